What follows belongs to an exercise in optimizing a design on an open flow for small area, a short achievable clock period and few clock cycles per item; a production flow would make more cautious choices. The RTL was checked by simulation tests, not by an equivalence proof against the original design. The runs stand in the order in which they began. Some may have run side by side, so a run need not build on the results above it, and the first need not be the original design. Not every run is shown, and edits may drop behaviour that the tests do not exercise.

==> design.v <==
`timescale 1ns / 1ps
package plist_pkg;
    localparam int POS_W = 16;
    localparam int VAL_W = 32;
    typedef enum logic [1:0] {
        CMD_INS_POS  = 2'd0,
        CMD_REM_POS  = 2'd1,
        CMD_INS_BACK = 2'd2,
        CMD_REM_BACK = 2'd3
    } cmd_t;
    typedef struct packed {
        logic ins;
        logic rem;
        logic shift;
    } cell_ctl_t;
endpackage
`timescale 1ns / 1ps
module plist_cell #(
    parameter int IW       = 6,
    parameter int CELL_IDX = 0
) (
    input  logic                        clk,
    input  plist_pkg::cell_ctl_t        ctl,
    input  logic [IW-1:0]               idx,
    input  logic [plist_pkg::VAL_W-1:0] value_in,
    input  logic [plist_pkg::VAL_W-1:0] left_data,
    input  logic [plist_pkg::VAL_W-1:0] right_data,
    input  logic [plist_pkg::VAL_W-1:0] carry_in,
    output logic [plist_pkg::VAL_W-1:0] data,
    output logic [plist_pkg::VAL_W-1:0] carry
);
    localparam logic [IW-1:0] MY_IDX = CELL_IDX[IW-1:0];
    logic [plist_pkg::VAL_W-1:0] data_reg;
    logic [plist_pkg::VAL_W-1:0] carry_reg;
    logic             hit;
    logic             above;
    assign hit   = (idx == MY_IDX);
    assign above = (MY_IDX > idx);
    always_ff @(posedge clk)
    begin
        if (ctl.ins)
        begin
            if (hit)
                data_reg <= value_in;
            else if (above)
                data_reg <= left_data;
        end
        else if (ctl.rem && (hit || above))
        begin
            data_reg <= right_data;
        end
    end
    always_ff @(posedge clk)
    begin
        if (ctl.rem || ctl.shift)
        begin
            carry_reg <= (ctl.rem && hit) ? data_reg : carry_in;
        end
    end
    assign data  = data_reg;
    assign carry = carry_reg;
endmodule
`timescale 1ns / 1ps
module positional_list_engine #(
    parameter int CAPACITY = 64
) (
    input  logic                                    clk,
    input  logic                                    rst_n,
    input  logic                                    in_valid,
    output logic                                    in_ready,
    input  logic [1:0]                              cmd,
    input  logic signed [plist_pkg::POS_W-1:0]      position,
    input  logic signed [plist_pkg::VAL_W-1:0]      value_in,
    output logic                                    out_valid,
    input  logic                                    out_ready,
    output logic signed [plist_pkg::VAL_W-1:0]      value_out,
    output logic [$clog2(CAPACITY+1)-1:0]           entry_count,
    output logic                                    full_drop,
    output logic                                    remove_miss
);
    localparam int IW   = $clog2(CAPACITY);
    localparam int CW   = $clog2(CAPACITY + 1);
    localparam int CMPW = (CW > plist_pkg::POS_W) ? CW : plist_pkg::POS_W;
    typedef enum logic [1:0] {
        S_IDLE  = 2'b01,
        S_DRAIN = 2'b10
    } state_t;
    state_t           state_reg, state_next;
    logic [CW-1:0]    count_reg, count_next;
    logic [IW-1:0]    drain_reg, drain_next;
    logic             out_valid_reg, out_valid_next;
    logic [plist_pkg::VAL_W-1:0] out_value_reg, out_value_next;
    logic [CW-1:0]    out_count_reg, out_count_next;
    logic             out_drop_reg, out_drop_next;
    logic             out_miss_reg, out_miss_next;
    logic [plist_pkg::VAL_W-1:0] data_w  [CAPACITY];
    logic [plist_pkg::VAL_W-1:0] carry_w [CAPACITY];
    plist_pkg::cmd_t             op;
    plist_pkg::cell_ctl_t        ctl;
    logic             go;
    logic             is_ins;
    logic             pos_front;
    logic             beyond;
    logic             full;
    logic             empty;
    logic             miss;
    logic [IW-1:0]    idx;
    assign op        = plist_pkg::cmd_t'(cmd);
    assign is_ins    = (op == plist_pkg::CMD_INS_POS) || (op == plist_pkg::CMD_INS_BACK);
    assign pos_front = (position == '0) || position[plist_pkg::POS_W-1];
    assign beyond    = CMPW'($unsigned(position)) >= CMPW'(count_reg);
    assign full      = (count_reg == CW'(CAPACITY));
    assign empty     = (count_reg == '0);
    assign miss      = empty || ((op == plist_pkg::CMD_REM_POS) && !pos_front && beyond);
    always_comb
    begin
        if (is_ins)
        begin
            if (op == plist_pkg::CMD_INS_BACK)
                idx = count_reg[IW-1:0];
            else if (pos_front)
                idx = '0;
            else if (beyond)
                idx = count_reg[IW-1:0];
            else
                idx = position[IW-1:0];
        end
        else
        begin
            if (op == plist_pkg::CMD_REM_BACK)
                idx = IW'(count_reg - 1'b1);
            else if (pos_front)
                idx = '0;
            else
                idx = position[IW-1:0];
        end
    end
    assign in_ready  = (state_reg == S_IDLE) && (!out_valid_reg || out_ready);
    assign go        = in_valid && in_ready;
    assign ctl.ins   = go && is_ins && !full;
    assign ctl.rem   = go && !is_ins && !miss;
    assign ctl.shift = (state_reg == S_DRAIN);
    for (genvar i = 0; i < CAPACITY; i++)
    begin : g_cell
        logic [plist_pkg::VAL_W-1:0] left_d;
        logic [plist_pkg::VAL_W-1:0] right_d;
        logic [plist_pkg::VAL_W-1:0] carry_d;
        if (i == 0)
        begin : g_first
            assign left_d = value_in;
        end
        else
        begin : g_left
            assign left_d = data_w[i-1];
        end
        if (i == CAPACITY - 1)
        begin : g_last
            assign right_d = '0;
            assign carry_d = '0;
        end
        else
        begin : g_right
            assign right_d = data_w[i+1];
            assign carry_d = carry_w[i+1];
        end
        plist_cell #(
            .IW       (IW),
            .CELL_IDX (i)
        ) u_cell (
            .clk        (clk),
            .ctl        (ctl),
            .idx        (idx),
            .value_in   (value_in),
            .left_data  (left_d),
            .right_data (right_d),
            .carry_in   (carry_d),
            .data       (data_w[i]),
            .carry      (carry_w[i])
        );
    end
    always_comb
    begin
        state_next     = state_reg;
        count_next     = count_reg;
        drain_next     = drain_reg;
        out_valid_next = out_valid_reg && !out_ready;
        out_value_next = out_value_reg;
        out_count_next = out_count_reg;
        out_drop_next  = out_drop_reg;
        out_miss_next  = out_miss_reg;
        unique case (state_reg)
            S_IDLE:
            begin
                if (go)
                begin
                    if (ctl.ins)
                        count_next = count_reg + 1'b1;
                    else if (ctl.rem)
                        count_next = count_reg - 1'b1;
                    out_count_next = count_next;
                    out_drop_next  = is_ins && full;
                    out_miss_next  = !is_ins && miss;
                    out_value_next = '0;
                    if (ctl.rem && (idx != '0))
                    begin
                        drain_next = idx;
                        state_next = S_DRAIN;
                    end
                    else
                    begin
                        if (ctl.rem)
                            out_value_next = data_w[0];
                        out_valid_next = 1'b1;
                    end
                end
            end
            S_DRAIN:
            begin
                drain_next = drain_reg - 1'b1;
                if (drain_reg == IW'(1))
                begin
                    out_value_next = carry_w[1];
                    out_valid_next = 1'b1;
                    state_next     = S_IDLE;
                end
            end
            default:
            begin
                state_next = S_IDLE;
            end
        endcase
    end
    always_ff @(posedge clk or negedge rst_n)
    begin
        if (!rst_n)
        begin
            state_reg     <= S_IDLE;
            count_reg     <= '0;
            drain_reg     <= '0;
            out_valid_reg <= 1'b0;
        end
        else
        begin
            state_reg     <= state_next;
            count_reg     <= count_next;
            drain_reg     <= drain_next;
            out_valid_reg <= out_valid_next;
        end
    end
    always_ff @(posedge clk)
    begin
        out_value_reg <= out_value_next;
        out_count_reg <= out_count_next;
        out_drop_reg  <= out_drop_next;
        out_miss_reg  <= out_miss_next;
    end
    assign out_valid   = out_valid_reg;
    assign value_out   = out_value_reg;
    assign entry_count = out_count_reg;
    assign full_drop   = out_drop_reg;
    assign remove_miss = out_miss_reg;
endmodule
==> run.sh <==
#!/bin/bash
# synth_recipe.tcl (not shown) runs the flow's synth.tcl, then flattens the netlist and writes it again
# the make line also repeats each setting of config.mk as NAME=value (left out here)
make -C /OpenROAD-flow-scripts/flow DESIGN_CONFIG=/design/flow/config.mk WORK_HOME=/design/flow/orfs CLKGATE_MAP_FILE= SYNTH_SCRIPT=/design/flow/synth_recipe.tcl finish
==> config.mk <==
export PLATFORM = sky130hd
export DESIGN_NAME = positional_list_engine
export DESIGN_NICKNAME = positional_list_engine
export VERILOG_FILES = /design/flow/design.v
export SDC_FILE = /design/flow/constraint.sdc
export NUM_CORES = 4
export LEC_CHECK = 0
export CAP_MARGIN = 20
export CORE_MARGIN = 2
export CORE_UTILIZATION = 40
export SLEW_MARGIN = 20
==> constraint.sdc <==
create_clock -name core_clock -period 5.0 [get_ports {clk}]
set_input_delay 1.0000 -clock core_clock [delete_from_list [all_inputs] [get_ports {clk}]]
set_output_delay 1.0000 -clock core_clock [all_outputs]
set_load 0.01 [all_outputs]
==> results of run 1 <==
layer usage:
layer  GRT usage  vias to the layer above  share of wire
li1            -                    54890              -
met1      0.3134                    62870           0.44
met2      0.3503                     3891           0.47
met3     0.02180                      752          0.057
met4     0.05535                        0          0.025
met5           0                        -              0
cell families after synthesis:
| logic type | count (synthesis) | synth area share |
|---|---|---|
| flip-flops | 4121 | 0.6606 |
| adder cells (fa/ha/maj) | 14 | 0.0009357 |
| multiplexers | 2048 | 0.1228 |
| AO/OA/AOI/OAI | 2178 | 0.08553 |
| buffers and inverters | 1289 | 0.02638 |
| AND/OR/NAND/NOR | 4379 | 0.1032 |
| XOR/XNOR | 13 | 0.0006082 |
Yosys cell counts, types with 3 or more instances:
cell type,count
inv_1,18
nand4_1,9
nor3_2,7
mux2_1,13
and3_1,9
mux2_2,1971
mux2i_1,64
nor4_1,4
clkbuf_1,914
nor3_1,20
nor4b_1,4
nand2b_1,3
a211o_1,3
a21oi_1,63
xnor2_1,13
nand3_1,1989
buf_1,275
and2_1,36
o21ai_0,113
nor2_2,3
a21o_1,7
a31oi_1,5
o211ai_1,1925
a22o_1,33
nor3b_1,3
nor2_1,59
ha_1,14
nand2_1,2211
dfrtp_1,15
a221oi_1,3
nor4_2,6
nor2b_1,5
edfxtp_1,4105
o31ai_1,3
buf_2,80
final cells by class:
type | count | area, µm² | share of cell area
Timing Repair Buffer | 1133 | 13270 | 0.06079
Inverter | 20 | 75.07 | 0.0003439
Multi-Input combinational cell | 8632 | 59900 | 0.2744
Tap cell | 6198 | 7755 | 0.03553
Clock buffer | 538 | 11380 | 0.05212
Sequential cell | 4121 | 123700 | 0.5665
Antenna cell | 4 | 10.01 | 0.00004585
Clock inverter | 265 | 2233 | 0.01023
per-stage QoR:
stage,TNS (ps),setup slack (ps)
floorplan,-,-5984
global placement,-374560,-479.8
detailed placement,-211240,-416.9
CTS,0,401.7
global route,0,181.2
finish,0,313.4
how the worst max path moves through the flow:
stage / slack [ps] / from / depth (start not counted) / to
global placement: -480 / position[5] / 15 / g_cell[2].u_cell.data_reg[24]$_DFFE_PP_
detailed placement: -420 / position[5] / 15 / g_cell[2].u_cell.data_reg[24]$_DFFE_PP_
finish: 310 / count_reg[5]$_DFFE_PN0P_ / 14 / g_cell[2].u_cell.data_reg[24]$_DFFE_PP_
CTS: 400 / count_reg[5]$_DFFE_PN0P_ / 14 / g_cell[2].u_cell.data_reg[24]$_DFFE_PP_
floorplan: -5980 / position[11] / 8 / g_cell[10].u_cell.carry_reg[0]$_DFFE_PP_
global route: 180 / count_reg[5]$_DFFE_PN0P_ / 17 / g_cell[4].u_cell.data_reg[24]$_DFFE_PP_
critical path, cell delays in order, from the launching register on:
cell and delay [ps]:
dfrtp_1 440, clkinv_1 280, ha_1 390, a21oi_1 150, nor3b_1 70, buf_4 140, nor4_4 300, buf_4 230
a21oi_2 80, o21ai_0 560, nand3b_1 400, buf_4 350, buf_12 220, nor3_2 380, buf_12 300
==> results_dict.tcl, run 1 <==
set metrics [dict create \
    core.rowCount 251 \
    die_w_um 688.1 \
    r2r-start "count_reg[5]$_DFFE_PN0P_" \
    place_area_um2 204600 \
    cts_buffers 435 \
    largest_reg_flops 2048 \
    syn_inst 14040 \
    synth_largest_area_cell "edfxtp_1" \
    ys_seq_area_frac 0.6606 \
    utilization 0.4678 \
    placed_cells 20100 \
    drive_gt1_frac 0.2596 \
    postRouteAntennaNets 0 \
    post-route-min-period_ps 4687 \
    synth_top_area_share 0.6585 \
    cp_max_fo 32 \
    ff2ff_setup_slack_ps 310 \
    top_level_ports 97 \
    core_area_um2 466700 \
    crit_required_ps 5660 \
    cts_hold_buf 0 \
    synth.distinct_cells 62 \
    initial_core_util 0.4012 \
    crit_type "reg2reg" \
    vias 122400 \
    synthTopCellsByArea "edfxtp_1, mux2_2, o211ai_1, nand3_1, nand2_1" \
    drt_pre_antenna_iters 8 \
    die_area_um2 473500 \
    relSlewSlack 0.3896 \
    nFillCells 41530 \
    max_slew.worst_pin.slew_ps 912.2 \
    final_common_cell "edfxtp_1" \
    cts-root-buf "clkbuf_16" \
    finalHoldViolCount 0 \
    rsz0062_at_grt "false" \
    antenna_found_initial 8 \
    first_iter_violations 12930 \
    final_nets 14410 \
    cts_setup_buffers 0 \
    wirelength_mm 525.1 \
    grt_pass1_wl_mm 803.0 \
    grt_pass1_vias 124200 \
    synth.avg_cell_area_um2 13.33 \
    syn2layout_area_growth_pct 16.60 \
    synth_ff_type "edfxtp_1" \
    cts_tree "built" \
    vias_per_cell 5.854 \
    arrival_ps 5350 \
    grt_usage 0.2167 \
    clockBufferDepth 4 \
    synthesis.area_um2 187200 \
    drt-wirelength-per-cell_um 25.11 \
    dpl.hpwl_mm 349.8 \
    r2r-end "g_cell[2].u_cell.data_reg[24]$_DFFE_PP_" \
    gp_congestion 0.8385 \
    min_period_over_period 0.9373 \
    status "finished clean" \
    grt.overflow.total 0 \
    skew_ps 56.75 \
    timing.fmax_ghz 0.2134 \
    slew_violations 0 \
    worstSkewPairLatency_ps 990 \
    grt_max_degree 143 \
    finalInstanceArea_um2 218300 \
    mostFrequentLayoutCells "edfxtp_1, nand2_1, nand3_1" \
    remaining_drc_errors 0 \
    setup_viol 0 \
    ys_warn_count 67 \
    r2r_cells 14 \
    ys_seq_elements 4121 \
    port_buffers 96 \
    start_kind "register" \
    instances_no_fill 20910 \
    synth_enable_flop_cells 4105 \
    ctsResizeCount 0 \
    hold_ws_ps 403.9 \
    async_flop_share 0.003883 \
    clkSinkCount 4121 \
    synth_nets 14110 \
    clk_pin_slew_worst_paths_ps 60 \
    dieHeight_um 688.1 \
    crit_path_end_kind "register" \
    hp-class "in2async" \
    cts-htree-levels 5 \
    max-cap-violations 0 \
]
Testbench counts, summed over its fixed seeds: cycles 184,316, items 16,000.
Power of run 1 is not shown: the default activity estimate is doubtful for this run.
==> run 2, diff against run 1 <==
==> design.v (replaced) <==
`timescale 1ns / 1ps
package plist_pkg;
    localparam int POS_W = 16;
    localparam int VAL_W = 32;
    localparam int CAP   = 64;
    typedef enum logic [1:0] {
        CMD_INS_POS  = 2'd0,
        CMD_REM_POS  = 2'd1,
        CMD_INS_BACK = 2'd2,
        CMD_REM_BACK = 2'd3
    } cmd_t;
endpackage
`timescale 1ns / 1ps
module plist_cell (
    input  logic                        clk,
    input  logic                        we,
    input  logic [plist_pkg::VAL_W-1:0] value_in,
    output logic [plist_pkg::VAL_W-1:0] data
);
    always_ff @(posedge clk)
    begin
        if (we)
            data <= value_in;
    end
endmodule
`timescale 1ns / 1ps
module positional_list_engine #(
    parameter int CAPACITY = 64
) (
    input  logic                                    clk,
    input  logic                                    rst_n,
    input  logic                                    in_valid,
    output logic                                    in_ready,
    input  logic [1:0]                              cmd,
    input  logic signed [plist_pkg::POS_W-1:0]      position,
    input  logic signed [plist_pkg::VAL_W-1:0]      value_in,
    output logic                                    out_valid,
    input  logic                                    out_ready,
    output logic signed [plist_pkg::VAL_W-1:0]      value_out,
    output logic [$clog2(CAPACITY+1)-1:0]           entry_count,
    output logic                                    full_drop,
    output logic                                    remove_miss
);
    localparam int N  = plist_pkg::CAP;
    localparam int VW = plist_pkg::VAL_W;
    localparam int RW = VW + 7 + 2;         
    localparam int QD = 4;                  
    logic            accept;
    logic            r_v;
    logic            r_ins;
    logic            r_back;
    logic [6:0]      r_pc;                  
    logic [VW-1:0]   r_val;
    logic [6:0]      pc_in;
    assign accept = in_valid && in_ready;
    always_comb
    begin
        if (position[plist_pkg::POS_W-1])
            pc_in = 7'd0;
        else if (|position[plist_pkg::POS_W-2:6])
            pc_in = 7'd64;
        else
            pc_in = {1'b0, position[5:0]};
    end
    always_ff @(posedge clk)
    begin
        r_ins  <= !cmd[0];
        r_back <= cmd[1];
        r_pc   <= pc_in;
        r_val  <= value_in;
    end
    logic [6:0]      n;
    logic [6:0]      n_next;
    logic            full;
    logic            empty;
    logic            pc_ge_n;
    logic            ok;
    logic            do_ins;
    logic            do_rem;
    logic [N:0]      t_n;                   
    logic [N-1:0]    t_p;                   
    logic [N-1:0]    ge;                    
    function automatic logic [N:0] therm65(input logic [6:0] v);
        logic [8:0] hi_oh;                  
        logic [7:0] lo_oh;                  
        logic [8:0] hi_gt;                  
        logic [7:0] lo_ge;                  
        logic [N:0] t;
        for (int h = 0; h < 9; h++)
            hi_oh[h] = (v[6:3] == 4'(h));
        for (int l = 0; l < 8; l++)
            lo_oh[l] = (v[2:0] == 3'(l));
        hi_gt[0] = 1'b0;
        for (int h = 1; h < 9; h++)
            hi_gt[h] = hi_gt[h-1] || hi_oh[h-1];
        lo_ge[0] = lo_oh[0];
        for (int l = 1; l < 8; l++)
            lo_ge[l] = lo_ge[l-1] || lo_oh[l];
        for (int c = 0; c <= N; c++)
            t[c] = hi_gt[c / 8] || (hi_oh[c / 8] && lo_ge[c % 8]);
        therm65 = t;
    endfunction
    assign full    = n[6];
    assign empty   = (n == 7'd0);
    assign pc_ge_n = (r_pc >= n);
    always_comb
    begin
        if (r_ins)
            ok = !full;
        else if (r_back)
            ok = !empty;
        else
            ok = !empty && !pc_ge_n;
    end
    assign do_ins = r_v && r_ins && ok;
    assign do_rem = r_v && !r_ins && ok;
    always_comb
    begin
        n_next = n;
        if (do_ins)
            n_next = n + 7'd1;
        else if (do_rem)
            n_next = n - 7'd1;
    end
    logic [N:0]      t_p65;
    assign t_n   = therm65(n);
    assign t_p65 = therm65(r_pc);
    assign t_p   = t_p65[N-1:0];
    always_comb
    begin
        for (int c = 0; c < N; c++)
        begin
            if (r_ins)
                ge[c] = (t_p[c] && !r_back) || t_n[c];
            else if (r_back)
                ge[c] = t_n[c+1];
            else
                ge[c] = t_p[c];
        end
    end
    logic            s_v;
    logic            s_ins;
    logic            s_rem;
    logic [N-1:0]    s_ge;
    logic [N-1:0]    s_eq;
    logic [VW-1:0]   s_val;
    logic [6:0]      s_cnt;
    logic            s_drop;
    logic            s_miss;
    logic [N-1:0]    s_slot;                
    logic [5:0]      s_slot_n;              
    logic [N-1:0]    pick;                  
    logic [5:0]      pick_n;
    always_ff @(posedge clk)
    begin
        s_slot   <= pick;
        s_slot_n <= pick_n;
        s_ge   <= ge;
        s_eq   <= ge & ~{ge[N-2:0], 1'b0};
        s_val  <= r_val;
        s_cnt  <= n_next;
        s_drop <= r_ins && !ok;
        s_miss <= !r_ins && !ok;
    end
    logic [N-1:0]    free_map;
    logic [N-1:0]    avail;
    logic [N-1:0]    first_free;            
    logic            any_free;
    logic [5:0]      first_n;
    logic [5:0]      rem_slot;              
    logic [N-1:0]    rem_dec;
    function automatic logic [7:0] first8(input logic [7:0] v);
        logic [7:0] f;
        for (int k = 0; k < 8; k++)
            f[k] = v[k] && !(|(v & ((8'd1 << k) - 8'd1)));
        first8 = f;
    endfunction
    function automatic logic [2:0] enc8(input logic [7:0] v);
        logic [2:0] e;
        e = '0;
        for (int k = 0; k < 8; k++)
            e = e | ({3{v[k]}} & 3'(k));
        enc8 = e;
    endfunction
    assign avail = free_map & ~({N{s_ins}} & s_slot);
    logic [7:0]      grp_any;
    logic [7:0]      grp_first;
    logic [7:0]      in_first [8];
    logic [7:0]      in_sel;
    always_comb
    begin
        for (int g = 0; g < 8; g++)
        begin
            grp_any[g] = |avail[8*g +: 8];
            in_first[g] = first8(avail[8*g +: 8]);
        end
        grp_first = first8(grp_any);
        any_free  = |grp_any;
        in_sel    = '0;
        for (int g = 0; g < 8; g++)
        begin
            in_sel = in_sel | ({8{grp_first[g]}} & in_first[g]);
            for (int k = 0; k < 8; k++)
                first_free[8*g + k] = grp_first[g] && in_first[g][k];
        end
        first_n = {enc8(grp_first), enc8(in_sel)};
    end
    assign pick   = any_free ? first_free : rem_dec;
    assign pick_n = any_free ? first_n : rem_slot;
    logic [5:0]      ptr [N];
    logic [N-1:0]    t_rsel;                
    logic [VW-1:0]   data_w [N];
    always_comb
    begin
        rem_slot = '0;
        for (int p = 0; p < N; p++)
            rem_slot = rem_slot | ({6{s_eq[p]}} & ptr[p]);
        for (int s = 0; s < N; s++)
            rem_dec[s] = (rem_slot == 6'(s));
    end
    for (genvar p = 0; p < N; p++)
    begin : g_ptr
        logic [5:0] left_p;
        logic [5:0] right_p;
        logic       sel_hold;
        logic       sel_left;
        logic       sel_right;
        logic       sel_new;
        if (p == 0)
        begin : g_first
            assign left_p = s_slot_n;
        end
        else
        begin : g_left
            assign left_p = ptr[p-1];
        end
        if (p == N - 1)
        begin : g_last
            assign right_p = '0;
        end
        else
        begin : g_right
            assign right_p = ptr[p+1];
        end
        assign sel_hold  = !(s_ge[p] && (s_ins || s_rem));
        assign sel_left  = s_ins && s_ge[p] && !s_eq[p];
        assign sel_right = s_rem && s_ge[p];
        assign sel_new   = s_ins && s_eq[p];
        always_ff @(posedge clk)
        begin
            ptr[p] <= ({6{sel_hold}}  & ptr[p])
                    | ({6{sel_left}}  & left_p)
                    | ({6{sel_right}} & right_p)
                    | ({6{sel_new}}   & s_slot_n);
        end
    end
    for (genvar s = 0; s < N; s++)
    begin : g_slot
        plist_cell u_cell (
            .clk      (clk),
            .we       (s_ins && s_slot[s]),
            .value_in (s_val),
            .data     (data_w[s])
        );
    end
    always_ff @(posedge clk or negedge rst_n)
    begin
        if (!rst_n)
            free_map <= '1;
        else
            free_map <= (free_map & ~({N{s_ins}} & s_slot))
                      | ({N{s_rem}} & rem_dec);
    end
    logic            t_v;
    logic [6:0]      t_cnt;
    logic            t_drop;
    logic            t_miss;
    logic [VW-1:0]   rd_val;
    always_ff @(posedge clk)
    begin
        t_rsel <= {N{s_rem}} & rem_dec;
        t_cnt  <= s_cnt;
        t_drop <= s_drop;
        t_miss <= s_miss;
    end
    always_comb
    begin
        rd_val = '0;
        for (int s = 0; s < N; s++)
            rd_val = rd_val | ({VW{t_rsel[s]}} & data_w[s]);
    end
    logic [RW-1:0]   q [QD];
    logic [RW-1:0]   res;
    logic [QD:0]     occ;                   
    logic [QD-1:0]   kept;                  
    logic [QD-1:0]   occ_next;
    logic            take;
    logic [2:0]      owed;                  
    logic [2:0]      owed_next;
    logic            room;
    assign res  = {rd_val, t_cnt, t_drop, t_miss};
    assign take = occ[0] && out_ready;
    always_comb
    begin
        for (int j = 0; j < QD; j++)
            kept[j] = take ? occ[j+1] : occ[j];
        for (int j = 0; j < QD; j++)
            occ_next[j] = kept[j] || (t_v && ((j == 0) || kept[(j + QD - 1) % QD]));
    end
    always_ff @(posedge clk)
    begin
        for (int j = 0; j < QD; j++)
        begin
            if (take || !occ[j])
                q[j] <= (take && occ[j+1]) ? q[(j + 1) % QD] : res;
        end
    end
    assign owed_next = owed + {2'b0, accept} - {2'b0, take};
    assign in_ready  = room || take;
    always_ff @(posedge clk or negedge rst_n)
    begin
        if (!rst_n)
        begin
            n         <= '0;
            r_v       <= 1'b0;
            s_v       <= 1'b0;
            s_ins     <= 1'b0;
            s_rem     <= 1'b0;
            t_v       <= 1'b0;
            occ       <= '0;
            owed      <= '0;
            room      <= 1'b0;
        end
        else
        begin
            n         <= n_next;
            r_v       <= accept;
            s_v       <= r_v;
            s_ins     <= do_ins;
            s_rem     <= do_rem;
            t_v       <= s_v;
            occ       <= {1'b0, occ_next};
            owed      <= owed_next;
            room      <= (owed_next < 3'(QD));
        end
    end
    assign out_valid   = occ[0];
    assign value_out   = q[0][RW-1 -: VW];
    assign entry_count = q[0][8:2];
    assign full_drop   = q[0][1];
    assign remove_miss = q[0][0];
endmodule
--- a/config.mk
+++ b/config.mk
@@ -8,4 +8,11 @@
 export CAP_MARGIN = 20
+export CELL_PAD_IN_SITES_DETAIL_PLACEMENT = 1
+export CELL_PAD_IN_SITES_GLOBAL_PLACEMENT = 1
 export CORE_MARGIN = 2
 export CORE_UTILIZATION = 40
+export CTS_CLUSTER_DIAMETER = 60
+export CTS_CLUSTER_SIZE = 30
+export PLACE_DENSITY = 0.55
+export SETUP_SLACK_MARGIN = 2.5
 export SLEW_MARGIN = 20
+export TNS_END_PERCENT = 30
==> results_dict.tcl, run 2 <==
set metrics [dict create \
    synth_top_area_share 0.5896 \
    arrival_ps 4010 \
    worst-path-buf-inv 2 \
    grt_usage 0.4063 \
    synthTopCellsByArea "edfxtp_1, dfxtp_1, a22oi_1, nand2_1, a222oi_1" \
    gr-usage-met1 0.5110 \
    synth_xor_area_frac 0.0004664 \
    core_area_um2 279900 \
    cts_tree "built" \
    start_kind "register" \
    syn_inst 7841 \
    synth_largest_area_cell "edfxtp_1" \
    cts-root-buf "clkbuf_16" \
    max-cap-violations 0 \
    mostFrequentLayoutCells "edfxtp_1, nand2_1, a22oi_1" \
    yosys.area_share.simple 0.08555 \
    ys_seq_area_frac 0.7397 \
    first_iter_violations 15840 \
    synth_nets 7912 \
    hp-class "in2async" \
    drive_gt1_frac 0.2201 \
    setup_viol 0 \
    worstSkewPairLatency_ps 980 \
    wirelength_mm 599.6 \
    cp_slowest_stage_delay_ps 720 \
    r2r-start "s_ins$_DFF_PN0_" \
    slew_violations 0 \
    grt_pass1_vias 81710 \
    ys_warn_count 9 \
    crit_path_cell_trace "buf_4, bufbuf_16, and2_4, nand2b_1, a211oi_1, nor2_1, nand4_1, nor4_2, a21oi_1" \
    largest_reg_flops 2048 \
    grt.overflow.total 0 \
    synth.distinct_cells 80 \
    setup_ws_ps 1787 \
    min_period_over_period 0.6425 \
    die_w_um 534.7 \
    relSlewSlack 0.1640 \
    nFillCells 27060 \
    final_common_cell "edfxtp_1" \
    cts-htree-levels 4 \
    async_flop_share 0.02770 \
    clockBufferDepth 4 \
    grt_pass1_wl_mm 778.5 \
    multi_input_area_um2 30850 \
    status "finished clean" \
    die_area_um2 285900 \
    dieHeight_um 534.7 \
    grt_use_met3 0.07307 \
    syn2layout_area_growth_pct 19.58 \
    crit_path_end_kind "register" \
    pre_cts_ws_ps 890.5 \
    ff2ff_setup_slack_ps 1790 \
    synth_ff_type "edfxtp_1" \
    finalHoldViolCount 0 \
    top_level_ports 97 \
    cts_buffers 218 \
    post-route-min-period_ps 3213 \
    seq_area_um2 83740 \
    drt-wirelength-per-cell_um 48.99 \
    clk_pin_slew_worst_paths_ps 90 \
    final_nets 8369 \
    cp_max_fo 18 \
    postRouteAntennaNets 0 \
    core.rowCount 194 \
    synth_comb_area_leader "compound AO/OA/AOI/OAI gates" \
    ys_seq_elements 3032 \
    synth_compound_area_frac 0.1504 \
    vias_per_cell 7.062 \
    synthAdderAreaFrac 0.001955 \
    crit_family "simple AND/OR/NAND/NOR gates" \
    grt_max_degree 65 \
    timing.fmax_ghz 0.3113 \
    crit_start "s_ins$_DFF_PN0_" \
    busiest_layer "met2" \
    initial_core_util 0.4026 \
    synth_enable_flop_cells 2212 \
    cts_hold_buf 0 \
    synthesis.area_um2 112700 \
    crit_required_ps 5800 \
    synth_most_common_cell "edfxtp_1" \
    clkSinkCount 3032 \
    crit_type "reg2reg" \
    yosys-mux-area-fraction 0.002699 \
    max_slew.worst_pin.slew_ps 1252 \
    cpMaxStageDelayCell "and2_4" \
    skew_ps 106.5 \
    gp_congestion 1.005 \
    use_met2 0.6365 \
    synth_common_cells "edfxtp_1, nand2_1, dfxtp_1" \
    drt_pre_antenna_iters 11 \
    antenna_found_initial 38 \
    remaining_drc_errors 0 \
    synth.avg_cell_area_um2 14.37 \
    port_buffers 96 \
    vias 86440 \
    tns_ps 0 \
    dpl.hpwl_mm 368.4 \
    rsz0062_at_grt "true" \
]
## run 2: cell count changes after synthesis, moves of 248 or more
cell	delta
edfxtp_1	-1893
a22oi_1	+677
nand2_1	-1205
dfxtp_1	+736
a22o_1	+248
clkbuf_1	-528
a222oi_1	+355
nand3_1	-1830
a221oi_1	+281
nor2_1	+251
o211ai_1	-1915
mux2_2	-1944
## run 2: layer usage
metal	share of wire	wire length, µm
met5	0.00018	108
met1	0.36	214000
met4	0.090	54140
met2	0.45	270200
met3	0.10	61140
## run 2: final cells by class
class	instances	area share
repair buffers	704	0.05252
multi-input cells	4262	0.2290
diodes	33	0.0006130
well taps	3724	0.03459
clock inverters	171	0.01600
inverters	80	0.002786
clock buffers	234	0.04290
flip-flops and latches	3032	0.6216
## run 2: cells by family after synthesis
kind of cell    after synthesis
fa+ha+maj                    17
xor+xnor                      6
simple gates               2088
buf+inv                     567
compound gates             2104
flops                      3032
mux                          27
## run 2: worst reg2reg max path, stage by stage, from the launching register on
cell,delay (ps)
dfrtp_4,490
buf_4,150
bufbuf_16,320
and2_4,720
nand2b_1,280
a211oi_1,110
nor2_1,190
nand4_1,320
nor4_2,390
a21oi_1,120
## run 2: repair_timing
item	CTS	global route
resized for setup	866	270
endpoints found under the setup margin	1534	1313
setup buffers	185	69
pin swaps	129	96
gates cloned	24	8
endpoints found under the hold margin	0	0
## run 2: worst paths after layout
path                                     endpoint  cells after the start
setup / recovery              s_slot_n[0]$_DFF_P_                      9
hold / removal                   occ[2]$_DFF_PN0_                      1
setup reg to reg              s_slot_n[0]$_DFF_P_                      9
hold reg to reg                  s_val[2]$_DFF_P_                      0
max in group asynchronous  free_map[15]$_DFF_PN1_                      2
min in group core_clock          s_val[2]$_DFF_P_                      0
## run 2: through the flow
step | util | instances | instance area, µm² | hold slack, ps
after global placement | 0.4278 | 11500 | 119700 | 310.0
after floorplan | - | 7841 | 112800 | 309.6
after detailed placement | 0.4284 | 11510 | 119900 | 313.1
after global routing | 0.4813 | 12230 | 134700 | 91.29
final | 0.4814 | 12240 | 134700 | 126.6
after CTS | 0.4747 | 12130 | 132900 | 47.28
Testbench counts for the RTL of run 2, summed over its fixed seeds: cycles 16,032, items 16,000.
Power of run 2 is not shown: the default activity estimate is doubtful for this run.
==> run 3, diff against run 2 <==
--- a/design.v
+++ b/design.v
@@ -46,3 +46,3 @@
     localparam int RW = VW + 7 + 2;         
-    localparam int QD = 4;                  
+    localparam int QD = 3;                  
     logic            accept;
@@ -51,6 +51,9 @@
     logic            r_back;
-    logic [6:0]      r_pc;                  
+    logic [6:0]      r_pc;
     logic [VW-1:0]   r_val;
-    logic [6:0]      pc_in;
     assign accept = in_valid && in_ready;
+    assign r_v    = accept;
+    assign r_ins  = !cmd[0];
+    assign r_back = cmd[1];
+    assign r_val  = value_in;
     always_comb
@@ -58,14 +61,7 @@
         if (position[plist_pkg::POS_W-1])
-            pc_in = 7'd0;
+            r_pc = 7'd0;
         else if (|position[plist_pkg::POS_W-2:6])
-            pc_in = 7'd64;
+            r_pc = 7'd64;
         else
-            pc_in = {1'b0, position[5:0]};
-    end
-    always_ff @(posedge clk)
-    begin
-        r_ins  <= !cmd[0];
-        r_back <= cmd[1];
-        r_pc   <= pc_in;
-        r_val  <= value_in;
+            r_pc = {1'b0, position[5:0]};
     end
@@ -149,10 +145,10 @@
     logic            s_miss;
-    logic [N-1:0]    s_slot;                
+    logic [N-1:0]    s_wsel;                
     logic [5:0]      s_slot_n;              
-    logic [N-1:0]    pick;                  
-    logic [5:0]      pick_n;
+    logic            s_reuse;               
     always_ff @(posedge clk)
     begin
-        s_slot   <= pick;
-        s_slot_n <= pick_n;
+        s_wsel   <= {N{do_ins && any_free}} & first_free;
+        s_slot_n <= first_n;
+        s_reuse  <= do_ins && !any_free;
         s_ge   <= ge;
@@ -171,2 +167,6 @@
     logic [N-1:0]    rem_dec;
+    logic [N-1:0]    t_rsel;                
+    logic [5:0]      t_slot_n;              
+    logic [N-1:0]    s_we;                  
+    logic [5:0]      s_new_n;               
     function automatic logic [7:0] first8(input logic [7:0] v);
@@ -184,3 +184,5 @@
     endfunction
-    assign avail = free_map & ~({N{s_ins}} & s_slot);
+    assign s_we    = s_reuse ? t_rsel : s_wsel;
+    assign s_new_n = s_reuse ? t_slot_n : s_slot_n;
+    assign avail   = free_map & ~s_wsel;
     logic [7:0]      grp_any;
@@ -207,6 +209,3 @@
     end
-    assign pick   = any_free ? first_free : rem_dec;
-    assign pick_n = any_free ? first_n : rem_slot;
     logic [5:0]      ptr [N];
-    logic [N-1:0]    t_rsel;                
     logic [VW-1:0]   data_w [N];
@@ -230,3 +229,3 @@
         begin : g_first
-            assign left_p = s_slot_n;
+            assign left_p = s_new_n;
         end
@@ -253,3 +252,3 @@
                     | ({6{sel_right}} & right_p)
-                    | ({6{sel_new}}   & s_slot_n);
+                    | ({6{sel_new}}   & s_new_n);
         end
@@ -260,3 +259,3 @@
             .clk      (clk),
-            .we       (s_ins && s_slot[s]),
+            .we       (s_we[s]),
             .value_in (s_val),
@@ -270,4 +269,4 @@
         else
-            free_map <= (free_map & ~({N{s_ins}} & s_slot))
-                      | ({N{s_rem}} & rem_dec);
+            free_map <= (free_map & ~s_wsel)
+                      | ({N{s_rem && !(do_ins && !any_free)}} & rem_dec);
     end
@@ -280,3 +279,4 @@
     begin
-        t_rsel <= {N{s_rem}} & rem_dec;
+        t_rsel   <= {N{s_rem}} & rem_dec;
+        t_slot_n <= rem_slot;
         t_cnt  <= s_cnt;
@@ -324,3 +324,2 @@
             n         <= '0;
-            r_v       <= 1'b0;
             s_v       <= 1'b0;
@@ -336,3 +335,2 @@
             n         <= n_next;
-            r_v       <= accept;
             s_v       <= r_v;
--- a/config.mk
+++ b/config.mk
@@ -15,4 +15,4 @@
 export PLACE_DENSITY = 0.55
-export SETUP_SLACK_MARGIN = 2.5
+export SETUP_SLACK_MARGIN = 2.3
 export SLEW_MARGIN = 20
-export TNS_END_PERCENT = 30
+export TNS_END_PERCENT = 100
==> results_dict.tcl, run 3 <==
set metrics [dict create \
    synth_ff_type "edfxtp_1" \
    synth.avg_cell_area_um2 14.32 \
    clk_pin_slew_worst_paths_ps 80 \
    remaining_drc_errors 0 \
    post-route-min-period_ps 3052 \
    crit_required_ps 5820 \
    synth_enable_flop_cells 2171 \
    final_nets 8211 \
    nFillCells 27110 \
    syn2layout_area_growth_pct 18.04 \
    drive_gt1_frac 0.2032 \
    ys_warn_count 9 \
    clockBufferDepth 4 \
    utilization 0.4749 \
    rsz0062_at_grt "true" \
    grt_pass1_wl_mm 770.9 \
    cts-root-buf "clkbuf_16" \
    synth_most_common_cell "edfxtp_1" \
    seq_area_um2 81860 \
    grt_pass1_vias 80340 \
    drt_pre_antenna_iters 13 \
    synthesis.area_um2 112500 \
    port_buffers 96 \
    first_iter_violations 17060 \
    largest_reg_flops 2048 \
    gp_congestion 1.040 \
    async_flop_share 0.02775 \
    cts-htree-levels 4 \
    cts_hold_buf 0 \
    finalHoldViolCount 0 \
    hp-class "in2async" \
    final_common_cell "edfxtp_1" \
    setup_viol 0 \
    min_period_over_period 0.6104 \
    multi_input_area_um2 31330 \
    status "finished clean" \
    vias 87340 \
    initial_core_util 0.4024 \
    cts_buffers 225 \
    dieHeight_um 534.4 \
    vias_per_cell 7.229 \
    postRouteAntennaNets 0 \
    core_area_um2 279600 \
    synth_largest_area_cell "edfxtp_1" \
    cp_max_fo 8 \
    synth_top_area_share 0.5794 \
    top_level_ports 97 \
    synth_common_cells "edfxtp_1, dfxtp_1, a22oi_1" \
    synth_nets 7931 \
    antenna_found_initial 65 \
    grt_max_degree 143 \
    ys_seq_area_frac 0.7233 \
    clkSinkCount 2955 \
    crit_path_cell_trace "buf_8, a22o_4, a221oi_4, nand4_1, or4_4, or3b_4, or2_4, o21ai_2" \
    ys_seq_elements 2955 \
    tns_ps 0 \
    timing.fmax_ghz 0.3276 \
    max_slew.worst_pin.slew_ps 1288 \
    die_w_um 534.4 \
    cp_slowest_stage_delay_ps 610 \
    drt-wirelength-per-cell_um 49.17 \
    core.rowCount 194 \
    start_kind "register" \
    cpMaxStageDelayCell "or4_4" \
    crit_type "reg2reg" \
    slew_violations 0 \
    synthTopCellsByArea "edfxtp_1, dfxtp_1, a22o_1, a22oi_1, a221oi_1" \
    grt_usage 0.4029 \
    dpl.hpwl_mm 366.9 \
    mostFrequentLayoutCells "edfxtp_1, a22oi_1, a22o_1" \
    synth.distinct_cells 71 \
    skew_ps 94.65 \
    crit_path_end_kind "register" \
    die_area_um2 285500 \
    worstSkewPairLatency_ps 970 \
    grt.overflow.total 0 \
    setup_ws_ps 1948 \
    pre_cts_ws_ps 299.4 \
    relSlewSlack 0.1415 \
    cts_tree "built" \
    wirelength_mm 594.1 \
    max-cap-violations 0 \
    arrival_ps 3870 \
    syn_inst 7859 \
]
-- run 3: final cells by class --
type,instances,area share
timing repair buffer,586,0.04224
antenna,23,0.0004334
inverter,296,0.008564
clock inverter,175,0.01670
tap,3724,0.03508
multi-input combinational,4075,0.2359
clock buffer,249,0.04473
sequential,2955,0.6164
-- run 3: worst paths after layout --
kind                                   from                      to  slack [ps]  depth (start not counted)
max                        s_eq[32]$_DFF_P_  free_map[24]$_DFF_PN1_        1950                          8
min                                   rst_n        occ[0]$_DFF_PN0_         120                          1
max reg2reg                s_eq[32]$_DFF_P_  free_map[24]$_DFF_PN1_        1950                          8
min reg2reg                s_cnt[2]$_DFF_P_        t_cnt[2]$_DFF_P_         340                          0
max in group asynchronous             rst_n   free_map[0]$_DFF_PN1_        3600                          2
min in group core_clock    s_cnt[2]$_DFF_P_        t_cnt[2]$_DFF_P_         340                          0
-- run 3: timing repair --
| item | CTS | global route |
|---|---|---|
| setup endpoints to repair | 518 | 396 |
| cloned | 7 | 2 |
| resized for setup | 622 | 360 |
| pin swaps | 73 | 98 |
| hold endpoints to repair | 0 | 0 |
| setup buffers | 72 | 75 |
-- run 3: worst max-delay path, delay by kind of cell, from the launching register on --
kind	cells	cell delay, ps
AOI/OAI and AO/OA	3	700
DFF	1	360
and+or+nand+nor	4	1730
buffers and inverters	1	120
-- run 3: per-stage QoR --
stage          std cells  hold slack (ps)  instance area [µm²]
2_1_floorplan       7859            309.6               112600
3_3_place_gp       11480            316.7               119500
3_5_place_dp       11480            315.0               119500
4_1_cts            11980            104.5               130400
5_1_grt            12060            147.2               132800
6_report           12080            115.3               132800
-- run 3: cells by family after synthesis --
kind of cell	Yosys count	synth area share
DFF	2955	0.7233
AOI/OAI and AO/OA	2343	0.1673
and+or+nand+nor	1611	0.06941
buffers and inverters	834	0.02833
muxes	92	0.009163
adders and majority gates	18	0.002068
xor gates and xnor gates	6	0.0004671
-- run 3: layer usage --
layer | part of all wire | vias to the layer above | routed length [µm] | GRT usage
li1 | - | 32220 | - | -
met1 | 0.39 | 46870 | 233400 | 0.5700
met2 | 0.43 | 6976 | 253200 | 0.5866
met3 | 0.14 | 1241 | 80240 | 0.1160
met4 | 0.045 | 42 | 26980 | 0.1495
met5 | 0.00053 | - | 313 | 0
Testbench counts for the RTL of run 3, summed over its fixed seeds: cycles 16,024, items 16,000.
Power of run 3 is not shown: the default activity estimate is doubtful for this run.
==> run 4, diff against run 3 <==
--- a/design.v
+++ b/design.v
@@ -100,3 +100,4 @@
     assign empty   = (n == 7'd0);
-    assign pc_ge_n = (r_pc >= n);
+    assign pc_ge_n = !position[plist_pkg::POS_W-1]
+                   && ((|position[plist_pkg::POS_W-2:6]) || t_n[position[5:0]]);
     always_comb
@@ -112,10 +113,8 @@
     assign do_rem = r_v && !r_ins && ok;
-    always_comb
-    begin
-        n_next = n;
-        if (do_ins)
-            n_next = n + 7'd1;
-        else if (do_rem)
-            n_next = n - 7'd1;
-    end
+    logic [6:0]      n_inc;
+    logic [6:0]      n_dec;
+    assign n_inc  = n + 7'd1;
+    assign n_dec  = n - 7'd1;
+    assign n_next = ({7{do_ins}} & n_inc) | ({7{do_rem}} & n_dec)
+                  | ({7{!do_ins && !do_rem}} & n);
     logic [N:0]      t_p65;
==> results_dict.tcl, run 4 <==
set metrics [dict create \
    cts_tree "built" \
    remaining_drc_errors 0 \
    gp_congestion 1.061 \
    rsz0062_at_grt "true" \
    synth_enable_flop_cells 2171 \
    arrival_ps 1980 \
    grt.overflow.total 0 \
    status "finished clean" \
    synth_largest_area_cell "edfxtp_1" \
    clkSinkCount 2955 \
    min_period_over_period 0.5954 \
    drt_pre_antenna_iters 13 \
    cts-root-buf "clkbuf_16" \
    grt_max_degree 128 \
    ys_seq_elements 2955 \
    initial_core_util 0.4009 \
    tns_ps 0 \
    crit_path_cell_trace "buf_2" \
    skew_ps 96.12 \
    first_iter_violations 16530 \
    placed_cells 11510 \
    timing.fmax_ghz 0.3359 \
    worstSkewPairLatency_ps 980 \
    final_nets 8250 \
    synth_ff_type "edfxtp_1" \
    worst-path-buf-inv 1 \
    antenna_found_initial 65 \
    crit_path_end_kind "output pin" \
    vias_per_cell 7.175 \
    multi_input_area_um2 32080 \
    cp_slowest_stage_delay_ps 750 \
    synth.avg_cell_area_um2 14.34 \
    finalInstanceArea_um2 133500 \
    vias 87200 \
    cp_max_fo 1 \
    cts-htree-levels 4 \
    synthTopCellsByArea "edfxtp_1, dfxtp_1, a22o_1, a22oi_1, a221oi_1" \
    synth_nets 7939 \
    crit_family "flip-flops" \
    mostFrequentLayoutCells "edfxtp_1, a22oi_1, a22o_1" \
    final_common_cell "edfxtp_1" \
    slew_violations 0 \
    dieHeight_um 535.2 \
    cpMaxStageDelayCell "edfxtp_1" \
    max_slew.worst_pin.slew_ps 1277 \
    grt_pass1_wl_mm 772.0 \
    postRouteAntennaNets 0 \
    hp-class "in2async" \
    crit_required_ps 4000 \
    cts_hold_buf 0 \
    async_flop_share 0.02775 \
    setup_viol 0 \
    core.rowCount 195 \
    syn2layout_area_growth_pct 18.24 \
    instances_no_fill 12150 \
    wirelength_mm 591.9 \
    finalHoldViolCount 0 \
    post-route-min-period_ps 2977 \
    synth.distinct_cells 95 \
    synthesis.area_um2 112900 \
    largest_reg_flops 2048 \
    max-cap-violations 0 \
    start_kind "register" \
    cts_buffers 224 \
    ys_warn_count 9 \
    nFillCells 27380 \
    place_area_um2 119900 \
    synth_most_common_cell "edfxtp_1" \
    die_area_um2 286500 \
    synth_top_area_share 0.5775 \
    syn_inst 7874 \
    drt-wirelength-per-cell_um 48.71 \
    relSlewSlack 0.1484 \
    die_w_um 535.2 \
    port_buffers 96 \
    top_level_ports 97 \
    clk_pin_slew_worst_paths_ps 90 \
    grt_pass1_vias 80470 \
    drive_gt1_frac 0.2123 \
    grt_usage 0.4022 \
    clockBufferDepth 4 \
    seq_area_um2 81880 \
    synth_common_cells "edfxtp_1, dfxtp_1, a22oi_1" \
    ys_seq_area_frac 0.7209 \
    core_area_um2 281600 \
    dpl.hpwl_mm 369.1 \
    crit_type "reg2out" \
]
==> run 4: per-stage QoR <==
step	hold slack [ps]	util	worst slack [ps]
3_3_place_gp	317.5	0.4257	703.7
5_1_grt	135.4	0.4738	2063
4_1_cts	113.2	0.4639	2059
2_1_floorplan	309.6	-	2237
3_5_place_dp	313.6	0.4259	673.1
6_report	132.4	0.4740	2023
==> run 4: final timing paths <==
check	start	end	slack (ps)	cells after the start
max	q[0][35]$_DFFE_PP_	value_out[26]	2020	1
min	rst_n	t_v$_DFF_PN0_	130	1
max reg2reg	s_eq[44]$_DFF_P_	free_map[50]$_DFF_PN1_	2040	8
min reg2reg	s_cnt[1]$_DFF_P_	t_cnt[1]$_DFF_P_	320	0
max in group asynchronous	rst_n	free_map[20]$_DFF_PN1_	3750	2
min in group core_clock	s_cnt[1]$_DFF_P_	t_cnt[1]$_DFF_P_	320	0
==> run 4: cells by family (layout without fill, tap and decap cells) <==
logic type,count (synthesis),count (layout),share of synthesized area
flip-flops,2955,2955,0.7209
AO/OA/AOI/OAI,2419,2420,0.1709
buffers and inverters,776,1272,0.02661
other,0,33,0
adder cells (fa/ha/maj),11,11,0.001286
multiplexers,93,93,0.009211
XOR/XNOR,3,3,0.0002328
AND/OR/NAND/NOR,1617,1622,0.07086
==> run 4: final cells by class <==
| type | instances | area share |
|---|---|---|
| sequential | 2955 | 0.6134 |
| multi-input combinational | 4149 | 0.2404 |
| timing repair buffer | 623 | 0.04391 |
| clock buffer | 234 | 0.04276 |
| tap | 3743 | 0.03509 |
| clock inverter | 183 | 0.01719 |
| inverter | 232 | 0.006618 |
| antenna | 33 | 0.0006187 |
==> run 4: what timing repair did <==
item                                    4_1_cts  5_1_grt
endpoints found under the setup margin      804      413
gates cloned                                  7        4
endpoints found under the hold margin         0        0
setup buffers                                89       88
pin swaps                                    55      137
resized for setup                           564      408
==> run 4: metal layers <==
metal / GRT usage / vias to the layer above / wire [µm]
li1: - / 32410 / -
met1: 0.5802 / 46900 / 237500
met5: 0.0004997 / - / 146
met3: 0.1081 / 1126 / 78760
met4: 0.1319 / 22 / 23860
met2: 0.5858 / 6731 / 251700
Testbench counts for the RTL of run 4, summed over its fixed seeds: cycles 16,024, items 16,000.
Power of run 4 is not shown: the default activity estimate is doubtful for this run.
==> run 5, diff against run 4 <==
--- a/design.v
+++ b/design.v
@@ -147,7 +147,12 @@
     logic            s_reuse;               
+    logic [7:0]      t_hi;                  
+    logic [7:0]      t_lo;                  
+    logic            t_rem;                 
+    logic [N-1:0]    t_rsel;                
+    logic [5:0]      t_slot_n;              
     always_ff @(posedge clk)
     begin
-        s_wsel   <= {N{do_ins && any_free}} & first_free;
-        s_slot_n <= first_n;
-        s_reuse  <= do_ins && !any_free;
+        s_wsel   <= {N{do_ins}} & (any_free ? first_free : t_rsel);
+        s_slot_n <= any_free ? first_n : t_slot_n;
+        s_reuse  <= do_ins && !any_free && !t_rem;
         s_ge   <= ge;
@@ -165,5 +170,2 @@
     logic [5:0]      rem_slot;              
-    logic [N-1:0]    rem_dec;
-    logic [N-1:0]    t_rsel;                
-    logic [5:0]      t_slot_n;              
     logic [N-1:0]    s_we;                  
@@ -215,4 +217,8 @@
             rem_slot = rem_slot | ({6{s_eq[p]}} & ptr[p]);
+    end
+    assign t_rem = |t_hi;
+    always_comb
+    begin
         for (int s = 0; s < N; s++)
-            rem_dec[s] = (rem_slot == 6'(s));
+            t_rsel[s] = t_hi[s / 8] && t_lo[s % 8];
     end
@@ -268,4 +274,3 @@
         else
-            free_map <= (free_map & ~s_wsel)
-                      | ({N{s_rem && !(do_ins && !any_free)}} & rem_dec);
+            free_map <= (free_map & ~s_wsel) | (t_rsel & ~{N{s_reuse}});
     end
@@ -278,3 +283,7 @@
     begin
-        t_rsel   <= {N{s_rem}} & rem_dec;
+        for (int k = 0; k < 8; k++)
+        begin
+            t_hi[k] <= s_rem && (rem_slot[5:3] == 3'(k));
+            t_lo[k] <= (rem_slot[2:0] == 3'(k));
+        end
         t_slot_n <= rem_slot;
@@ -286,5 +295,11 @@
     begin
+        logic [VW-1:0] grp;
         rd_val = '0;
-        for (int s = 0; s < N; s++)
-            rd_val = rd_val | ({VW{t_rsel[s]}} & data_w[s]);
+        for (int h = 0; h < 8; h++)
+        begin
+            grp = '0;
+            for (int l = 0; l < 8; l++)
+                grp = grp | ({VW{t_lo[l]}} & data_w[8*h + l]);
+            rd_val = rd_val | ({VW{t_hi[h]}} & grp);
+        end
     end
@@ -308,5 +323,12 @@
     end
+    always_ff @(posedge clk or negedge rst_n)
+    begin
+        if (!rst_n)
+            q[0] <= '0;
+        else if (take || !occ[0])
+            q[0] <= (take && occ[1]) ? q[1] : res;
+    end
     always_ff @(posedge clk)
     begin
-        for (int j = 0; j < QD; j++)
+        for (int j = 1; j < QD; j++)
         begin
--- a/config.mk
+++ b/config.mk
@@ -12,3 +12,3 @@
 export CORE_UTILIZATION = 40
-export CTS_CLUSTER_DIAMETER = 60
+export CTS_CLUSTER_DIAMETER = 50
 export CTS_CLUSTER_SIZE = 30
==> results_dict.tcl, run 5 <==
set metrics [dict create \
    crit_type "reg2reg" \
    dieHeight_um 535.2 \
    seq_area_um2 80390 \
    start_kind "register" \
    max-cap-violations 0 \
    grt_usage 0.3423 \
    cp_max_fo 6 \
    gp_congestion 1.013 \
    setup_viol 0 \
    synth_largest_area_cell "edfxtp_1" \
    die_area_um2 286400 \
    synthTopCellsByArea "edfxtp_1, dfxtp_1, a22oi_1, a22o_1, nand4_1" \
    post-route-min-period_ps 2898 \
    cts-htree-levels 5 \
    arrival_ps 3590 \
    drt-wirelength-per-cell_um 40.43 \
    synth_ff_type "edfxtp_1" \
    top_level_ports 97 \
    synth_most_common_cell "edfxtp_1" \
    cts_buffers 349 \
    rsz0062_at_grt "true" \
    drive_gt1_frac 0.2111 \
    wirelength_mm 509.6 \
    drt_pre_antenna_iters 10 \
    status "finished clean" \
    crit_required_ps 5690 \
    largest_reg_flops 2048 \
    clockBufferDepth 4 \
    synth.distinct_cells 82 \
    min_period_over_period 0.5797 \
    core.rowCount 195 \
    die_w_um 535.2 \
    grt_max_degree 180 \
    initial_core_util 0.4009 \
    grt_pass1_vias 80570 \
    cts-root-buf "clkbuf_16" \
    multi_input_area_um2 32140 \
    tns_ps 0 \
    postRouteAntennaNets 0 \
    syn_inst 8147 \
    syn2layout_area_growth_pct 22.45 \
    slew_violations 0 \
    synthesis.area_um2 112900 \
    first_iter_violations 11770 \
    synth_enable_flop_cells 2130 \
    nFillCells 27320 \
    hp-class "reg2reg" \
    vias 83890 \
    remaining_drc_errors 0 \
    synth.avg_cell_area_um2 13.85 \
    max_slew.worst_pin.slew_ps 1143 \
    skew_ps 61.32 \
    ys_seq_elements 2907 \
    port_buffers 96 \
    dpl.hpwl_mm 312.3 \
    clkSinkCount 2907 \
    finalHoldViolCount 0 \
    final_nets 8612 \
    crit_path_end_kind "register" \
    whs_path_depth 0 \
    relSlewSlack 0.2219 \
    synth_nets 8212 \
    ys_seq_area_frac 0.7107 \
    antenna_found_initial 31 \
    ys_warn_count 9 \
    cts_tree "built" \
    worstSkewPairLatency_ps 960 \
    final_common_cell "edfxtp_1" \
    clk_pin_slew_worst_paths_ps 70 \
    grt_pass1_wl_mm 686.2 \
    synth_top_area_share 0.5667 \
    core_area_um2 281600 \
    synth_common_cells "edfxtp_1, a22oi_1, dfxtp_1" \
    mostFrequentLayoutCells "edfxtp_1, a22oi_1, dfxtp_1" \
    grt.overflow.total 0 \
    vias_per_cell 6.655 \
    async_flop_share 0.04231 \
    r2r_cells 10 \
    timing.fmax_ghz 0.3450 \
]
## run 5: cell count changes after synthesis, sizes merged, moves of 86 or more
cell	previous run	this run
a22oi	632	1251
a221oi	293	51
a22o	545	348
nand4	175	336
clkbuf	451	537
## run 5: final timing paths
check,start,endpoint,slack [ps]
worst max-delay path,t_lo[2]$_DFF_P_,q[1][19]$_DFFE_PP_,2100
worst min-delay path,s_drop$_DFF_P_,t_drop$_DFF_P_,330
worst max register to register,t_lo[2]$_DFF_P_,q[1][19]$_DFFE_PP_,2100
worst min register to register,s_drop$_DFF_P_,t_drop$_DFF_P_,330
max in group asynchronous,rst_n,free_map[30]$_DFF_PN1_,3490
min in group asynchronous,rst_n,q[0][15]$_DFFE_PN0P_,560
## run 5: area by class of cell
class	instances	area share
Clock inverter	263	0.02316
Clock buffer	386	0.06630
Timing Repair Buffer	667	0.05353
Antenna cell	17	0.0003078
Tap cell	3743	0.03389
Multi-Input combinational cell	4307	0.2325
Inverter	315	0.008556
Sequential cell	2907	0.5817
## run 5: per-layer routing
metal | share of wire | global-route usage | up-vias
met1 | 0.41 | 0.4754 | 44810
met5 | 0.000096 | 0 | -
li1 | - | - | 33590
met4 | 0.043 | 0.1279 | 8
met3 | 0.086 | 0.05955 | 908
met2 | 0.46 | 0.5375 | 4570
## run 5: through the flow
stage	cell area, µm²	hold slack [ps]	utilization	cells	worst slack, ps
finish	138200	327.3	0.4908	12610	2102
global route	138200	333.2	0.4907	12590	2093
CTS	135200	331.3	0.4803	12460	2116
detailed placement	120000	315.7	0.4261	11650	752.3
global placement	119900	310.5	0.4260	11650	807.2
floorplan	113300	309.6	-	8147	1724
## run 5: logic make-up (layout without fill, tap and decap cells)
group / after synthesis / count (layout) / synth area share
flops: 2907 / 2907 / 0.7107
fa+ha+maj: 11 / 11 / 0.001286
xor+xnor: 6 / 6 / 0.0004656
compound gates: 2622 / 2622 / 0.1767
mux: 93 / 93 / 0.008769
simple gates: 1571 / 1575 / 0.07051
other cells: 0 / 17 / 0
buf+inv: 937 / 1631 / 0.03156
## run 5: what timing repair did
action / in CTS / in global routing
resized for setup: 325 / 354
hold buffers: 1 / 0
setup buffers: 153 / 104
endpoints found under the setup margin: 1925 / 249
pin swaps: 96 / 196
endpoints found under the hold margin: 18 / 0
gates cloned: 13 / 19
## run 5: worst max-delay path, stage by stage, from the launching register on
cell and delay (ps):
dfxtp_4 430, buf_12 180, buf_12 150, buf_12 140, clkbuf_16 160, a22oi_2 160
nand4_1 220, a22oi_2 550, nand4_1 190, buf_6 180, mux2_2 250
Testbench counts for the RTL of run 5, summed over its fixed seeds: cycles 16,024, items 16,000.
Power of run 5 is not shown: the default activity estimate is doubtful for this run.
==> run 6, diff against run 5 <==
--- a/design.v
+++ b/design.v
@@ -98,4 +98,4 @@
     endfunction
-    assign full    = n[6];
-    assign empty   = (n == 7'd0);
+    assign full    = !t_n[N-1];
+    assign empty   = t_n[0];
     assign pc_ge_n = !position[plist_pkg::POS_W-1]
@@ -120,3 +120,12 @@
     logic [N:0]      t_p65;
-    assign t_n   = therm65(n);
+    always_ff @(posedge clk or negedge rst_n)
+    begin
+        if (!rst_n)
+            t_n[N-1:0] <= '1;
+        else if (do_ins)
+            t_n[N-1:0] <= {t_n[N-2:0], 1'b0};
+        else if (do_rem)
+            t_n[N-1:0] <= t_n[N:1];
+    end
+    assign t_n[N] = 1'b1;
     assign t_p65 = therm65(r_pc);
==> results_dict.tcl, run 6 <==
set metrics [dict create \
    arrival_ps 3480 \
    start_kind "register" \
    crit_required_ps 5670 \
    synth_common_cells "edfxtp_1, a22oi_1, dfxtp_1" \
    vias_per_cell 6.580 \
    cts_buffers 357 \
    synth_nets 8338 \
    post-route-min-period_ps 2809 \
    syn2layout_area_growth_pct 20.23 \
    syn_inst 8279 \
    vias 83640 \
    crit_path_cell_trace "buf_12, buf_16, buf_12, a22oi_2, nand4_1, a22oi_2, nand4_1, buf_6, mux2_2" \
    status "finished clean" \
    worstSkewPairLatency_ps 940 \
    clk_pin_slew_worst_paths_ps 70 \
    ys_seq_area_frac 0.7094 \
    grt_usage 0.3233 \
    ff2ff_setup_slack_ps 2190 \
    pre_cts_ws_ps 530.6 \
    r2r-start "t_lo[3]$_DFF_P_" \
    final_common_cell "edfxtp_1" \
    synth_top_area_share 0.5541 \
    hp-class "in2async" \
    crit_type "reg2reg" \
    drt_pre_antenna_iters 10 \
    relSlewSlack 0.1961 \
    setup_ws_ps 2191 \
    cts-htree-levels 5 \
    max_slew.worst_pin.slew_ps 1206 \
    rsz0062_at_grt "true" \
    drt-wirelength-per-cell_um 38.52 \
    grt_pass1_wl_mm 670.9 \
    port_buffers 96 \
    dpl.hpwl_mm 309.0 \
    r2r_cells 9 \
    synth_enable_flop_cells 2130 \
    core.rowCount 197 \
    hold_ws_ps 57.55 \
    timing.fmax_ghz 0.3560 \
    cp_max_fo 8 \
    die_area_um2 292900 \
    dieHeight_um 541.2 \
    largest_reg_flops 2048 \
    place_area_um2 122700 \
    crit_path_end_kind "register" \
    wirelength_mm 489.7 \
    finalInstanceArea_um2 138800 \
    core_area_um2 287700 \
    cts_tree "built" \
    initial_core_util 0.4013 \
    cp_slowest_stage_delay_ps 540 \
    drive_gt1_frac 0.1912 \
    gp_congestion 1.006 \
    min_period_over_period 0.5617 \
    setup_viol 0 \
    slew_violations 0 \
    r2r-end "q[1][32]$_DFFE_PP_" \
    grt.overflow.total 0 \
    clockBufferDepth 4 \
    async_flop_share 0.06294 \
    postRouteAntennaNets 0 \
    cts-root-buf "clkbuf_16" \
    skew_ps 39.40 \
    remaining_drc_errors 0 \
    die_w_um 541.2 \
    mostFrequentLayoutCells "edfxtp_1, a22oi_1, nand2_1" \
    ys_warn_count 11 \
    tns_ps 0 \
    top_level_ports 97 \
    grt_pass1_vias 81360 \
    synthesis.area_um2 115400 \
    first_iter_violations 11920 \
    synth_largest_area_cell "edfxtp_1" \
    grt_max_degree 149 \
    ys_seq_elements 2971 \
    final_nets 8666 \
    synth_most_common_cell "edfxtp_1" \
    synth_ff_type "edfxtp_1" \
    synth.distinct_cells 79 \
    synth.avg_cell_area_um2 13.94 \
    finalHoldViolCount 0 \
    max-cap-violations 0 \
    synthTopCellsByArea "edfxtp_1, dfxtp_1, a22oi_1, dfstp_2, a22o_1" \
    antenna_found_initial 36 \
    cpMaxStageDelayCell "a22oi_2" \
    clkSinkCount 2971 \
]
[run 6: per-stage QoR]
step / instances / util
after floorplan: 8279 / -
after global placement: 11840 / 0.4260
after detailed placement: 11840 / 0.4267
after CTS: 12630 / 0.4764
after global routing: 12700 / 0.4824
final: 12710 / 0.4825
[run 6: logic make-up after synthesis]
kind of cell,after synthesis,share of synthesized area
flip-flops,2971,0.7094
adder cells (fa/ha/maj),5,0.0006070
AO/OA/AOI/OAI,2482,0.1694
buffers and inverters,929,0.03112
multiplexers,114,0.01204
AND/OR/NAND/NOR,1770,0.07680
XOR/XNOR,8,0.0006070
[run 6: layout make-up]
cell class                      count  area, µm²
Sequential cell                  2971      82030
Tap cell                         3781       4731
Inverter                          293       1107
Fill cell                       27860     148900
Multi-Input combinational cell   4379      32050
Clock buffer                      395       9433
Clock inverter                    273       2861
Antenna cell                       15      37.54
Timing Repair Buffer              605       6550
[run 6: metal layers]
metal,up-vias,GRT usage,wire [µm]
met3,776,0.06104,46340
met4,12,0.09656,16070
met5,-,0,74
met1,44680,0.4768,212500
li1,33980,-,-
met2,4200,0.4825,214700
[run 6: timing repair]
item | CTS | global route
setup buffers | 109 | 60
endpoints found under the hold margin | 0 | 0
gates resized for setup | 253 | 189
gates cloned | 7 | 11
setup endpoints to repair | 2114 | 392
hold buffers | 0 | 0
pin swaps | 53 | 105
[run 6: worst max-delay path: cells and delay by family (launching register included)]
family | cells | cell delay (ps)
buf+inv | 4 | 690
flops | 1 | 450
mux | 1 | 260
simple gates | 2 | 420
compound gates | 2 | 680
[run 6: worst max path at each step]
stage | depth (start not counted) | start | slack (ps) | end
detailed placement | 11 | position[0] | 530 | t_n[43]$_DFFE_PN1P_
CTS | 4 | occ[0]$_DFF_PN0_ | 2230 | in_ready
global placement | 11 | position[0] | 590 | t_n[21]$_DFFE_PN1P_
global route | 8 | t_lo[7]$_DFF_P_ | 2210 | q[1][15]$_DFFE_PP_
finish | 9 | t_lo[3]$_DFF_P_ | 2190 | q[1][32]$_DFFE_PP_
floorplan | 7 | s_reuse$_DFF_P_ | 1750 | g_slot[59].u_cell.data[0]$_DFFE_PP_
Testbench counts for the RTL of run 6, summed over its fixed seeds: cycles 16,024, items 16,000.
Power of run 6 is not shown: the default activity estimate is doubtful for this run.
==> run 7, diff against run 6 <==
--- a/config.mk
+++ b/config.mk
@@ -12,3 +12,3 @@
 export CORE_UTILIZATION = 40
-export CTS_CLUSTER_DIAMETER = 50
+export CTS_CLUSTER_DIAMETER = 60
 export CTS_CLUSTER_SIZE = 30
==> results_dict.tcl, run 7 <==
set metrics [dict create \
    status "finished clean" \
    finalInstanceArea_um2 136000 \
    crit_cells 11 \
    wirelength_mm 487.5 \
    port_buffers 96 \
    cp_slowest_stage_delay_ps 570 \
    dieHeight_um 541.2 \
    cts-htree-levels 4 \
    synthTopCellsByArea "edfxtp_1, dfxtp_1, a22oi_1, dfstp_2, a22o_1" \
    slew_violations 0 \
    remaining_drc_errors 0 \
    synth_top_area_share 0.5541 \
    synthesis.area_um2 115400 \
    synth_enable_flop_cells 2130 \
    post-route-min-period_ps 2928 \
    first_iter_violations 12710 \
    relSlewSlack 0.1791 \
    utilization 0.4728 \
    ys_seq_area_frac 0.7094 \
    vias_per_cell 6.644 \
    rsz0062_at_grt "true" \
    synth_ff_type "edfxtp_1" \
    mostFrequentLayoutCells "edfxtp_1, a22oi_1, nand2_1" \
    crit_path_cell_trace "buf_12, buf_12, buf_16, buf_12, buf_6, a22oi_2, nand4_1, a22oi_2, nand4_1, buf_6, mux2_2" \
    ys_seq_elements 2971 \
    async_flop_share 0.06294 \
    cts_buffers 237 \
    die_area_um2 292900 \
    cts-root-buf "clkbuf_16" \
    drt-wirelength-per-cell_um 38.98 \
    dpl.hpwl_mm 309.0 \
    clockBufferDepth 4 \
    finalHoldViolCount 0 \
    min_period_over_period 0.5857 \
    core.rowCount 197 \
    clk_pin_slew_worst_paths_ps 90 \
    arrival_ps 3620 \
    top_level_ports 97 \
    skew_ps 63.48 \
    tns_ps 0 \
    final_nets 8570 \
    cpMostUsedCell "buf_12" \
    cts_tree "built" \
    postRouteAntennaNets 0 \
    syn2layout_area_growth_pct 17.81 \
    synth_most_common_cell "edfxtp_1" \
    syn_inst 8279 \
    crit_family "buffers and inverters" \
    synth.avg_cell_area_um2 13.94 \
    cts_hold_buf 0 \
    crit_path_end_kind "register" \
    max-cap-violations 0 \
    synth_common_cells "edfxtp_1, a22oi_1, dfxtp_1" \
    core_area_um2 287700 \
    antenna_found_initial 30 \
    r2r_cells 11 \
    cp_max_fo 6 \
    place_area_um2 122700 \
    setup_viol 0 \
    grt_pass1_vias 79860 \
    synth.distinct_cells 79 \
    start_kind "register" \
    drive_gt1_frac 0.1808 \
    clkSinkCount 2971 \
    initial_core_util 0.4013 \
    hp-class "in2async" \
    die_w_um 541.2 \
    drt_pre_antenna_iters 13 \
    vias 83100 \
    grt.overflow.total 0 \
    gp_congestion 1.006 \
    grt_pass1_wl_mm 662.0 \
    timing.fmax_ghz 0.3415 \
    ys_warn_count 11 \
    grt_usage 0.3194 \
    worstSkewPairLatency_ps 960 \
    crit_type "reg2reg" \
    cpMaxStageDelayCell "a22oi_2" \
    synth_nets 8338 \
    grt_max_degree 149 \
    crit_required_ps 5690 \
    final_common_cell "edfxtp_1" \
    worst-path-buf-inv 6 \
    largest_reg_flops 2048 \
    synth_largest_area_cell "edfxtp_1" \
    max_slew.worst_pin.slew_ps 1227 \
]
## run 7: changes by cell type in the layout (fill, tap and decap cells not counted), sizes merged, moves of 11 or more
cell,delta
inv,-11
clkbuf,-134
bufinv,-12
clkinv,-26
buf,+17
clkinvlp,-27
## run 7: timing repair
| item | CTS | global route |
|---|---|---|
| gates resized for setup | 257 | 255 |
| cloned | 4 | 25 |
| pin swaps | 61 | 126 |
| setup buffers | 104 | 78 |
| setup endpoints to repair | 2117 | 363 |
## run 7: per-layer routing
metal,track usage,routed length [µm],vias up
li1,-,-,33680
met1,0.4757,212900,44480
met2,0.4784,214700,4263
met3,0.05758,44840,678
met4,0.08464,15110,4
met5,0,31,-
## run 7: cells by family after synthesis
logic type                 Yosys count  share of synthesized area
AOI/OAI and AO/OA                 2482                     0.1694
xor gates and xnor gates             8                  0.0006070
buffers and inverters              929                    0.03112
and+or+nand+nor                   1770                    0.07680
adders and majority gates            5                  0.0006070
muxes                              114                    0.01204
DFF                               2971                     0.7094
## run 7: per-stage QoR
step,setup WS (ps),instances,hold WS [ps]
after CTS,2196,12400,58.81
after global placement,591.7,11840,351.2
after global routing,2076,12500,76.85
final,2072,12510,53.35
after floorplan,1753,8279,309.6
after detailed placement,530.6,11840,344.8
## run 7: worst paths after layout
kind / from / endpoint / slack (ps)
setup / recovery: t_lo[3]$_DFF_P_ / q[1][32]$_DFFE_PP_ / 2070
hold / removal: rst_n / q[0][39]$_DFFE_PN0P_ / 50
setup reg to reg: t_lo[3]$_DFF_P_ / q[1][32]$_DFFE_PP_ / 2070
hold reg to reg: s_v$_DFF_PN0_ / t_v$_DFF_PN0_ / 360
max in group asynchronous: rst_n / free_map[4]$_DFF_PN1_ / 3750
min in group core_clock: s_v$_DFF_PN0_ / t_v$_DFF_PN0_ / 360
## run 7: layout make-up
| type | instances | area (µm²) |
|---|---|---|
| clock inverters | 197 | 2656 |
| well taps | 3781 | 4731 |
| diodes | 8 | 20.02 |
| inverters | 293 | 1107 |
| repair buffers | 629 | 7092 |
| clock buffers | 249 | 6112 |
| flip-flops and latches | 2971 | 82030 |
| multi-input cells | 4379 | 32260 |
| fillers | 28000 | 151600 |
Power of run 7 is not shown: the default activity estimate is doubtful for this run.
==> run 8, diff against run 7 <==
--- a/config.mk
+++ b/config.mk
@@ -15,3 +15,3 @@
 export PLACE_DENSITY = 0.55
-export SETUP_SLACK_MARGIN = 2.3
+export SETUP_SLACK_MARGIN = 2.5
 export SLEW_MARGIN = 20
==> results_dict.tcl, run 8 <==
set metrics [dict create \
    synth_most_common_cell "edfxtp_1" \
    grt.overflow.total 0 \
    post-route-min-period_ps 2829 \
    clk_pin_slew_worst_paths_ps 80 \
    max-cap-violations 0 \
    top_level_ports 97 \
    cpMaxStageDelayCell "a22oi_2" \
    ys_seq_area_frac 0.7094 \
    dieHeight_um 541.2 \
    antenna_found_initial 38 \
    cpMostUsedCell "nand4_1" \
    remaining_drc_errors 0 \
    synth.avg_cell_area_um2 13.94 \
    die_w_um 541.2 \
    synth_enable_flop_cells 2130 \
    grt_usage 0.3353 \
    timing.fmax_ghz 0.3535 \
    crit_path_cell_trace "buf_12, buf_16, buf_4, a22oi_1, nand4_1, a22oi_2, nand4_1, buf_6, mux2_2" \
    pre_cts_ws_ps 484.0 \
    cts_hold_buf 0 \
    synthTopCellsByArea "edfxtp_1, dfxtp_1, a22oi_1, dfstp_2, a22o_1" \
    synth_common_cells "edfxtp_1, a22oi_1, dfxtp_1" \
    drt-wirelength-per-cell_um 40.18 \
    postRouteAntennaNets 0 \
    worstSkewPairLatency_ps 960 \
    mostFrequentLayoutCells "edfxtp_1, a22oi_1, dfxtp_1" \
    grt_pass1_wl_mm 691.6 \
    synthesis.area_um2 115400 \
    rsz0062_at_grt "true" \
    r2r-start "t_lo[0]$_DFF_P_" \
    synth_ff_type "edfxtp_1" \
    relSlewSlack 0.2994 \
    ys_warn_count 11 \
    final_nets 8819 \
    cts_buffers 240 \
    start_kind "register" \
    crit_type "reg2reg" \
    crit_path_end_kind "register" \
    gp_congestion 1.033 \
    min_period_over_period 0.5659 \
    syn2layout_area_growth_pct 22.73 \
    async_flop_share 0.06294 \
    core.rowCount 197 \
    largest_reg_flops 2048 \
    port_buffers 96 \
    initial_core_util 0.4013 \
    hp-class "in2async" \
    dpl.hpwl_mm 303.4 \
    first_iter_violations 12540 \
    clkSinkCount 2971 \
    skew_ps 61.77 \
    syn_inst 8279 \
    finalHoldViolCount 0 \
    cts-root-buf "clkbuf_16" \
    setup_viol 0 \
    final_common_cell "edfxtp_1" \
    drt_pre_antenna_iters 10 \
    drive_gt1_frac 0.2488 \
    vias 85370 \
    instances_no_fill 12770 \
    cp_slowest_stage_delay_ps 510 \
    synth_nets 8338 \
    crit_required_ps 5680 \
    hold_ws_ps 50.72 \
    crit_start "t_lo[0]$_DFF_P_" \
    synth_top_area_share 0.5541 \
    status "finished clean" \
    setup_ws_ps 2171 \
    tns_ps 0 \
    synth_largest_area_cell "edfxtp_1" \
    crit_family "compound AO/OA/AOI/OAI gates" \
    core_area_um2 287700 \
    max_slew.worst_pin.slew_ps 1036 \
    synth.distinct_cells 79 \
    grt_max_degree 132 \
    cts-htree-levels 4 \
    ys_seq_elements 2971 \
    wirelength_mm 513.2 \
    die_area_um2 292900 \
    cts_tree "built" \
    cp_max_fo 7 \
    grt_pass1_vias 82110 \
    placed_cells 11830 \
    vias_per_cell 6.684 \
    worst-path-buf-inv 4 \
    arrival_ps 3510 \
    slew_violations 0 \
    clockBufferDepth 4 \
]
## run 8: what timing repair did
action / in CTS / in global routing
endpoints found under the setup margin: 2605 / 620
resized for setup: 789 / 520
pin swaps: 181 / 300
gates cloned: 42 / 31
setup buffers: 267 / 130
## run 8: cell type report
class                   instances  area, µm²
clock inverters               192       2392
repair buffers                873      10720
flip-flops and latches       2971      82050
diodes                         19      47.55
inverters                     293       1129
clock buffers                 262       6255
well taps                    3781       4731
fillers                     27650     146000
repair inverters                2      22.52
multi-input cells            4379      34330
## run 8: layer usage
layer | GRT usage | wire (µm)
met1 | 0.4883 | 217600
met2 | 0.5053 | 227600
met3 | 0.05828 | 48660
met4 | 0.1128 | 19180
met5 | 0 | 134
## run 8: logic make-up after synthesis
| group | after synthesis | synth area share |
|---|---|---|
| DFF | 2971 | 0.7094 |
| AOI/OAI and AO/OA | 2482 | 0.1694 |
| and+or+nand+nor | 1770 | 0.07680 |
| xor gates and xnor gates | 8 | 0.0006070 |
| buffers and inverters | 929 | 0.03112 |
| muxes | 114 | 0.01204 |
| adders and majority gates | 5 | 0.0006070 |
## run 8: final timing paths
check	to	slack, ps	depth (start not counted)
worst max-delay path	q[1][31]$_DFFE_PP_	2170	9
worst min-delay path	q[0][19]$_DFFE_PN0P_	50	1
worst max register to register	q[1][31]$_DFFE_PP_	2170	9
worst min register to register	t_v$_DFF_PN0_	360	0
max in group asynchronous	free_map[4]$_DFF_PN1_	3810	2
min in group core_clock	t_v$_DFF_PN0_	360	0
## run 8: stage by stage
stage | cell area, µm² | util
2_1_floorplan | 116100 | -
3_3_place_gp | 122500 | 0.4258
3_5_place_dp | 122500 | 0.4260
4_1_cts | 137300 | 0.4773
5_1_grt | 141600 | 0.4924
6_report | 141700 | 0.4926
Power of run 8 is not shown: the default activity estimate is doubtful for this run.

## afterwards: timing with drivers on the ports
How much do the figures lean on ideal ports? The routed layouts below were timed once more, with nothing changed but the port constraints.
Step 1, drivers: a clkbuf_16 drives clk and a buf_2 each remaining input, both assumed.
Step 2 moves the port delays by t, midway between the first and last clock arrival at a register: inputs arrive t later, outputs are due t later. That takes back most of the time a late clock gives input paths.
Three values: ideal ports, drivers, drivers and shift; two values: the first two.
run | shift t [ns] | setup slack, ns | hold WS [ns] | worst slew at a driven data input, ns | cell pins on the clock port's net
run 1 | 1.097 | 0.313 / 0.313 / -0.542 | 0.404 / 0.309 / 0.519 | 0.06 | 1
run 2 | 1.038 | 1.787 / 1.787 / 1.620 | 0.127 / 0.049 / 0.296 | 0.11 | 1
run 3 | 1.036 | 1.948 / 1.948 / 1.015 | 0.115 / 0.033 / 0.336 | 0.30 | 1
run 4 | 1.034 | 2.023 / 1.919 / 1.290 | 0.132 / 0.054 / 0.322 | 0.23 | 1
run 5 | 1.024 | 2.102 / 2.102 / 1.395 | 0.327 / 0.327 / 0.327 | 0.17 | 1
run 6 | 1.039 | 2.191 / 2.191 / 1.440 | 0.058 / -0.016 / 0.356 | 0.10 | 1
run 7 | 1.044 | 2.072 / 2.072 / 1.435 | 0.053 / -0.014 / 0.362 | 0.10 | 1
run 8 | 1.031 | 2.171 / 2.171 / 1.436 | 0.051 / -0.009 / 0.355 | 0.12 | 1
With both steps, setup timing fails in run 1, where it was met with ideal ports. The setup slack of run 3, which loses most, moves by 0.000 ns with the drivers and by -0.933 ns with both steps.
